From an optimization exercise on the open Yosys and OpenROAD flow, aimed at small area, a short achievable clock period and few clock cycles per item; shortcuts taken in it are not production practice. RTL that was checked went through simulation tests only; none was proved equivalent to the original. Order is by start time. A run may have started before the one above it ended, and the first run may already hold edits. The series may have gaps, and a smaller design here may also do less where the tests do not look. The RTL of run 1 was laid out without a check of its function. Power figures rest on the tool's default switching activity, not on a simulated workload.

--- flow/config.mk ---
export PLATFORM = sky130hd
export DESIGN_NAME = palette_remap_nearest_color_unit
export DESIGN_NICKNAME = palette_remap_nearest_color_unit
export VERILOG_FILES = /design/flow/design.v
export SDC_FILE = /design/flow/constraint.sdc
export NUM_CORES = 4
export LEC_CHECK = 0
export CAP_MARGIN = 20
export CELL_PAD_IN_SITES_DETAIL_PLACEMENT = 2
export CELL_PAD_IN_SITES_GLOBAL_PLACEMENT = 4
export CORE_MARGIN = 2
export CORE_UTILIZATION = 25
export PLACE_DENSITY = 0.35
export SETUP_SLACK_MARGIN = 4.0
export SLEW_MARGIN = 20
export SYNTH_MEMORY_MAX_BITS = 8192
export TNS_END_PERCENT = 100
--- flow/constraint.sdc ---
create_clock -name core_clock -period 8.0 [get_ports {clk}]
set_input_delay 1.6000 -clock core_clock [delete_from_list [all_inputs] [get_ports {clk}]]
set_output_delay 1.6000 -clock core_clock [all_outputs]
set_load 0.01 [all_outputs]
--- flow/design.v ---
`timescale 1ns / 1ps
package prc_pkg;
	localparam int PALETTE_ENTRIES   = 128;
	localparam int HOUSE_RANGE_FIRST = 80;
	localparam int FADE_STEPS        = 16;
	localparam int HOUSE_SHADES      = 16;
	localparam int CHAN_W   = 8;
	localparam int RGB_W    = 3 * CHAN_W;
	localparam int DIST_W   = 18;
	localparam int SHADOW_W = 9;
	localparam int FACTOR_W = 9;
	localparam logic REQ_WRITE = 1'b0;
	localparam logic REQ_QUERY = 1'b1;
	localparam logic [2:0] MODE_DIRECT = 3'd0;
	localparam logic [2:0] MODE_HOUSE  = 3'd1;
	localparam logic [2:0] MODE_SHADOW = 3'd2;
	localparam logic [2:0] MODE_FADE   = 3'd3;
	localparam logic [2:0] MODE_GHOST  = 3'd4;
	localparam logic [CHAN_W-1:0]   CHAN_MAX      = 8'hFF;
	localparam logic [SHADOW_W-1:0] SHADOW_FULL   = 9'd256;
	localparam logic [SHADOW_W-1:0] SHADOW_RESET  = 9'd128;
	localparam logic [FACTOR_W-1:0] HOUSE_BIAS    = 9'd45;
	localparam logic [FACTOR_W-1:0] HOUSE_STEP    = 9'd7;
	localparam int                 RECIP_SHIFT  = 24;
	localparam int                 RECIP_W      = 25;
	localparam logic [RECIP_W-1:0] HOUSE_RECIP  = 25'd111849;
	localparam logic [RECIP_W-1:0] SHADOW_RECIP = 25'd65536;
	typedef enum logic [1:0] {
		SCALE_HOUSE  = 2'd0,
		SCALE_SHADOW = 2'd1,
		SCALE_FADE   = 2'd2
	} scale_kind_t;
	typedef struct packed {
		logic wr_en;
		logic rd_en;
		logic scan;
	} mem_ctl_t;
	function automatic logic [RGB_W-1:0] house_base(input logic [2:0] sel);
		logic [RGB_W-1:0] rgb;
		unique case (sel)
			3'd0:    rgb = {8'd255, 8'd255, 8'd0};
			3'd1:    rgb = {8'd0,   8'd160, 8'd255};
			3'd2:    rgb = {8'd255, 8'd0,   8'd0};
			3'd3:    rgb = {8'd0,   8'd200, 8'd0};
			3'd4:    rgb = {8'd255, 8'd128, 8'd0};
			3'd5:    rgb = {8'd128, 8'd128, 8'd128};
			3'd6:    rgb = {8'd0,   8'd0,   8'd255};
			default: rgb = {8'd140, 8'd80,  8'd40};
		endcase
		house_base = rgb;
	endfunction
endpackage
`timescale 1ns / 1ps
module prc_mul (
	input  logic [7:0]  p,
	input  logic [16:0] f,
	output logic [24:0] ra,
	output logic [24:0] rb
);
	logic m1, m2, m3, m4, m5, m6, m7, m8, m9, m10, m11, m12, m13, m14, m15, m16, m17, m18, m19, m20, m21, m22, m23, m24, m25, m26, m27, m28, m29, m30, m31, m32, m33, m34, m35, m36, m37, m38, m39, m40, m41, m42, m43, m44, m45, m46, m47, m48, m49, m50, m51, m52, m53, m54, m55, m56, m57, m58, m59, m60, m61, m62, m63, m64, m65, m66, m67, m68, m69, m70, m71, m72, m73, m74, m75, m76, m77, m78, m79, m80, m81, m82, m83, m84, m85, m86, m87, m88, m89, m90, m91, m92, m93, m94, m95, m96, m97, m98, m99, m100, m101, m102, m103, m104, m105, m106, m107, m108, m109, m110, m111, m112, m113, m114, m115, m116, m117, m118, m119, m120, m121, m122, m123, m124, m125, m126, m127, m128, m129, m130, m131, m132, m133, m134, m135, m136, m137, m138, m139, m140, m141, m142, m143, m144, m145, m146, m147, m148, m149, m150, m151, m152, m153, m154, m155, m156, m157, m158, m159, m160, m161, m162, m163, m164, m165, m166, m167, m168, m169, m170, m171, m172, m173, m174, m175, m176, m177, m178, m179, m180, m181, m182, m183, m184, m185, m186, m187, m188, m189, m190, m191, m192;
	assign m1 = (p[0] & f[6]) ^ (p[1] & f[5]);
	assign m2 = (p[0] & f[6]) & (p[1] & f[5]);
	assign m3 = ~((p[0] & f[7]) ^ (p[1] & f[6]) ^ ~(p[2] & f[5]));
	assign m4 = ~((~(p[0] & f[7]) & ~(p[1] & f[6])) | (~(p[2] & f[5]) & (~(p[0] & f[7]) | ~(p[1] & f[6]))));
	assign m5 = (p[3] & f[4]) ^ (p[4] & f[3]);
	assign m6 = (p[3] & f[4]) & (p[4] & f[3]);
	assign m7 = ~((p[0] & f[8]) ^ (p[1] & f[7]) ^ ~(p[2] & f[6]));
	assign m8 = ~((~(p[0] & f[8]) & ~(p[1] & f[7])) | (~(p[2] & f[6]) & (~(p[0] & f[8]) | ~(p[1] & f[7]))));
	assign m9 = ~((p[3] & f[5]) ^ (p[4] & f[4]) ^ ~(p[5] & f[3]));
	assign m10 = ~((~(p[3] & f[5]) & ~(p[4] & f[4])) | (~(p[5] & f[3]) & (~(p[3] & f[5]) | ~(p[4] & f[4]))));
	assign m11 = ~((p[0] & f[9]) ^ (p[1] & f[8]) ^ ~(p[2] & f[7]));
	assign m12 = ~((~(p[0] & f[9]) & ~(p[1] & f[8])) | (~(p[2] & f[7]) & (~(p[0] & f[9]) | ~(p[1] & f[8]))));
	assign m13 = ~((p[3] & f[6]) ^ (p[4] & f[5]) ^ ~(p[5] & f[4]));
	assign m14 = ~((~(p[3] & f[6]) & ~(p[4] & f[5])) | (~(p[5] & f[4]) & (~(p[3] & f[6]) | ~(p[4] & f[5]))));
	assign m15 = ~((p[0] & f[10]) ^ (p[1] & f[9]) ^ ~(p[2] & f[8]));
	assign m16 = ~((~(p[0] & f[10]) & ~(p[1] & f[9])) | (~(p[2] & f[8]) & (~(p[0] & f[10]) | ~(p[1] & f[9]))));
	assign m17 = ~((p[3] & f[7]) ^ (p[4] & f[6]) ^ ~(p[5] & f[5]));
	assign m18 = ~((~(p[3] & f[7]) & ~(p[4] & f[6])) | (~(p[5] & f[5]) & (~(p[3] & f[7]) | ~(p[4] & f[6]))));
	assign m19 = ~((p[0] & f[11]) ^ (p[1] & f[10]) ^ ~(p[2] & f[9]));
	assign m20 = ~((~(p[0] & f[11]) & ~(p[1] & f[10])) | (~(p[2] & f[9]) & (~(p[0] & f[11]) | ~(p[1] & f[10]))));
	assign m21 = ~((p[3] & f[8]) ^ (p[4] & f[7]) ^ ~(p[5] & f[6]));
	assign m22 = ~((~(p[3] & f[8]) & ~(p[4] & f[7])) | (~(p[5] & f[6]) & (~(p[3] & f[8]) | ~(p[4] & f[7]))));
	assign m23 = ~((p[0] & f[12]) ^ (p[1] & f[11]) ^ ~(p[2] & f[10]));
	assign m24 = ~((~(p[0] & f[12]) & ~(p[1] & f[11])) | (~(p[2] & f[10]) & (~(p[0] & f[12]) | ~(p[1] & f[11]))));
	assign m25 = ~((p[3] & f[9]) ^ (p[4] & f[8]) ^ ~(p[5] & f[7]));
	assign m26 = ~((~(p[3] & f[9]) & ~(p[4] & f[8])) | (~(p[5] & f[7]) & (~(p[3] & f[9]) | ~(p[4] & f[8]))));
	assign m27 = ~((p[0] & f[13]) ^ (p[1] & f[12]) ^ ~(p[2] & f[11]));
	assign m28 = ~((~(p[0] & f[13]) & ~(p[1] & f[12])) | (~(p[2] & f[11]) & (~(p[0] & f[13]) | ~(p[1] & f[12]))));
	assign m29 = ~((p[3] & f[10]) ^ (p[4] & f[9]) ^ ~(p[5] & f[8]));
	assign m30 = ~((~(p[3] & f[10]) & ~(p[4] & f[9])) | (~(p[5] & f[8]) & (~(p[3] & f[10]) | ~(p[4] & f[9]))));
	assign m31 = ~((p[0] & f[14]) ^ (p[1] & f[13]) ^ ~(p[2] & f[12]));
	assign m32 = ~((~(p[0] & f[14]) & ~(p[1] & f[13])) | (~(p[2] & f[12]) & (~(p[0] & f[14]) | ~(p[1] & f[13]))));
	assign m33 = ~((p[3] & f[11]) ^ (p[4] & f[10]) ^ ~(p[5] & f[9]));
	assign m34 = ~((~(p[3] & f[11]) & ~(p[4] & f[10])) | (~(p[5] & f[9]) & (~(p[3] & f[11]) | ~(p[4] & f[10]))));
	assign m35 = ~((p[0] & f[15]) ^ (p[1] & f[14]) ^ ~(p[2] & f[13]));
	assign m36 = ~((~(p[0] & f[15]) & ~(p[1] & f[14])) | (~(p[2] & f[13]) & (~(p[0] & f[15]) | ~(p[1] & f[14]))));
	assign m37 = ~((p[3] & f[12]) ^ (p[4] & f[11]) ^ ~(p[5] & f[10]));
	assign m38 = ~((~(p[3] & f[12]) & ~(p[4] & f[11])) | (~(p[5] & f[10]) & (~(p[3] & f[12]) | ~(p[4] & f[11]))));
	assign m39 = ~((p[0] & f[16]) ^ (p[1] & f[15]) ^ ~(p[2] & f[14]));
	assign m40 = ~((~(p[0] & f[16]) & ~(p[1] & f[15])) | (~(p[2] & f[14]) & (~(p[0] & f[16]) | ~(p[1] & f[15]))));
	assign m41 = ~((p[3] & f[13]) ^ (p[4] & f[12]) ^ ~(p[5] & f[11]));
	assign m42 = ~((~(p[3] & f[13]) & ~(p[4] & f[12])) | (~(p[5] & f[11]) & (~(p[3] & f[13]) | ~(p[4] & f[12]))));
	assign m43 = ~((p[1] & f[16]) ^ (p[2] & f[15]) ^ ~(p[3] & f[14]));
	assign m44 = ~((~(p[1] & f[16]) & ~(p[2] & f[15])) | (~(p[3] & f[14]) & (~(p[1] & f[16]) | ~(p[2] & f[15]))));
	assign m45 = (p[4] & f[13]) ^ (p[5] & f[12]);
	assign m46 = (p[4] & f[13]) & (p[5] & f[12]);
	assign m47 = ~((p[2] & f[16]) ^ (p[3] & f[15]) ^ ~(p[4] & f[14]));
	assign m48 = ~((~(p[2] & f[16]) & ~(p[3] & f[15])) | (~(p[4] & f[14]) & (~(p[2] & f[16]) | ~(p[3] & f[15]))));
	assign m49 = (p[0] & f[4]) ^ (p[1] & f[3]);
	assign m50 = (p[0] & f[4]) & (p[1] & f[3]);
	assign m51 = ~((p[0] & f[5]) ^ (p[1] & f[4]) ^ ~(p[2] & f[3]));
	assign m52 = ~((~(p[0] & f[5]) & ~(p[1] & f[4])) | (~(p[2] & f[3]) & (~(p[0] & f[5]) | ~(p[1] & f[4]))));
	assign m53 = (p[3] & f[2]) ^ (p[4] & f[1]);
	assign m54 = (p[3] & f[2]) & (p[4] & f[1]);
	assign m55 = ~(m1 ^ (p[2] & f[4]) ^ ~(p[3] & f[3]));
	assign m56 = ~((~m1 & ~(p[2] & f[4])) | (~(p[3] & f[3]) & (~m1 | ~(p[2] & f[4]))));
	assign m57 = ~((p[4] & f[2]) ^ (p[5] & f[1]) ^ ~(p[6] & f[0]));
	assign m58 = ~((~(p[4] & f[2]) & ~(p[5] & f[1])) | (~(p[6] & f[0]) & (~(p[4] & f[2]) | ~(p[5] & f[1]))));
	assign m59 = ~(m2 ^ m3 ^ ~m5);
	assign m60 = ~((~m2 & ~m3) | (~m5 & (~m2 | ~m3)));
	assign m61 = ~((p[5] & f[2]) ^ (p[6] & f[1]) ^ ~(p[7] & f[0]));
	assign m62 = ~((~(p[5] & f[2]) & ~(p[6] & f[1])) | (~(p[7] & f[0]) & (~(p[5] & f[2]) | ~(p[6] & f[1]))));
	assign m63 = ~(m4 ^ m6 ^ ~m7);
	assign m64 = ~((~m4 & ~m6) | (~m7 & (~m4 | ~m6)));
	assign m65 = ~(m9 ^ (p[6] & f[2]) ^ ~(p[7] & f[1]));
	assign m66 = ~((~m9 & ~(p[6] & f[2])) | (~(p[7] & f[1]) & (~m9 | ~(p[6] & f[2]))));
	assign m67 = ~(m8 ^ m10 ^ ~m11);
	assign m68 = ~((~m8 & ~m10) | (~m11 & (~m8 | ~m10)));
	assign m69 = ~(m13 ^ (p[6] & f[3]) ^ ~(p[7] & f[2]));
	assign m70 = ~((~m13 & ~(p[6] & f[3])) | (~(p[7] & f[2]) & (~m13 | ~(p[6] & f[3]))));
	assign m71 = ~(m12 ^ m14 ^ ~m15);
	assign m72 = ~((~m12 & ~m14) | (~m15 & (~m12 | ~m14)));
	assign m73 = ~(m17 ^ (p[6] & f[4]) ^ ~(p[7] & f[3]));
	assign m74 = ~((~m17 & ~(p[6] & f[4])) | (~(p[7] & f[3]) & (~m17 | ~(p[6] & f[4]))));
	assign m75 = ~(m16 ^ m18 ^ ~m19);
	assign m76 = ~((~m16 & ~m18) | (~m19 & (~m16 | ~m18)));
	assign m77 = ~(m21 ^ (p[6] & f[5]) ^ ~(p[7] & f[4]));
	assign m78 = ~((~m21 & ~(p[6] & f[5])) | (~(p[7] & f[4]) & (~m21 | ~(p[6] & f[5]))));
	assign m79 = ~(m20 ^ m22 ^ ~m23);
	assign m80 = ~((~m20 & ~m22) | (~m23 & (~m20 | ~m22)));
	assign m81 = ~(m25 ^ (p[6] & f[6]) ^ ~(p[7] & f[5]));
	assign m82 = ~((~m25 & ~(p[6] & f[6])) | (~(p[7] & f[5]) & (~m25 | ~(p[6] & f[6]))));
	assign m83 = ~(m24 ^ m26 ^ ~m27);
	assign m84 = ~((~m24 & ~m26) | (~m27 & (~m24 | ~m26)));
	assign m85 = ~(m29 ^ (p[6] & f[7]) ^ ~(p[7] & f[6]));
	assign m86 = ~((~m29 & ~(p[6] & f[7])) | (~(p[7] & f[6]) & (~m29 | ~(p[6] & f[7]))));
	assign m87 = ~(m28 ^ m30 ^ ~m31);
	assign m88 = ~((~m28 & ~m30) | (~m31 & (~m28 | ~m30)));
	assign m89 = ~(m33 ^ (p[6] & f[8]) ^ ~(p[7] & f[7]));
	assign m90 = ~((~m33 & ~(p[6] & f[8])) | (~(p[7] & f[7]) & (~m33 | ~(p[6] & f[8]))));
	assign m91 = ~(m32 ^ m34 ^ ~m35);
	assign m92 = ~((~m32 & ~m34) | (~m35 & (~m32 | ~m34)));
	assign m93 = ~(m37 ^ (p[6] & f[9]) ^ ~(p[7] & f[8]));
	assign m94 = ~((~m37 & ~(p[6] & f[9])) | (~(p[7] & f[8]) & (~m37 | ~(p[6] & f[9]))));
	assign m95 = ~(m36 ^ m38 ^ ~m39);
	assign m96 = ~((~m36 & ~m38) | (~m39 & (~m36 | ~m38)));
	assign m97 = ~(m41 ^ (p[6] & f[10]) ^ ~(p[7] & f[9]));
	assign m98 = ~((~m41 & ~(p[6] & f[10])) | (~(p[7] & f[9]) & (~m41 | ~(p[6] & f[10]))));
	assign m99 = ~(m40 ^ m42 ^ ~m43);
	assign m100 = ~((~m40 & ~m42) | (~m43 & (~m40 | ~m42)));
	assign m101 = ~(m45 ^ (p[6] & f[11]) ^ ~(p[7] & f[10]));
	assign m102 = ~((~m45 & ~(p[6] & f[11])) | (~(p[7] & f[10]) & (~m45 | ~(p[6] & f[11]))));
	assign m103 = ~(m44 ^ m46 ^ ~m47);
	assign m104 = ~((~m44 & ~m46) | (~m47 & (~m44 | ~m46)));
	assign m105 = ~((p[5] & f[13]) ^ (p[6] & f[12]) ^ ~(p[7] & f[11]));
	assign m106 = ~((~(p[5] & f[13]) & ~(p[6] & f[12])) | (~(p[7] & f[11]) & (~(p[5] & f[13]) | ~(p[6] & f[12]))));
	assign m107 = ~(m48 ^ (p[3] & f[16]) ^ ~(p[4] & f[15]));
	assign m108 = ~((~m48 & ~(p[3] & f[16])) | (~(p[4] & f[15]) & (~m48 | ~(p[3] & f[16]))));
	assign m109 = ~((p[5] & f[14]) ^ (p[6] & f[13]) ^ ~(p[7] & f[12]));
	assign m110 = ~((~(p[5] & f[14]) & ~(p[6] & f[13])) | (~(p[7] & f[12]) & (~(p[5] & f[14]) | ~(p[6] & f[13]))));
	assign m111 = ~((p[4] & f[16]) ^ (p[5] & f[15]) ^ ~(p[6] & f[14]));
	assign m112 = ~((~(p[4] & f[16]) & ~(p[5] & f[15])) | (~(p[6] & f[14]) & (~(p[4] & f[16]) | ~(p[5] & f[15]))));
	assign m113 = (p[0] & f[3]) ^ (p[1] & f[2]);
	assign m114 = (p[0] & f[3]) & (p[1] & f[2]);
	assign m115 = ~(m49 ^ (p[2] & f[2]) ^ ~(p[3] & f[1]));
	assign m116 = ~((~m49 & ~(p[2] & f[2])) | (~(p[3] & f[1]) & (~m49 | ~(p[2] & f[2]))));
	assign m117 = ~(m50 ^ m51 ^ ~m53);
	assign m118 = ~((~m50 & ~m51) | (~m53 & (~m50 | ~m51)));
	assign m119 = ~(m52 ^ m54 ^ ~m55);
	assign m120 = ~((~m52 & ~m54) | (~m55 & (~m52 | ~m54)));
	assign m121 = ~(m56 ^ m58 ^ ~m59);
	assign m122 = ~((~m56 & ~m58) | (~m59 & (~m56 | ~m58)));
	assign m123 = ~(m60 ^ m62 ^ ~m63);
	assign m124 = ~((~m60 & ~m62) | (~m63 & (~m60 | ~m62)));
	assign m125 = ~(m64 ^ m66 ^ ~m67);
	assign m126 = ~((~m64 & ~m66) | (~m67 & (~m64 | ~m66)));
	assign m127 = ~(m68 ^ m70 ^ ~m71);
	assign m128 = ~((~m68 & ~m70) | (~m71 & (~m68 | ~m70)));
	assign m129 = ~(m72 ^ m74 ^ ~m75);
	assign m130 = ~((~m72 & ~m74) | (~m75 & (~m72 | ~m74)));
	assign m131 = ~(m76 ^ m78 ^ ~m79);
	assign m132 = ~((~m76 & ~m78) | (~m79 & (~m76 | ~m78)));
	assign m133 = ~(m80 ^ m82 ^ ~m83);
	assign m134 = ~((~m80 & ~m82) | (~m83 & (~m80 | ~m82)));
	assign m135 = ~(m84 ^ m86 ^ ~m87);
	assign m136 = ~((~m84 & ~m86) | (~m87 & (~m84 | ~m86)));
	assign m137 = ~(m88 ^ m90 ^ ~m91);
	assign m138 = ~((~m88 & ~m90) | (~m91 & (~m88 | ~m90)));
	assign m139 = ~(m92 ^ m94 ^ ~m95);
	assign m140 = ~((~m92 & ~m94) | (~m95 & (~m92 | ~m94)));
	assign m141 = ~(m96 ^ m98 ^ ~m99);
	assign m142 = ~((~m96 & ~m98) | (~m99 & (~m96 | ~m98)));
	assign m143 = ~(m100 ^ m102 ^ ~m103);
	assign m144 = ~((~m100 & ~m102) | (~m103 & (~m100 | ~m102)));
	assign m145 = ~(m104 ^ m106 ^ ~m107);
	assign m146 = ~((~m104 & ~m106) | (~m107 & (~m104 | ~m106)));
	assign m147 = ~(m108 ^ m110 ^ ~m111);
	assign m148 = ~((~m108 & ~m110) | (~m111 & (~m108 | ~m110)));
	assign m149 = ~(m112 ^ (p[5] & f[16]) ^ ~(p[6] & f[15]));
	assign m150 = ~((~m112 & ~(p[5] & f[16])) | (~(p[6] & f[15]) & (~m112 | ~(p[5] & f[16]))));
	assign m151 = (p[0] & f[2]) ^ (p[1] & f[1]);
	assign m152 = (p[0] & f[2]) & (p[1] & f[1]);
	assign m153 = ~(m113 ^ (p[2] & f[1]) ^ ~(p[3] & f[0]));
	assign m154 = ~((~m113 & ~(p[2] & f[1])) | (~(p[3] & f[0]) & (~m113 | ~(p[2] & f[1]))));
	assign m155 = ~(m114 ^ m115 ^ ~(p[4] & f[0]));
	assign m156 = ~((~m114 & ~m115) | (~(p[4] & f[0]) & (~m114 | ~m115)));
	assign m157 = ~(m116 ^ m117 ^ ~(p[5] & f[0]));
	assign m158 = ~((~m116 & ~m117) | (~(p[5] & f[0]) & (~m116 | ~m117)));
	assign m159 = ~(m118 ^ m119 ^ ~m57);
	assign m160 = ~((~m118 & ~m119) | (~m57 & (~m118 | ~m119)));
	assign m161 = ~(m120 ^ m121 ^ ~m61);
	assign m162 = ~((~m120 & ~m121) | (~m61 & (~m120 | ~m121)));
	assign m163 = ~(m122 ^ m123 ^ ~m65);
	assign m164 = ~((~m122 & ~m123) | (~m65 & (~m122 | ~m123)));
	assign m165 = ~(m124 ^ m125 ^ ~m69);
	assign m166 = ~((~m124 & ~m125) | (~m69 & (~m124 | ~m125)));
	assign m167 = ~(m126 ^ m127 ^ ~m73);
	assign m168 = ~((~m126 & ~m127) | (~m73 & (~m126 | ~m127)));
	assign m169 = ~(m128 ^ m129 ^ ~m77);
	assign m170 = ~((~m128 & ~m129) | (~m77 & (~m128 | ~m129)));
	assign m171 = ~(m130 ^ m131 ^ ~m81);
	assign m172 = ~((~m130 & ~m131) | (~m81 & (~m130 | ~m131)));
	assign m173 = ~(m132 ^ m133 ^ ~m85);
	assign m174 = ~((~m132 & ~m133) | (~m85 & (~m132 | ~m133)));
	assign m175 = ~(m134 ^ m135 ^ ~m89);
	assign m176 = ~((~m134 & ~m135) | (~m89 & (~m134 | ~m135)));
	assign m177 = ~(m136 ^ m137 ^ ~m93);
	assign m178 = ~((~m136 & ~m137) | (~m93 & (~m136 | ~m137)));
	assign m179 = ~(m138 ^ m139 ^ ~m97);
	assign m180 = ~((~m138 & ~m139) | (~m97 & (~m138 | ~m139)));
	assign m181 = ~(m140 ^ m141 ^ ~m101);
	assign m182 = ~((~m140 & ~m141) | (~m101 & (~m140 | ~m141)));
	assign m183 = ~(m142 ^ m143 ^ ~m105);
	assign m184 = ~((~m142 & ~m143) | (~m105 & (~m142 | ~m143)));
	assign m185 = ~(m144 ^ m145 ^ ~m109);
	assign m186 = ~((~m144 & ~m145) | (~m109 & (~m144 | ~m145)));
	assign m187 = ~(m146 ^ m147 ^ ~(p[7] & f[13]));
	assign m188 = ~((~m146 & ~m147) | (~(p[7] & f[13]) & (~m146 | ~m147)));
	assign m189 = ~(m148 ^ m149 ^ ~(p[7] & f[14]));
	assign m190 = ~((~m148 & ~m149) | (~(p[7] & f[14]) & (~m148 | ~m149)));
	assign m191 = ~(m150 ^ (p[6] & f[16]) ^ ~(p[7] & f[15]));
	assign m192 = ~((~m150 & ~(p[6] & f[16])) | (~(p[7] & f[15]) & (~m150 | ~(p[6] & f[16]))));
	assign ra = {1'b0, m192, m190, m188, m186, m184, m182, m180, m178, m176, m174, m172, m170, m168, m166, m164, m162, m160, m158, m156, m154, m152, m151, (p[0] & f[1]), (p[0] & f[0])};
	assign rb = {1'b0, (p[7] & f[16]), m191, m189, m187, m185, m183, m181, m179, m177, m175, m173, m171, m169, m167, m165, m163, m161, m159, m157, m155, m153, (p[2] & f[0]), (p[1] & f[0]), 1'b0};
endmodule
`timescale 1ns / 1ps
module prc_dist (
	input  logic        clk,
	input  logic [23:0] t,
	input  logic [23:0] pn,
	output logic [17:0] d
);
	logic [8:0] x0, x1, x2;
	logic [7:0] y0, y1, y2;
	logic       s0, s1, s2;
	assign x0 = {1'b0, t[7:0]} + {1'b0, pn[7:0]} + 9'd1;
	assign x1 = {1'b0, t[15:8]} + {1'b0, pn[15:8]} + 9'd1;
	assign x2 = {1'b0, t[23:16]} + {1'b0, pn[23:16]} + 9'd1;
	always_ff @(posedge clk) begin
		s0 <= !x0[8];
		y0 <= x0[7:0] ^ {8{!x0[8]}};
		s1 <= !x1[8];
		y1 <= x1[7:0] ^ {8{!x1[8]}};
		s2 <= !x2[8];
		y2 <= x2[7:0] ^ {8{!x2[8]}};
	end
	logic c1, c2, c3, c4, c5, c6, c7, c8, c9, c10, c11, c12, c13, c14, c15, c16, c17, c18, c19, c20, c21, c22, c23, c24, c25, c26, c27, c28, c29, c30, c31, c32, c33, c34, c35, c36, c37, c38, c39, c40, c41, c42, c43, c44, c45, c46, c47, c48, c49, c50, c51, c52, c53, c54, c55, c56, c57, c58, c59, c60, c61, c62, c63, c64, c65, c66, c67, c68, c69, c70, c71, c72, c73, c74, c75, c76, c77, c78, c79, c80, c81, c82, c83, c84, c85, c86, c87, c88, c89, c90, c91, c92, c93, c94, c95, c96, c97, c98, c99, c100, c101, c102, c103, c104, c105, c106, c107, c108, c109, c110, c111, c112, c113, c114, c115, c116, c117, c118, c119, c120, c121, c122, c123, c124, c125, c126, c127, c128, c129, c130, c131, c132, c133, c134, c135, c136, c137, c138, c139, c140, c141, c142, c143, c144, c145, c146, c147, c148, c149, c150, c151, c152, c153, c154, c155, c156, c157, c158, c159, c160, c161, c162, c163, c164, c165, c166, c167, c168, c169, c170, c171, c172, c173, c174, c175, c176, c177, c178, c179, c180, c181, c182, c183, c184, c185, c186, c187, c188, c189, c190, c191, c192, c193, c194, c195, c196, c197, c198, c199, c200, c201, c202, c203, c204, c205, c206, c207, c208, c209, c210, c211, c212, c213, c214, c215, c216, c217, c218, c219, c220, c221, c222, c223, c224, c225, c226, c227, c228, c229, c230, c231, c232, c233, c234;
	assign c1 = ~((y0[0] & y0[5]) ^ (y0[1] & y0[4]) ^ ~(y0[2] & y0[3]));
	assign c2 = ~((~(y0[0] & y0[5]) & ~(y0[1] & y0[4])) | (~(y0[2] & y0[3]) & (~(y0[0] & y0[5]) | ~(y0[1] & y0[4]))));
	assign c3 = ~((y0[0] & y0[7]) ^ (y0[1] & y0[6]) ^ ~(y0[2] & y0[5]));
	assign c4 = ~((~(y0[0] & y0[7]) & ~(y0[1] & y0[6])) | (~(y0[2] & y0[5]) & (~(y0[0] & y0[7]) | ~(y0[1] & y0[6]))));
	assign c5 = ~((y0[3] & y0[4]) ^ y0[4] ^ ~(y0[7] & s0));
	assign c6 = ~((~(y0[3] & y0[4]) & ~y0[4]) | (~(y0[7] & s0) & (~(y0[3] & y0[4]) | ~y0[4])));
	assign c7 = (y1[0] & y1[7]) ^ (y1[1] & y1[6]);
	assign c8 = (y1[0] & y1[7]) & (y1[1] & y1[6]);
	assign c9 = ~((y0[0] & y0[3]) ^ (y0[1] & y0[2]) ^ ~y0[2]);
	assign c10 = ~((~(y0[0] & y0[3]) & ~(y0[1] & y0[2])) | (~y0[2] & (~(y0[0] & y0[3]) | ~(y0[1] & y0[2]))));
	assign c11 = (y0[3] & s0) ^ (y1[0] & y1[3]);
	assign c12 = (y0[3] & s0) & (y1[0] & y1[3]);
	assign c13 = ~((y0[0] & y0[4]) ^ (y0[1] & y0[3]) ^ ~(y0[4] & s0));
	assign c14 = ~((~(y0[0] & y0[4]) & ~(y0[1] & y0[3])) | (~(y0[4] & s0) & (~(y0[0] & y0[4]) | ~(y0[1] & y0[3]))));
	assign c15 = ~(c1 ^ y0[3] ^ ~(y0[5] & s0));
	assign c16 = ~((~c1 & ~y0[3]) | (~(y0[5] & s0) & (~c1 | ~y0[3])));
	assign c17 = ~((y1[0] & y1[5]) ^ (y1[1] & y1[4]) ^ ~(y1[2] & y1[3]));
	assign c18 = ~((~(y1[0] & y1[5]) & ~(y1[1] & y1[4])) | (~(y1[2] & y1[3]) & (~(y1[0] & y1[5]) | ~(y1[1] & y1[4]))));
	assign c19 = y1[3] ^ (y1[5] & s1);
	assign c20 = y1[3] & (y1[5] & s1);
	assign c21 = ~(c2 ^ (y0[0] & y0[6]) ^ ~(y0[1] & y0[5]));
	assign c22 = ~((~c2 & ~(y0[0] & y0[6])) | (~(y0[1] & y0[5]) & (~c2 | ~(y0[0] & y0[6]))));
	assign c23 = ~((y0[2] & y0[4]) ^ (y0[6] & s0) ^ ~(y1[0] & y1[6]));
	assign c24 = ~((~(y0[2] & y0[4]) & ~(y0[6] & s0)) | (~(y1[0] & y1[6]) & (~(y0[2] & y0[4]) | ~(y0[6] & s0))));
	assign c25 = ~((y1[1] & y1[5]) ^ (y1[2] & y1[4]) ^ ~(y1[6] & s1));
	assign c26 = ~((~(y1[1] & y1[5]) & ~(y1[2] & y1[4])) | (~(y1[6] & s1) & (~(y1[1] & y1[5]) | ~(y1[2] & y1[4]))));
	assign c27 = (y2[0] & y2[6]) ^ (y2[1] & y2[5]);
	assign c28 = (y2[0] & y2[6]) & (y2[1] & y2[5]);
	assign c29 = ~(c3 ^ c5 ^ ~c7);
	assign c30 = ~((~c3 & ~c5) | (~c7 & (~c3 | ~c5)));
	assign c31 = ~((y1[2] & y1[5]) ^ (y1[3] & y1[4]) ^ ~y1[4]);
	assign c32 = ~((~(y1[2] & y1[5]) & ~(y1[3] & y1[4])) | (~y1[4] & (~(y1[2] & y1[5]) | ~(y1[3] & y1[4]))));
	assign c33 = ~((y1[7] & s1) ^ (y2[0] & y2[7]) ^ ~(y2[1] & y2[6]));
	assign c34 = ~((~(y1[7] & s1) & ~(y2[0] & y2[7])) | (~(y2[1] & y2[6]) & (~(y1[7] & s1) | ~(y2[0] & y2[7]))));
	assign c35 = ~((y2[2] & y2[5]) ^ (y2[3] & y2[4]) ^ ~y2[4]);
	assign c36 = ~((~(y2[2] & y2[5]) & ~(y2[3] & y2[4])) | (~y2[4] & (~(y2[2] & y2[5]) | ~(y2[3] & y2[4]))));
	assign c37 = ~(c4 ^ c6 ^ ~c8);
	assign c38 = ~((~c4 & ~c6) | (~c8 & (~c4 | ~c6)));
	assign c39 = ~((y0[1] & y0[7]) ^ (y0[2] & y0[6]) ^ ~(y0[3] & y0[5]));
	assign c40 = ~((~(y0[1] & y0[7]) & ~(y0[2] & y0[6])) | (~(y0[3] & y0[5]) & (~(y0[1] & y0[7]) | ~(y0[2] & y0[6]))));
	assign c41 = ~((y1[1] & y1[7]) ^ (y1[2] & y1[6]) ^ ~(y1[3] & y1[5]));
	assign c42 = ~((~(y1[1] & y1[7]) & ~(y1[2] & y1[6])) | (~(y1[3] & y1[5]) & (~(y1[1] & y1[7]) | ~(y1[2] & y1[6]))));
	assign c43 = (y2[1] & y2[7]) ^ (y2[2] & y2[6]);
	assign c44 = (y2[1] & y2[7]) & (y2[2] & y2[6]);
	assign c45 = ~((y0[2] & y0[7]) ^ (y0[3] & y0[6]) ^ ~(y0[4] & y0[5]));
	assign c46 = ~((~(y0[2] & y0[7]) & ~(y0[3] & y0[6])) | (~(y0[4] & y0[5]) & (~(y0[2] & y0[7]) | ~(y0[3] & y0[6]))));
	assign c47 = ~(y0[5] ^ (y1[2] & y1[7]) ^ ~(y1[3] & y1[6]));
	assign c48 = ~((~y0[5] & ~(y1[2] & y1[7])) | (~(y1[3] & y1[6]) & (~y0[5] | ~(y1[2] & y1[7]))));
	assign c49 = ~((y1[4] & y1[5]) ^ y1[5] ^ ~(y2[2] & y2[7]));
	assign c50 = ~((~(y1[4] & y1[5]) & ~y1[5]) | (~(y2[2] & y2[7]) & (~(y1[4] & y1[5]) | ~y1[5])));
	assign c51 = (y2[3] & y2[6]) ^ (y2[4] & y2[5]);
	assign c52 = (y2[3] & y2[6]) & (y2[4] & y2[5]);
	assign c53 = (y0[3] & y0[7]) ^ (y0[4] & y0[6]);
	assign c54 = (y0[3] & y0[7]) & (y0[4] & y0[6]);
	assign c55 = (y0[4] & y0[7]) ^ (y0[5] & y0[6]);
	assign c56 = (y0[4] & y0[7]) & (y0[5] & y0[6]);
	assign c57 = ~((y0[0] & y0[1]) ^ y0[1] ^ ~(y0[1] & s0));
	assign c58 = ~((~(y0[0] & y0[1]) & ~y0[1]) | (~(y0[1] & s0) & (~(y0[0] & y0[1]) | ~y0[1])));
	assign c59 = (y1[0] & y1[1]) ^ y1[1];
	assign c60 = (y1[0] & y1[1]) & y1[1];
	assign c61 = ~((y0[0] & y0[2]) ^ (y0[2] & s0) ^ ~(y1[0] & y1[2]));
	assign c62 = ~((~(y0[0] & y0[2]) & ~(y0[2] & s0)) | (~(y1[0] & y1[2]) & (~(y0[0] & y0[2]) | ~(y0[2] & s0))));
	assign c63 = ~(c9 ^ c11 ^ ~(y1[1] & y1[2]));
	assign c64 = ~((~c9 & ~c11) | (~(y1[1] & y1[2]) & (~c9 | ~c11)));
	assign c65 = ~(y1[2] ^ (y1[3] & s1) ^ ~(y2[0] & y2[3]));
	assign c66 = ~((~y1[2] & ~(y1[3] & s1)) | (~(y2[0] & y2[3]) & (~y1[2] | ~(y1[3] & s1))));
	assign c67 = ~(c10 ^ c12 ^ ~c13);
	assign c68 = ~((~c10 & ~c12) | (~c13 & (~c10 | ~c12)));
	assign c69 = ~((y1[0] & y1[4]) ^ (y1[1] & y1[3]) ^ ~(y1[4] & s1));
	assign c70 = ~((~(y1[0] & y1[4]) & ~(y1[1] & y1[3])) | (~(y1[4] & s1) & (~(y1[0] & y1[4]) | ~(y1[1] & y1[3]))));
	assign c71 = (y2[0] & y2[4]) ^ (y2[1] & y2[3]);
	assign c72 = (y2[0] & y2[4]) & (y2[1] & y2[3]);
	assign c73 = ~(c14 ^ c15 ^ ~c17);
	assign c74 = ~((~c14 & ~c15) | (~c17 & (~c14 | ~c15)));
	assign c75 = ~(c19 ^ (y2[0] & y2[5]) ^ ~(y2[1] & y2[4]));
	assign c76 = ~((~c19 & ~(y2[0] & y2[5])) | (~(y2[1] & y2[4]) & (~c19 | ~(y2[0] & y2[5]))));
	assign c77 = ~((y2[2] & y2[3]) ^ y2[3] ^ ~(y2[5] & s2));
	assign c78 = ~((~(y2[2] & y2[3]) & ~y2[3]) | (~(y2[5] & s2) & (~(y2[2] & y2[3]) | ~y2[3])));
	assign c79 = ~(c16 ^ c18 ^ ~c20);
	assign c80 = ~((~c16 & ~c18) | (~c20 & (~c16 | ~c18)));
	assign c81 = ~(c21 ^ c23 ^ ~c25);
	assign c82 = ~((~c21 & ~c23) | (~c25 & (~c21 | ~c23)));
	assign c83 = ~(c27 ^ (y2[2] & y2[4]) ^ ~(y2[6] & s2));
	assign c84 = ~((~c27 & ~(y2[2] & y2[4])) | (~(y2[6] & s2) & (~c27 | ~(y2[2] & y2[4]))));
	assign c85 = ~(c22 ^ c24 ^ ~c26);
	assign c86 = ~((~c22 & ~c24) | (~c26 & (~c22 | ~c24)));
	assign c87 = ~(c28 ^ c29 ^ ~c31);
	assign c88 = ~((~c28 & ~c29) | (~c31 & (~c28 | ~c29)));
	assign c89 = ~(c33 ^ c35 ^ ~(y2[7] & s2));
	assign c90 = ~((~c33 & ~c35) | (~(y2[7] & s2) & (~c33 | ~c35)));
	assign c91 = ~(c30 ^ c32 ^ ~c34);
	assign c92 = ~((~c30 & ~c32) | (~c34 & (~c30 | ~c32)));
	assign c93 = ~(c36 ^ c37 ^ ~c39);
	assign c94 = ~((~c36 & ~c37) | (~c39 & (~c36 | ~c37)));
	assign c95 = ~(c41 ^ c43 ^ ~(y2[3] & y2[5]));
	assign c96 = ~((~c41 & ~c43) | (~(y2[3] & y2[5]) & (~c41 | ~c43)));
	assign c97 = ~(c38 ^ c40 ^ ~c42);
	assign c98 = ~((~c38 & ~c40) | (~c42 & (~c38 | ~c40)));
	assign c99 = ~(c44 ^ c45 ^ ~c47);
	assign c100 = ~((~c44 & ~c45) | (~c47 & (~c44 | ~c45)));
	assign c101 = ~(c49 ^ c51 ^ ~y2[5]);
	assign c102 = ~((~c49 & ~c51) | (~y2[5] & (~c49 | ~c51)));
	assign c103 = ~(c46 ^ c48 ^ ~c50);
	assign c104 = ~((~c46 & ~c48) | (~c50 & (~c46 | ~c48)));
	assign c105 = ~(c52 ^ c53 ^ ~(y1[3] & y1[7]));
	assign c106 = ~((~c52 & ~c53) | (~(y1[3] & y1[7]) & (~c52 | ~c53)));
	assign c107 = ~((y1[4] & y1[6]) ^ (y2[3] & y2[7]) ^ ~(y2[4] & y2[6]));
	assign c108 = ~((~(y1[4] & y1[6]) & ~(y2[3] & y2[7])) | (~(y2[4] & y2[6]) & (~(y1[4] & y1[6]) | ~(y2[3] & y2[7]))));
	assign c109 = ~(c54 ^ c55 ^ ~y0[6]);
	assign c110 = ~((~c54 & ~c55) | (~y0[6] & (~c54 | ~c55)));
	assign c111 = ~((y1[4] & y1[7]) ^ (y1[5] & y1[6]) ^ ~y1[6]);
	assign c112 = ~((~(y1[4] & y1[7]) & ~(y1[5] & y1[6])) | (~y1[6] & (~(y1[4] & y1[7]) | ~(y1[5] & y1[6]))));
	assign c113 = ~((y2[4] & y2[7]) ^ (y2[5] & y2[6]) ^ ~y2[6]);
	assign c114 = ~((~(y2[4] & y2[7]) & ~(y2[5] & y2[6])) | (~y2[6] & (~(y2[4] & y2[7]) | ~(y2[5] & y2[6]))));
	assign c115 = c56 ^ (y0[5] & y0[7]);
	assign c116 = c56 & (y0[5] & y0[7]);
	assign c117 = (y0[6] & y0[7]) ^ y0[7];
	assign c118 = (y0[6] & y0[7]) & y0[7];
	assign c119 = ~(y0[0] ^ s0 ^ ~y1[0]);
	assign c120 = ~((~y0[0] & ~s0) | (~y1[0] & (~y0[0] | ~s0)));
	assign c121 = ~(c57 ^ c59 ^ ~(y1[1] & s1));
	assign c122 = ~((~c57 & ~c59) | (~(y1[1] & s1) & (~c57 | ~c59)));
	assign c123 = ~(c58 ^ c60 ^ ~c61);
	assign c124 = ~((~c58 & ~c60) | (~c61 & (~c58 | ~c60)));
	assign c125 = (y1[2] & s1) ^ (y2[0] & y2[2]);
	assign c126 = (y1[2] & s1) & (y2[0] & y2[2]);
	assign c127 = ~(c62 ^ c63 ^ ~c65);
	assign c128 = ~((~c62 & ~c63) | (~c65 & (~c62 | ~c63)));
	assign c129 = ~((y2[1] & y2[2]) ^ y2[2] ^ ~(y2[3] & s2));
	assign c130 = ~((~(y2[1] & y2[2]) & ~y2[2]) | (~(y2[3] & s2) & (~(y2[1] & y2[2]) | ~y2[2])));
	assign c131 = ~(c64 ^ c66 ^ ~c67);
	assign c132 = ~((~c64 & ~c66) | (~c67 & (~c64 | ~c66)));
	assign c133 = ~(c69 ^ c71 ^ ~(y2[4] & s2));
	assign c134 = ~((~c69 & ~c71) | (~(y2[4] & s2) & (~c69 | ~c71)));
	assign c135 = ~(c68 ^ c70 ^ ~c72);
	assign c136 = ~((~c68 & ~c70) | (~c72 & (~c68 | ~c70)));
	assign c137 = ~(c73 ^ c75 ^ ~c77);
	assign c138 = ~((~c73 & ~c75) | (~c77 & (~c73 | ~c75)));
	assign c139 = ~(c74 ^ c76 ^ ~c78);
	assign c140 = ~((~c74 & ~c76) | (~c78 & (~c74 | ~c76)));
	assign c141 = ~(c79 ^ c81 ^ ~c83);
	assign c142 = ~((~c79 & ~c81) | (~c83 & (~c79 | ~c81)));
	assign c143 = ~(c80 ^ c82 ^ ~c84);
	assign c144 = ~((~c80 & ~c82) | (~c84 & (~c80 | ~c82)));
	assign c145 = ~(c85 ^ c87 ^ ~c89);
	assign c146 = ~((~c85 & ~c87) | (~c89 & (~c85 | ~c87)));
	assign c147 = ~(c86 ^ c88 ^ ~c90);
	assign c148 = ~((~c86 & ~c88) | (~c90 & (~c86 | ~c88)));
	assign c149 = ~(c91 ^ c93 ^ ~c95);
	assign c150 = ~((~c91 & ~c93) | (~c95 & (~c91 | ~c93)));
	assign c151 = ~(c92 ^ c94 ^ ~c96);
	assign c152 = ~((~c92 & ~c94) | (~c96 & (~c92 | ~c94)));
	assign c153 = ~(c97 ^ c99 ^ ~c101);
	assign c154 = ~((~c97 & ~c99) | (~c101 & (~c97 | ~c99)));
	assign c155 = ~(c98 ^ c100 ^ ~c102);
	assign c156 = ~((~c98 & ~c100) | (~c102 & (~c98 | ~c100)));
	assign c157 = ~(c103 ^ c105 ^ ~c107);
	assign c158 = ~((~c103 & ~c105) | (~c107 & (~c103 | ~c105)));
	assign c159 = ~(c104 ^ c106 ^ ~c108);
	assign c160 = ~((~c104 & ~c106) | (~c108 & (~c104 | ~c106)));
	assign c161 = ~(c109 ^ c111 ^ ~c113);
	assign c162 = ~((~c109 & ~c111) | (~c113 & (~c109 | ~c111)));
	assign c163 = ~(c110 ^ c112 ^ ~c114);
	assign c164 = ~((~c110 & ~c112) | (~c114 & (~c110 | ~c112)));
	assign c165 = ~(c115 ^ (y1[5] & y1[7]) ^ ~(y2[5] & y2[7]));
	assign c166 = ~((~c115 & ~(y1[5] & y1[7])) | (~(y2[5] & y2[7]) & (~c115 | ~(y1[5] & y1[7]))));
	assign c167 = ~(c116 ^ c117 ^ ~(y1[6] & y1[7]));
	assign c168 = ~((~c116 & ~c117) | (~(y1[6] & y1[7]) & (~c116 | ~c117)));
	assign c169 = ~(y1[7] ^ (y2[6] & y2[7]) ^ ~y2[7]);
	assign c170 = ~((~y1[7] & ~(y2[6] & y2[7])) | (~y2[7] & (~y1[7] | ~(y2[6] & y2[7]))));
	assign c171 = c119 ^ s1;
	assign c172 = c119 & s1;
	assign c173 = ~(c120 ^ (y0[0] & s0) ^ ~(y1[0] & s1));
	assign c174 = ~((~c120 & ~(y0[0] & s0)) | (~(y1[0] & s1) & (~c120 | ~(y0[0] & s0))));
	assign c175 = ~(c121 ^ (y2[0] & y2[1]) ^ ~y2[1]);
	assign c176 = ~((~c121 & ~(y2[0] & y2[1])) | (~y2[1] & (~c121 | ~(y2[0] & y2[1]))));
	assign c177 = ~(c122 ^ c123 ^ ~c125);
	assign c178 = ~((~c122 & ~c123) | (~c125 & (~c122 | ~c123)));
	assign c179 = ~(c124 ^ c126 ^ ~c127);
	assign c180 = ~((~c124 & ~c126) | (~c127 & (~c124 | ~c126)));
	assign c181 = ~(c128 ^ c130 ^ ~c131);
	assign c182 = ~((~c128 & ~c130) | (~c131 & (~c128 | ~c130)));
	assign c183 = ~(c132 ^ c134 ^ ~c135);
	assign c184 = ~((~c132 & ~c134) | (~c135 & (~c132 | ~c134)));
	assign c185 = ~(c136 ^ c138 ^ ~c139);
	assign c186 = ~((~c136 & ~c138) | (~c139 & (~c136 | ~c138)));
	assign c187 = ~(c140 ^ c142 ^ ~c143);
	assign c188 = ~((~c140 & ~c142) | (~c143 & (~c140 | ~c142)));
	assign c189 = ~(c144 ^ c146 ^ ~c147);
	assign c190 = ~((~c144 & ~c146) | (~c147 & (~c144 | ~c146)));
	assign c191 = ~(c148 ^ c150 ^ ~c151);
	assign c192 = ~((~c148 & ~c150) | (~c151 & (~c148 | ~c150)));
	assign c193 = ~(c152 ^ c154 ^ ~c155);
	assign c194 = ~((~c152 & ~c154) | (~c155 & (~c152 | ~c154)));
	assign c195 = ~(c156 ^ c158 ^ ~c159);
	assign c196 = ~((~c156 & ~c158) | (~c159 & (~c156 | ~c158)));
	assign c197 = ~(c160 ^ c162 ^ ~c163);
	assign c198 = ~((~c160 & ~c162) | (~c163 & (~c160 | ~c162)));
	assign c199 = ~(c164 ^ c166 ^ ~c167);
	assign c200 = ~((~c164 & ~c166) | (~c167 & (~c164 | ~c166)));
	assign c201 = c168 ^ c170;
	assign c202 = c168 & c170;
	assign c203 = c171 ^ y2[0];
	assign c204 = c171 & y2[0];
	assign c205 = ~(c172 ^ c173 ^ ~(y2[0] & s2));
	assign c206 = ~((~c172 & ~c173) | (~(y2[0] & s2) & (~c172 | ~c173)));
	assign c207 = ~(c174 ^ c175 ^ ~(y2[1] & s2));
	assign c208 = ~((~c174 & ~c175) | (~(y2[1] & s2) & (~c174 | ~c175)));
	assign c209 = ~(c176 ^ c177 ^ ~(y2[2] & s2));
	assign c210 = ~((~c176 & ~c177) | (~(y2[2] & s2) & (~c176 | ~c177)));
	assign c211 = ~(c178 ^ c179 ^ ~c129);
	assign c212 = ~((~c178 & ~c179) | (~c129 & (~c178 | ~c179)));
	assign c213 = ~(c180 ^ c181 ^ ~c133);
	assign c214 = ~((~c180 & ~c181) | (~c133 & (~c180 | ~c181)));
	assign c215 = ~(c182 ^ c183 ^ ~c137);
	assign c216 = ~((~c182 & ~c183) | (~c137 & (~c182 | ~c183)));
	assign c217 = ~(c184 ^ c185 ^ ~c141);
	assign c218 = ~((~c184 & ~c185) | (~c141 & (~c184 | ~c185)));
	assign c219 = ~(c186 ^ c187 ^ ~c145);
	assign c220 = ~((~c186 & ~c187) | (~c145 & (~c186 | ~c187)));
	assign c221 = ~(c188 ^ c189 ^ ~c149);
	assign c222 = ~((~c188 & ~c189) | (~c149 & (~c188 | ~c189)));
	assign c223 = ~(c190 ^ c191 ^ ~c153);
	assign c224 = ~((~c190 & ~c191) | (~c153 & (~c190 | ~c191)));
	assign c225 = ~(c192 ^ c193 ^ ~c157);
	assign c226 = ~((~c192 & ~c193) | (~c157 & (~c192 | ~c193)));
	assign c227 = ~(c194 ^ c195 ^ ~c161);
	assign c228 = ~((~c194 & ~c195) | (~c161 & (~c194 | ~c195)));
	assign c229 = ~(c196 ^ c197 ^ ~c165);
	assign c230 = ~((~c196 & ~c197) | (~c165 & (~c196 | ~c197)));
	assign c231 = ~(c198 ^ c199 ^ ~c169);
	assign c232 = ~((~c198 & ~c199) | (~c169 & (~c198 | ~c199)));
	assign c233 = ~(c200 ^ c201 ^ ~c118);
	assign c234 = ~((~c200 & ~c201) | (~c118 & (~c200 | ~c201)));
	logic [17:0] ra, rb;
	always_ff @(posedge clk) begin
		ra <= {1'b0, c234, c232, c230, c228, c226, c224, c222, c220, c218, c216, c214, c212, c210, c208, c206, c204, c203};
		rb <= {1'b0, c202, c233, c231, c229, c227, c225, c223, c221, c219, c217, c215, c213, c211, c209, c207, c205, s2};
	end
	assign d = ra + rb;
endmodule
`timescale 1ns / 1ps
module palette_remap_nearest_color_unit (
	input  logic                            clk,
	input  logic                            arst_n,
	input  logic                            req_valid,
	output logic                            req_ready,
	input  logic                            req_type,
	input  logic [7:0]                      req_color_index,
	input  logic [7:0]                      req_red,
	input  logic [7:0]                      req_green,
	input  logic [7:0]                      req_blue,
	input  logic [2:0]                      req_remap_mode,
	input  logic [3:0]                      req_fade_level,
	input  logic [2:0]                      req_house_color,
	output logic                            rsp_valid,
	input  logic                            rsp_ready,
	output logic [7:0]                      rsp_match_index,
	input  logic                            cfg_write,
	input  logic [prc_pkg::SHADOW_W-1:0]    cfg_wdata
);
	localparam int K   = 32;    
	localparam int L   = 4;    
	localparam int KB  = 5;
	localparam int LB  = 2;
	localparam int WQD = 2;    
	localparam int FD  = 6;    
	function automatic logic [23:0] house_target(input logic [6:0] hp);
		logic [23:0] t;
		case (hp)
			7'd0: t = 24'h4c4c00;
			7'd1: t = 24'h585800;
			7'd2: t = 24'h646400;
			7'd3: t = 24'h707000;
			7'd4: t = 24'h7c7c00;
			7'd5: t = 24'h888800;
			7'd6: t = 24'h939300;
			7'd7: t = 24'h9f9f00;
			7'd8: t = 24'habab00;
			7'd9: t = 24'hb7b700;
			7'd10: t = 24'hc3c300;
			7'd11: t = 24'hcfcf00;
			7'd12: t = 24'hdbdb00;
			7'd13: t = 24'he7e700;
			7'd14: t = 24'hf3f300;
			7'd15: t = 24'hffff00;
			7'd16: t = 24'h00304c;
			7'd17: t = 24'h003758;
			7'd18: t = 24'h003e64;
			7'd19: t = 24'h004670;
			7'd20: t = 24'h004d7c;
			7'd21: t = 24'h005588;
			7'd22: t = 24'h005c93;
			7'd23: t = 24'h00649f;
			7'd24: t = 24'h006bab;
			7'd25: t = 24'h0073b7;
			7'd26: t = 24'h007ac3;
			7'd27: t = 24'h0082cf;
			7'd28: t = 24'h0089db;
			7'd29: t = 24'h0091e7;
			7'd30: t = 24'h0098f3;
			7'd31: t = 24'h00a0ff;
			7'd32: t = 24'h4c0000;
			7'd33: t = 24'h580000;
			7'd34: t = 24'h640000;
			7'd35: t = 24'h700000;
			7'd36: t = 24'h7c0000;
			7'd37: t = 24'h880000;
			7'd38: t = 24'h930000;
			7'd39: t = 24'h9f0000;
			7'd40: t = 24'hab0000;
			7'd41: t = 24'hb70000;
			7'd42: t = 24'hc30000;
			7'd43: t = 24'hcf0000;
			7'd44: t = 24'hdb0000;
			7'd45: t = 24'he70000;
			7'd46: t = 24'hf30000;
			7'd47: t = 24'hff0000;
			7'd48: t = 24'h003c00;
			7'd49: t = 24'h004500;
			7'd50: t = 24'h004e00;
			7'd51: t = 24'h005800;
			7'd52: t = 24'h006100;
			7'd53: t = 24'h006a00;
			7'd54: t = 24'h007400;
			7'd55: t = 24'h007d00;
			7'd56: t = 24'h008600;
			7'd57: t = 24'h009000;
			7'd58: t = 24'h009900;
			7'd59: t = 24'h00a200;
			7'd60: t = 24'h00ac00;
			7'd61: t = 24'h00b500;
			7'd62: t = 24'h00be00;
			7'd63: t = 24'h00c800;
			7'd64: t = 24'h4c2600;
			7'd65: t = 24'h582c00;
			7'd66: t = 24'h643200;
			7'd67: t = 24'h703800;
			7'd68: t = 24'h7c3e00;
			7'd69: t = 24'h884400;
			7'd70: t = 24'h934a00;
			7'd71: t = 24'h9f5000;
			7'd72: t = 24'hab5600;
			7'd73: t = 24'hb75c00;
			7'd74: t = 24'hc36200;
			7'd75: t = 24'hcf6800;
			7'd76: t = 24'hdb6e00;
			7'd77: t = 24'he77400;
			7'd78: t = 24'hf37a00;
			7'd79: t = 24'hff8000;
			7'd80: t = 24'h262626;
			7'd81: t = 24'h2c2c2c;
			7'd82: t = 24'h323232;
			7'd83: t = 24'h383838;
			7'd84: t = 24'h3e3e3e;
			7'd85: t = 24'h444444;
			7'd86: t = 24'h4a4a4a;
			7'd87: t = 24'h505050;
			7'd88: t = 24'h565656;
			7'd89: t = 24'h5c5c5c;
			7'd90: t = 24'h626262;
			7'd91: t = 24'h686868;
			7'd92: t = 24'h6e6e6e;
			7'd93: t = 24'h747474;
			7'd94: t = 24'h7a7a7a;
			7'd95: t = 24'h808080;
			7'd96: t = 24'h00004c;
			7'd97: t = 24'h000058;
			7'd98: t = 24'h000064;
			7'd99: t = 24'h000070;
			7'd100: t = 24'h00007c;
			7'd101: t = 24'h000088;
			7'd102: t = 24'h000093;
			7'd103: t = 24'h00009f;
			7'd104: t = 24'h0000ab;
			7'd105: t = 24'h0000b7;
			7'd106: t = 24'h0000c3;
			7'd107: t = 24'h0000cf;
			7'd108: t = 24'h0000db;
			7'd109: t = 24'h0000e7;
			7'd110: t = 24'h0000f3;
			7'd111: t = 24'h0000ff;
			7'd112: t = 24'h2a180c;
			7'd113: t = 24'h301b0d;
			7'd114: t = 24'h371f0f;
			7'd115: t = 24'h3d2311;
			7'd116: t = 24'h442613;
			7'd117: t = 24'h4a2a15;
			7'd118: t = 24'h512e17;
			7'd119: t = 24'h573219;
			7'd120: t = 24'h5e351a;
			7'd121: t = 24'h64391c;
			7'd122: t = 24'h6b3d1e;
			7'd123: t = 24'h714120;
			7'd124: t = 24'h784422;
			7'd125: t = 24'h7e4824;
			7'd126: t = 24'h854c26;
			7'd127: t = 24'h8c5028;
			default: t = 24'h000000;
		endcase
		house_target = t;
	endfunction
	function automatic logic [19:0] min4(input logic [17:0] d0, input logic [17:0] d1,
	                                    input logic [17:0] d2, input logic [17:0] d3);
		logic c01, c02, c03, c12, c13, c23, w0, w1, w2, w3;
		c01 = d1 < d0; c02 = d2 < d0; c03 = d3 < d0;
		c12 = d2 < d1; c13 = d3 < d1; c23 = d3 < d2;
		w1 = c01 && !c12 && !c13;
		w2 = c02 && c12 && !c23;
		w3 = c03 && c13 && c23;
		w0 = !(w1 || w2 || w3);
		min4 = {w2 || w3, w1 || w3,
		        ({18{w0}} & d0) | ({18{w1}} & d1) | ({18{w2}} & d2) | ({18{w3}} & d3)};
	endfunction
	logic [LB-1:0] ph;
	always_ff @(posedge clk or negedge arst_n) begin
		if (!arst_n) ph <= '0;
		else         ph <= ph + 1'b1;
	end
	logic [WQD-1:0]  wq_v;
	logic [6:0]      wq_a [WQD];
	logic [23:0]     wq_d [WQD];
	logic [2:0]      wc_acc, wc_land;
	logic            wq_elig, land;
	logic            acc, acc_q, acc_w;
	logic            ready_q;
	assign req_ready = ready_q;
	assign acc   = req_valid && ready_q;
	assign acc_q = acc && req_type;
	assign acc_w = acc && !req_type && !req_color_index[7];
	logic          land_d;
	logic [K-1:0]  hit_q;
	assign land_d = wq_v[0] && wq_elig && !land && ((ph + LB'(2)) == wq_a[0][6:KB]);
	always_ff @(posedge clk or negedge arst_n) begin
		if (!arst_n) land <= 1'b0;
		else         land <= land_d;
	end
	always_ff @(posedge clk) begin
		for (int j = 0; j < K; j++) hit_q[j] <= land_d && (wq_a[0][KB-1:0] == KB'(j));
	end
	logic [WQD-1:0]  wqv_n;
	logic [6:0]      wqa_n [WQD];
	logic [23:0]     wqd_n [WQD];
	logic [$clog2(WQD+1)-1:0] wq_cnt_n;
	logic placed;
	always_comb begin
		for (int i = 0; i < WQD; i++) begin
			wqv_n[i] = wq_v[i];
			wqa_n[i] = wq_a[i];
			wqd_n[i] = wq_d[i];
		end
		if (land) begin
			for (int i = 0; i < WQD - 1; i++) begin
				wqv_n[i] = wq_v[i+1];
				wqa_n[i] = wq_a[i+1];
				wqd_n[i] = wq_d[i+1];
			end
			wqv_n[WQD-1] = 1'b0;
		end
		placed = 1'b0;
		if (acc_w) begin
			for (int i = 0; i < WQD; i++) begin
				if (!wqv_n[i] && !placed) begin
					wqv_n[i] = 1'b1;
					wqa_n[i] = req_color_index[6:0];
					wqd_n[i] = {req_red, req_green, req_blue};
					placed   = 1'b1;
				end
			end
		end
		wq_cnt_n = '0;
		for (int i = 0; i < WQD; i++) wq_cnt_n = wq_cnt_n + wqv_n[i];
	end
	always_ff @(posedge clk or negedge arst_n) begin
		if (!arst_n) begin
			wq_v    <= '0;
			wc_acc  <= '0;
			wc_land <= '0;
		end else begin
			wq_v <= wqv_n;
			if (acc_w) wc_acc  <= wc_acc + 1'b1;
			if (land)  wc_land <= wc_land + 1'b1;
		end
	end
	always_ff @(posedge clk) begin
		for (int i = 0; i < WQD; i++) begin
			wq_a[i] <= wqa_n[i];
			wq_d[i] <= wqd_n[i];
		end
	end
	logic [23:0] head [K];    
	genvar gj;
	for (gj = 0; gj < K; gj++) begin : g_lane
		logic [L*24-1:0] sh;
		always_ff @(posedge clk) begin
			sh <= {sh[23:0], sh[L*24-1:48], hit_q[gj] ? ~wq_d[0] : sh[47:24]};
		end
		assign head[gj] = sh[23:0];
	end
	logic [8:0] keep_q;
	always_ff @(posedge clk or negedge arst_n) begin
		if (!arst_n) keep_q <= 9'd128;
		else if (cfg_write) keep_q <= cfg_wdata[8] ? 9'd0 : 9'd256 - {1'b0, cfg_wdata[7:0]};
	end
	logic        r_v;
	logic [2:0]  r_mode;
	logic [7:0]  r_idx;
	logic [23:0] r_rgb;
	logic [3:0]  r_lvl;
	logic [2:0]  r_house;
	logic [2:0]  r_qwc;
	logic        s_v;
	logic [1:0]  s_kind;    
	logic [16:0] s_fac;     
	logic [23:0] s_raw;     
	logic        s_blk;     
	logic [2:0]  s_qwc;
	logic        m_v;
	logic [24:0] m_ra [3];
	logic [24:0] m_rb [3];
	logic [2:0]  m_qwc;
	logic        t_v;
	logic        t_pass;
	logic [7:0]  t_res;
	logic [23:0] t_tgt;
	logic [2:0]  t_qwc;
	logic        w_v;        
	logic        w_pass;
	logic [LB-1:0] w_cnt;
	logic [7:0]  w_res;
	logic [23:0] w_tgt;
	logic [2:0]  w_qwc;
	logic        w_last;
	logic        r_src, r_pass, r_in_house;
	logic [7:0]  r_pres;
	logic        r_src_now;
	logic        t_free, m_free, s_free;
	logic        t_start, m_go, s_go, r_to_s, r_to_t;
	logic        cred_ok, blocked;
	logic [2:0]  t_nold, r_nold;
	logic        r_fwd;
	logic [16:0] r_fac;
	assign r_in_house = (r_idx[7:4] == 4'd5);
	assign r_src   = (r_mode == 3'd2 || r_mode == 3'd3 || r_mode == 3'd4) && (r_idx != 8'd0);
	assign r_pass  = !r_src && !(r_mode == 3'd0) && !(r_mode == 3'd1 && r_in_house);
	assign r_pres  = (r_mode == 3'd2 || r_mode == 3'd3 || r_mode == 3'd4) ? 8'd0 : r_idx;
	assign w_last  = w_pass || (w_cnt == LB'(L - 1));
	assign t_nold  = t_qwc - wc_land;
	assign blocked = !t_pass && ((t_nold > 3'd1) ||
	                 ((t_nold == 3'd1) && ((ph + 1'b1) == wq_a[0][6:KB])));
	assign t_start = t_v && (!w_v || w_last) && cred_ok && !blocked;
	assign t_free  = !t_v || t_start;
	assign m_go    = m_v && t_free;
	assign m_free  = !m_v || m_go;
	assign s_go    = s_v && m_free;
	assign s_free  = !s_v || s_go;
	assign r_src_now = r_idx[7] || (ph == r_idx[6:KB]);
	assign r_to_s  = r_v && r_src && r_src_now && s_free;
	assign r_to_t  = r_v && !r_src && !s_v && !m_v && t_free;
	assign r_nold = r_qwc - wc_land;
	assign r_fwd  = wq_v[0] && (r_nold != 3'd0) && (wq_a[0] == r_idx[6:0]);
	always_comb begin
		case (r_lvl)
			4'd0: r_fac = 17'd65550;
			4'd1: r_fac = 17'd61180;
			4'd2: r_fac = 17'd56810;
			4'd3: r_fac = 17'd52440;
			4'd4: r_fac = 17'd48070;
			4'd5: r_fac = 17'd43700;
			4'd6: r_fac = 17'd39330;
			4'd7: r_fac = 17'd34960;
			4'd8: r_fac = 17'd30590;
			4'd9: r_fac = 17'd26220;
			4'd10: r_fac = 17'd21850;
			4'd11: r_fac = 17'd17480;
			4'd12: r_fac = 17'd13110;
			4'd13: r_fac = 17'd8740;
			4'd14: r_fac = 17'd4370;
			4'd15: r_fac = 17'd0;
		endcase
		if (r_mode == 3'd2) r_fac = {keep_q, 8'd0};
	end
	assign wq_elig = !(r_v && r_qwc == wc_land) && !(s_v && s_qwc == wc_land) &&
	                 !(m_v && m_qwc == wc_land) && !(t_v && t_qwc == wc_land) &&
	                 !(w_v && !w_last && w_qwc == wc_land);
	logic [23:0] s_src;
	logic [24:0] mul_ra [3];
	logic [24:0] mul_rb [3];
	assign s_src = s_blk ? 24'd0 : ~s_raw;
	for (gj = 0; gj < 3; gj++) begin : g_mul
		logic [24:0] ra, rb;
		prc_mul u_mul (.p(s_src[23-8*gj -: 8]), .f(s_fac), .ra(ra), .rb(rb));
		assign mul_ra[gj] = (s_kind == 2'd2) ? {2'd0, s_src[23-8*gj -: 8], 15'd0} : ra;
		assign mul_rb[gj] = (s_kind == 2'd2) ? {2'd0, 8'd255, 15'd0} : rb;
	end
	logic [23:0] m_tgt;
	logic [24:0] m_sum [3];
	always_comb begin
		for (int c = 0; c < 3; c++) begin
			m_sum[c] = m_ra[c] + m_rb[c];
			m_tgt[23-8*c -: 8] = m_sum[c][23:16];
		end
	end
	logic [$clog2(FD+1)-1:0] outst;
	logic rsp_pop;
	logic r_v_n;
	assign cred_ok = (outst < FD);
	assign r_v_n   = acc_q || (r_v && !r_to_s && !r_to_t);
	always_ff @(posedge clk or negedge arst_n) begin
		if (!arst_n) begin
			r_v <= 1'b0; s_v <= 1'b0; m_v <= 1'b0; t_v <= 1'b0; w_v <= 1'b0;
			w_cnt <= '0; ready_q <= 1'b0; outst <= '0;
		end else begin
			r_v <= r_v_n;
			ready_q <= !r_v_n && (wq_cnt_n < WQD);
			if (r_to_s)    s_v <= 1'b1; else if (s_go) s_v <= 1'b0;
			if (s_go)      m_v <= 1'b1; else if (m_go) m_v <= 1'b0;
			if (m_go || r_to_t) t_v <= 1'b1; else if (t_start) t_v <= 1'b0;
			if (t_start) begin
				w_v   <= 1'b1;
				w_cnt <= '0;
			end else if (w_v && w_last) begin
				w_v <= 1'b0;
			end else if (w_v) begin
				w_cnt <= w_cnt + 1'b1;
			end
			outst <= outst + (t_start ? 1'b1 : 1'b0) - (rsp_pop ? 1'b1 : 1'b0);
		end
	end
	always_ff @(posedge clk) begin
		if (acc_q) begin
			r_mode  <= req_remap_mode;
			r_idx   <= req_color_index;
			r_rgb   <= {req_red, req_green, req_blue};
			r_lvl   <= req_fade_level;
			r_house <= req_house_color;
			r_qwc   <= wc_acc;
		end
		if (r_to_s) begin
			s_kind <= (r_mode == 3'd2) ? 2'd0 : (r_mode == 3'd3) ? 2'd1 : 2'd2;
			s_fac  <= r_fac;
			s_raw  <= r_fwd ? ~wq_d[0] : head[r_idx[KB-1:0]];
			s_blk  <= r_idx[7];
			s_qwc  <= r_qwc;
		end
		if (s_go) begin
			for (int c = 0; c < 3; c++) begin
				m_ra[c] <= mul_ra[c];
				m_rb[c] <= mul_rb[c];
			end
			m_qwc  <= s_qwc;
		end
		if (m_go) begin
			t_pass <= 1'b0;
			t_res  <= 8'd0;
			t_tgt  <= m_tgt;
			t_qwc  <= m_qwc;
		end else if (r_to_t) begin
			t_pass <= r_pass;
			t_res  <= r_pres;
			t_tgt  <= (r_mode == 3'd1) ? house_target({r_house, r_idx[3:0]}) : r_rgb;
			t_qwc  <= r_qwc;
		end
		if (t_start) begin
			w_pass <= t_pass;
			w_res  <= t_res;
			w_tgt  <= t_tgt;
			w_qwc  <= t_qwc;
		end
	end
	localparam int NT = 5;
	logic        tk0_v, tk0_first, tk0_last, tk0_pass;
	logic [7:0]  tk0_aux;
	logic [NT:1] tk_v, tk_first, tk_last, tk_pass;
	logic [7:0]  tk_aux [1:NT];
	assign tk0_v     = w_v;
	assign tk0_first = (w_cnt == '0);
	assign tk0_last  = w_last;
	assign tk0_pass  = w_pass;
	assign tk0_aux   = w_pass ? w_res : 8'(ph);
	always_ff @(posedge clk or negedge arst_n) begin
		if (!arst_n) tk_v <= '0;
		else         tk_v <= {tk_v[NT-1:1], tk0_v};
	end
	always_ff @(posedge clk) begin
		tk_first <= {tk_first[NT-1:1], tk0_first};
		tk_last  <= {tk_last[NT-1:1], tk0_last};
		tk_pass  <= {tk_pass[NT-1:1], tk0_pass};
		tk_aux[1] <= tk0_aux;
		for (int i = 2; i <= NT; i++) tk_aux[i] <= tk_aux[i-1];
	end
	logic [17:0] lane_d [K];
	for (gj = 0; gj < K; gj++) begin : g_dist
		logic [17:0] d;
		prc_dist u_dist (.clk(clk), .t(w_tgt), .pn(head[gj]), .d(d));
		always_ff @(posedge clk) begin
			if (gj == 0 && tk_aux[2][LB-1:0] == '0) lane_d[gj] <= 18'h3FFFF;
			else                                       lane_d[gj] <= d;
		end
	end
	logic [17:0] g1_d [8];
	logic [1:0]  g1_j [8];
	logic [17:0] g2_d [2];
	logic [3:0]  g2_j [2];
	always_ff @(posedge clk) begin
		for (int g = 0; g < 8; g++) {g1_j[g], g1_d[g]} <= min4(lane_d[4*g], lane_d[4*g+1], lane_d[4*g+2], lane_d[4*g+3]);
		for (int g = 0; g < 2; g++) begin
			logic [19:0] m;
			m = min4(g1_d[4*g], g1_d[4*g+1], g1_d[4*g+2], g1_d[4*g+3]);
			g2_d[g] <= m[17:0];
			g2_j[g] <= {m[19:18], g1_j[4*g + m[19:18]]};
		end
	end
	logic [17:0] cand_xd, cand_yd;
	logic [3:0]  cand_xj, cand_yj;
	assign cand_xd = g2_d[0]; assign cand_xj = g2_j[0];
	assign cand_yd = g2_d[1]; assign cand_yj = g2_j[1];
	logic [17:0]   best_d;
	logic [LB-1:0] best_ph;
	logic [KB-1:0] best_j;
	logic [17:0]   nb_d;
	logic [LB-1:0] nb_ph;
	logic [KB-1:0] nb_j;
	logic          f_v;
	logic [7:0]    f_res;
	logic x_lt_b, y_lt_b, y_lt_x, take_x, take_y;
	assign x_lt_b = {cand_xd, tk_aux[NT][LB-1:0]} < {best_d, best_ph};
	assign y_lt_b = {cand_yd, tk_aux[NT][LB-1:0]} < {best_d, best_ph};
	assign y_lt_x = cand_yd < cand_xd;
	assign take_x = (tk_first[NT] || x_lt_b) && !y_lt_x;
	assign take_y = (tk_first[NT] || y_lt_b) && y_lt_x;
	assign nb_d  = take_x ? cand_xd : take_y ? cand_yd : best_d;
	assign nb_ph = (take_x || take_y) ? tk_aux[NT][LB-1:0] : best_ph;
	assign nb_j  = take_x ? {1'b0, cand_xj} : take_y ? {1'b1, cand_yj} : best_j;
	always_ff @(posedge clk) begin
		if (tk_v[NT] && !tk_pass[NT]) begin
			best_d  <= nb_d;
			best_ph <= nb_ph;
			best_j  <= nb_j;
		end
		f_res <= tk_pass[NT] ? tk_aux[NT] : 8'({nb_ph, nb_j});
	end
	always_ff @(posedge clk or negedge arst_n) begin
		if (!arst_n) f_v <= 1'b0;
		else         f_v <= tk_v[NT] && tk_last[NT];
	end
	logic [FD-1:0] q_v, qv_n;
	logic [7:0]    q_d [FD];
	logic [7:0]    qd_n [FD];
	assign rsp_pop = q_v[0] && rsp_ready;
	always_comb begin
		logic done;
		for (int i = 0; i < FD; i++) begin
			qv_n[i] = q_v[i];
			qd_n[i] = q_d[i];
		end
		if (rsp_pop) begin
			for (int i = 0; i < FD - 1; i++) begin
				qv_n[i] = q_v[i+1];
				qd_n[i] = q_d[i+1];
			end
			qv_n[FD-1] = 1'b0;
		end
		done = 1'b0;
		if (f_v) begin
			for (int i = 0; i < FD; i++) begin
				if (!qv_n[i] && !done) begin
					qv_n[i] = 1'b1;
					qd_n[i] = f_res;
					done = 1'b1;
				end
			end
		end
	end
	always_ff @(posedge clk or negedge arst_n) begin
		if (!arst_n) q_v <= '0;
		else         q_v <= qv_n;
	end
	always_ff @(posedge clk) begin
		for (int i = 0; i < FD; i++) q_d[i] <= qd_n[i];
	end
	assign rsp_valid       = q_v[0];
	assign rsp_match_index = q_d[0];
endmodule
--- flow/run.sh ---
#!/bin/bash
# synth_recipe.tcl (not shown) runs the flow's synth.tcl, then flattens the netlist and writes it again
# the make line also repeats each setting of config.mk as NAME=value (left out here)
make -C /OpenROAD-flow-scripts/flow DESIGN_CONFIG=/design/flow/config.mk WORK_HOME=/design/flow/orfs CLKGATE_MAP_FILE= SYNTH_SCRIPT=/design/flow/synth_recipe.tcl finish
==> results.txt, run 1 <==
- The number of global-route vias before repair is 270.0k.
- The number of fill cells is roughly 150k.
- Summing all placed instances gives a cell area of approximately 380,000 um^2.
- The core box area is 1,407,000 um^2.
- The initial core utilization is 0.2504.
- The area enclosed by the die boundary is 1,418,000 um^2.
- Setup total negative slack on the finished layout was measured at 0 ns.
- TritonCTS built the clock tree.
- The slowest stage of the critical path belongs to the cell sky130_fd_sc_hd__a222oi_1.
- The number of buffers added on ports is 66.
- For the worst flop-to-flop path, the logic depth is 9.
- Setup repair after global routing could not meet its margin everywhere.
- In this run the worst hold path is classified as flip-flop to flip-flop.
- The most used flip-flop cell after synthesis is sky130_fd_sc_hd__dfxtp_1.
- The first global-routing pass estimated about 2,300,000 um of wire.
- The count of warnings emitted by yosys is 38.
- Yosys mapped a number of flops with a built-in enable equal to 347.
- The maximum number of buffers from clock root to sink is 5.
- For this run, the total global-route usage over all layers was measured as 0.2342.
- The cell accounting for the most synthesized area is sky130_fd_sc_hd__dfxtp_1.
- The combined area of the multi-input logic cells is 200,600 um^2.
- The clock tree synthesis step divided the H-tree into 6 levels.
- At the pin with the least slew margin, the transition time is about 1.3 ns.
- The relative slew slack is 0.1103.
- The worst setup path is captured at a flip-flop.
- The synthesized design contains roughly 6.4k register bits.
- The number of buffers and inverters on the critical path is 2.
- The nature of the critical path startpoint is a flip-flop.
- For the worst setup path, the data required time is around 8.9 ns.
- The share of post-route cells with drive strength above 1 is 0.07807.
- Of the available clock period, the critical path in the final layout requires 0.5593.
- The data arrival time at the worst-slack endpoint is about 5.4 ns.
- The fmax is roughly 220 MHz.
- Compared with the post-synthesis result, the final layout area differs by 16.14%.
- The final count of pins violating max slew is 0.
- The worst hold path passes through 0 cells.
- Max-cap violations in this run came to 0.
- The worst clock skew on the final layout is 0.1235 ns.
- Traced cell by cell, the critical path runs through buf_4, or3b_2, nor2_4, buf_4, a222oi_1, nand3_1, or4_1, o211ai_1, o21ai_0.
- The internal reg-to-reg setup slack is approximately 3.5 ns.
- After routing the design area is just over 400,000 um^2.
- In the global route stage, met3 resource usage came out at 0.02702.
- A synthesized cell averages roughly 11 um^2.
- For this run, design rule violations remaining after detail routing come to 0.
- Registers take 132,600 um^2.
- The global routing met1 resource utilization is 0.3153.
- The family of cells with the greatest summed delay on the critical path is simple AND/OR/NAND/NOR gates.
- The final period demand of the worst path is around 4.5 ns.
- The endpoint identified for the worst register-to-register timing path is s_raw[3].
- Clock-pin slew was measured on the worst setup and hold paths at 0.07 ns.
- The run finished with no timing, DRC or antenna violations.
- 67 I/O pins were placed.
- By instance count, the cell type seen most on the critical path is sky130_fd_sc_hd__buf_4.
- The net count of the finished layout is between 40k and 50k.
- The commonest non-fill, non-tap cell in the layout is sky130_fd_sc_hd__dfxtp_1.
- The number of violations reported at the end of detailed-routing iteration 0 is between 10k and 15k.
- The worst hold path begins at g_lane[28].sh[93].
- The routability congestion estimate is approximately 0.88.
- After detailed routing, the number of vias per cell comes to between 4 and 5.
- Leaving out fill and tap cells, the most frequent cells in the layout are sky130_fd_sc_hd__dfxtp_1, sky130_fd_sc_hd__inv_1, sky130_fd_sc_hd__fa_1.
- The largest net degree at the start of global routing is roughly 130.
- Ranked by total cell area, the synthesized netlist is headed by sky130_fd_sc_hd__dfxtp_1, sky130_fd_sc_hd__fa_1, sky130_fd_sc_hd__ha_1.
- The detailed router placed between 200k and 250k vias in this run.
- In the global route stage, met2 resource usage came out at 0.3987.
- The total standard cell area after synthesis is 352,200 um^2.
- The tree is rooted in a sky130_fd_sc_hd__clkbuf_16.
- The initial antenna violation count came to roughly 330.
- After global routing the overflow that remains totals 0.
- Of all nets on the critical path, the largest fanout is 16.
- The total wirelength of the detailed-routed design is around 1,700,000 um.
- Buffers inserted to repair hold after CTS numbered 0.
- The terminating pin of the worst hold path is g_lane[28].sh[69].
- In this run the remaining antenna-violating nets after routing total 0.
- After detailed routing, the average wire length per cell comes to between 30 and 40 um.
- The chip width is around 1200 um.
- The worst register-to-register path begins at r_idx[4].
- The share of synthesized area occupied by flip-flops and latches is 0.3745.
- The number of sinks on the clock net is 6,404.
- The total count of hold-check failures in the final report came to 0.
- For this run, asynchronously set or reset flops after synthesis account for 0.006715.
- The critical path in this run is classified as flip-flop to flip-flop.
- The insertion delay to the later sink of the worst-skew pair is ~1.3 ns.
- From bottom edge to top edge, the die measures about 1200 um.
- Yosys mapped the design onto about 90 distinct sky130hd cell types.
- The cell row count is 436.
- The number of nets in the synthesized netlist is 39.60k.
- The count of TritonRoute iterations in the first routing pass is 19.
- Counting the buffers created by CTS gives 793.
- After global routing, the most crowded layer is met2.
- The half-perimeter wire length after placement is between 1,000,000 and 1,500,000 um.
- Synthesis produced around 33k cells.
- The biggest cell delay along the critical path is approximately 1.0 ns.
- Setup violations remaining at the end of the flow were counted as 0.
- Of the post-synthesis cell area, the dominant cell type holds 0.3418.
[metrics by stage]
step | hold WS (ns) | util | instances | setup WS, ns
finish | 0.2438 | 0.2908 | 53132 | 3.525
global route | 0.2737 | 0.2906 | 53030 | 3.838
CTS | 0.2540 | 0.2898 | 52918 | 3.838
detailed placement | 0.3132 | 0.2692 | 51413 | 2.160
global placement | 0.3095 | 0.2685 | 51369 | 0.2658
floorplan | 0.3096 | - | 33079 | 3.744
[logic make-up after synthesis]
group                    after synthesis  share of synthesized area
XOR/XNOR                            1746                    0.04342
flip-flops                          6404                     0.3745
buffers and inverters               5833                    0.06220
AO/OA/AOI/OAI                       4355                    0.08147
multiplexers                        1014                    0.02895
AND/OR/NAND/NOR                     7262                     0.1069
adder cells (fa/ha/maj)             6465                     0.3026
[final cells by class]
class | instances | area share
multi-input cells | 20843 | 0.4905
diodes | 188 | 0.001150
repair buffers | 579 | 0.01302
well taps | 18615 | 0.05694
clock inverters | 385 | 0.01267
inverters | 5035 | 0.04640
flip-flops and latches | 6404 | 0.3240
clock buffers | 1083 | 0.05533
[cell usage after synthesis (all sizes together), types with 347 or more instances]
library cell,n
a21oi,1205
inv,5035
and2,2175
a21o,590
xnor2,1457
clkbuf,754
ha,3043
nand2b,351
nand2,2136
nor2b,814
fa,3422
o21ai,908
mux2i,976
nor2,876
dfxtp,6014
edfxtp,347
[worst max-delay path by stage]
stage	slack (ns)	cells past startpoint	start	end
2_1_floorplan	3.74	9	wc_land[0]	m_qwc[0]
3_3_place_gp	0.27	10	lane_d[3][9]	g1_d[0][1]
3_5_place_dp	2.16	13	req_type	flip-flop
4_1_cts	3.84	10	r_idx[2]	s_raw[3]
5_1_grt	3.84	9	r_idx[4]	s_raw[3]
6_report	3.53	9	r_idx[4]	s_raw[3]
[per-layer routing]
metal / wire (um) / share of wire
met1: 769800 / 0.46
met2: 801200 / 0.48
met3: 62930 / 0.037
met4: 48770 / 0.029
met5: 195 / 0.00012
[sequential cells by signal (all words and copies together) (netlist names), 18 cells and up, named ones only]
name              cells
m_ra                 63
g_dist.u_dist.s1     32
g2_d                 36
g_lane.sh          3072
lane_d              576
hit_q                32
best_d               18
t_tgt                24
g_dist.u_dist.y0    256
r_rgb                24
g_dist.u_dist.s0     32
g1_d                144
w_tgt                24
g_dist.u_dist.s2     32
s_raw                24
tk_aux               40
g_dist.u_dist.y1    256
g_dist.u_dist.y2    256
q_d                  48
m_rb                 63
g_dist.u_dist.ra    544
wq_d                 48
g_dist.u_dist.rb    544
[what timing repair did]
| action | 4_1_cts | 5_1_grt |
|---|---|---|
| resized for setup | 286 | 256 |
| hold endpoints to repair | 0 | 0 |
| pin swaps | 13 | 15 |
| endpoints found under the setup margin | 831 | 478 |
| setup buffers | 35 | 25 |
| cloned | 2 | 1 |
Power of run 1 is not shown: default switching activity piles up to over one toggle a cycle in this logic, so the estimate is an artifact.
==> run 2: changes to the inputs <==
--- a/flow/design.v
+++ b/flow/design.v
@@ -542,3 +542,3 @@
 	localparam int LB  = 2;
-	localparam int WQD = 2;    
+	localparam int WQD = 3;    
 	localparam int FD  = 6;    
@@ -788,2 +788,3 @@
 	logic [2:0]  r_qwc;
+	logic [K-1:0] r_lsel;   
 	logic        s_v;
@@ -836,4 +837,19 @@
 	assign r_to_t  = r_v && !r_src && !s_v && !m_v && t_free;
+	logic [23:0] r_fwd_d;
+	logic [23:0] r_head;
+	always_comb begin
+		r_head = '0;
+		for (int j = 0; j < K; j++) r_head = r_head | ({24{r_lsel[j]}} & head[j]);
+	end
 	assign r_nold = r_qwc - wc_land;
-	assign r_fwd  = wq_v[0] && (r_nold != 3'd0) && (wq_a[0] == r_idx[6:0]);
+	always_comb begin
+		r_fwd   = 1'b0;
+		r_fwd_d = wq_d[0];
+		for (int i = 0; i < WQD; i++) begin
+			if (wq_v[i] && (r_nold > 3'(i)) && (wq_a[i] == r_idx[6:0])) begin
+				r_fwd   = 1'b1;
+				r_fwd_d = wq_d[i];
+			end
+		end
+	end
 	always_comb begin
@@ -914,2 +930,3 @@
 			r_qwc   <= wc_acc;
+			r_lsel  <= K'(1) << req_color_index[KB-1:0];
 		end
@@ -918,3 +935,3 @@
 			s_fac  <= r_fac;
-			s_raw  <= r_fwd ? ~wq_d[0] : head[r_idx[KB-1:0]];
+			s_raw  <= r_fwd ? ~r_fwd_d : r_head;
 			s_blk  <= r_idx[7];
==> results.txt, run 2 <==
- The run finished with no timing, DRC or antenna violations.
- The leading cell type by number of instances after synthesis is sky130_fd_sc_hd__dfxtp_1.
- The final period demand of the worst path is 4.214 ns (-0.2609 ns).
- The number of top-level pins is 67 (unchanged).
- The predominant post-synthesis flop cell is sky130_fd_sc_hd__dfxtp_1.
- The number of sinks on the clock net is 6,468 (+1.0%).
- The mean area per synthesized cell was 10.83 um^2 (+1.7%).
- The fmax was 237.3 MHz (+6.2%).
- The number of synthesized register bits is 6,468 (+1.0%).
- The total wirelength of the detailed-routed design was 1,693,000 um (+0.62%).
- The async set or reset register ratio after synthesis is 0.006803 (+0.00008817).
- The largest net degree at the start of global routing is 126 (unchanged).
- The min-delay analysis places its worst path in the category flip-flop to flip-flop.
- The worst setup path is launched from a flip-flop.
- Setup repair after global routing could not meet its margin everywhere.
- The total standard cell area after synthesis is 352,700 um^2 (+0.14%).
- The remaining antenna violation count after routing is 0 (unchanged).
- The average detailed-routed wire length per instance is 32.06 um (+1.2%).
- The number of fill cells is 151.6k (+0.11%).
- The number of nets in the synthesized netlist was 39.08k (-1.3%).
- The share of post-route cells with drive strength above 1 is 0.07818 (+0.0001146).
- The total count of hold-check failures in the final report is 0 (unchanged).
- The commonest non-fill, non-tap cell in the layout is sky130_fd_sc_hd__dfxtp_1.
- The data arrival time at the worst-slack endpoint is 5.12 ns (-0.26 ns).
- The count of hold buffers inserted by post-cts repair is 0 (unchanged).
- The number of buffers added by the clock tree synthesis step is 814 (+2.6%).
- The share of synthesized area occupied by flip-flops and latches is 0.3785 (+0.004031).
- The count of warnings emitted by yosys is 38 (unchanged).
- The area enclosed by the die boundary came to 1,420,000 um^2 (+0.14%).
- The core box area was 1,408,000 um^2 (about the same).
- The half-perimeter wire length after placement is 1,381,000 um (+1.2%).
- The initial antenna violation count was 311 (-5.5%).
- The required time at the endpoint of the critical path was 8.91 ns (about the same).
- The worst clock skew on the final layout is 0.1402 ns (+0.01669 ns).
- The number of buffers added on ports is 66 (unchanged).
- The nature of the critical path endpoint is a flip-flop.
- The final critical-path share of the clock period is 0.5267 (-0.03261).
- The number of global-route vias before repair is 269.0k (-0.38%).
- The area growth from synthesis to layout is 16.13% (about the same).
- The critical path goes through buf_4, buf_4, a22o_1, a221oi_1, nand4_1, nor3_4, nand2_1, o21ai_0, mux2i_1.
- The number of violations reported at the end of detailed-routing iteration 0 was 13.68k (-0.91%).
- The largest fanout on the critical path was 17 (+1).
- The largest registers in the layout are g_lane.sh x3072, lane_d x576.
- The final count of pins violating max slew is 0 (unchanged).
- The count of TritonRoute iterations in the first routing pass is 10 (-9).
- The post-placement cell count is 51.14k (-0.54%).
- The transition time at the pin with the least slew margin is 1.353 ns (+0.02820 ns).
- The total routing resource utilization after global routing is 0.2355 (+0.001384).
- The root buffer selected by CTS is sky130_fd_sc_hd__clkbuf_16.
- By area the synthesized netlist is led by sky130_fd_sc_hd__dfxtp_1, sky130_fd_sc_hd__fa_1, sky130_fd_sc_hd__ha_1.
- The biggest cell delay along the critical path was 0.90 ns (-0.13 ns).
- In this run the worst setup path begins at r_lsel[22].
- The proportion of netlist area held by the largest area contributor is 0.3431 (+0.001282).
- The routability congestion estimate came to 0.8691 (-1.7%).
- By count the netlist is led by sky130_fd_sc_hd__dfxtp_1, sky130_fd_sc_hd__inv_1, sky130_fd_sc_hd__fa_1, sky130_fd_sc_hd__ha_1, sky130_fd_sc_hd__and2_1.
- The cell row count is 436 (unchanged).
- The via count is 239.9k (-0.55%).
- The flip-flop count of the largest register, all copies and words added is 3,072 (unchanged).
- The chip width came to 1192 um (about the same).
- The filler-free cell count of the finished design is 52.81k (-0.60%).
- The ratio of routed vias to standard cells is 4.543 (about the same).
- The relative slew slack came to 0.09289 (-0.01737).
- The unique cell type count in the Yosys netlist is 102 (+16%).
- The insertion delay to the later sink of the worst-skew pair is 1.28 ns (about the same).
- TritonCTS built the clock tree.
- The die height came to 1192 um (about the same).
- The number of cells produced by synthesis is 32.56k (-1.6%).
- The top cell types in the final layout, fill and taps aside, are sky130_fd_sc_hd__dfxtp_1, sky130_fd_sc_hd__inv_1, sky130_fd_sc_hd__fa_1.
- The global-route congestion overflow total was 0 (unchanged).
- By startpoint and endpoint, the worst setup path is classified as flip-flop to flip-flop.
- The total setup violations reported at the end of the flow came to 0 (unchanged).
- In this run the critical register-to-register path is launched from r_lsel[22].
- The master of the slowest instance on the critical path is sky130_fd_sc_hd__a221oi_1.
- The cell accounting for the most synthesized area is sky130_fd_sc_hd__dfxtp_1.
- The number of enable flip-flop cells after synthesis was 379 (+9.2%).
- More flip-flops sit in one register than any other, and that register is g_lane.sh.
- The internal reg-to-reg setup slack is 3.79 ns (+0.26 ns).
- The accumulated negative setup slack is 0 ns (unchanged).
- The number of remaining DRC errors is 0 (unchanged).
- The first-pass GRT wire length is 2,309,000 um (+0.47%).
- The net count of the finished layout is 39.67k (-1.3%).
- In this design, the critical path's most frequently occurring cell is sky130_fd_sc_hd__buf_4.
- The critical hold path startpoint is g_lane[19].sh[71].
- The clock transition at the registers of the reported paths is 0.06 ns (about the same).
- The H-tree depth was 6 (unchanged).
- The initial core utilization was 0.2505 (about the same).
- The maximum number of buffers from clock root to sink is 5 (unchanged).
- The total of max-cap violations was 0 (unchanged).
## run 2: cell types whose count changed after synthesis, sizes merged, moves of 71 or more
cell and delta:
inv -468, o32a -91, nand2 -291, a21o -89, nor2b -295, a32oi +91, a21oi -71, nor2 +208
nand2b +172, xnor2 +95, clkbuf -97, and2 +77, mux2 +90, a211o +81
## run 2: cell families after synthesis
logic type / count (synthesis) / share of synthesized area
AO/OA/AOI/OAI: 4308 / 0.08160
XOR/XNOR: 1861 / 0.04621
adder cells (fa/ha/maj): 6467 / 0.3023
buffers and inverters: 5320 / 0.05689
flip-flops: 6468 / 0.3785
multiplexers: 1084 / 0.03122
AND/OR/NAND/NOR: 7049 / 0.1033
## run 2: path summary, 6_finish.rpt
| check | end | depth (start not counted) |
|---|---|---|
| worst max-delay path | s_raw[13] | 9 |
| worst min-delay path | g_lane[19].sh[47] | 0 |
| worst max register to register | s_raw[13] | 9 |
| worst min register to register | g_lane[19].sh[47] | 0 |
| max in group asynchronous | keep_q[0] | 3 |
| min in group asynchronous | q_v[4] | 1 |
## run 2: repair_timing
action,in CTS,in global routing
resized for setup,154,197
setup buffers,1,24
pin swaps,7,14
endpoints found under the hold margin,0,0
endpoints found under the setup margin,596,470
gates cloned,1,2
## run 2: cell type report
class / instances / area, um^2 / area share
antenna: 147 / 367.9 / 0.0008980
clock buffer: 1121 / 23070 / 0.05633
multi-input combinational: 20771 / 201200 / 0.4911
clock inverter: 379 / 5694 / 0.01390
timing repair buffer: 525 / 4588 / 0.01120
inverter: 4567 / 17180 / 0.04194
tap: 18834 / 23570 / 0.05753
sequential: 6468 / 134000 / 0.3271
## run 2: critical path, delay by kind of cell (launching register included)
kind            cells  cell delay (ns)
simple gates        3             1.49
flops               1             0.38
buf+inv             2             0.58
mux                 1             0.09
compound gates      3             1.24
## run 2: stage by stage
step                      hold slack [ns]  setup slack [ns]  cell area (um^2)    util
final                              0.2095             3.786            409600  0.2909
after global routing               0.2323             3.949            409300  0.2907
after CTS                          0.2242             4.000            408500  0.2902
after detailed placement           0.3132             2.377            379300  0.2694
after global placement             0.3095            0.8552            378700  0.2690
after floorplan                    0.3096             3.798            353300       -
## run 2: layer usage
metal  track usage  up-vias  part of all wire
met5             0        -          0.000050
met4       0.05595       14             0.028
met3       0.02374     1354             0.033
met2        0.3975     3956              0.47
met1        0.3237   127491              0.47
li1              -   107105                 -
Testbench counts for the RTL of run 2, summed over its fixed seeds: cycles 2,755, queries 633.
Power of run 2 is left out for the same reason.
==> run 3: changes to the inputs <==
--- a/flow/design.v
+++ b/flow/design.v
@@ -543,3 +543,3 @@
 	localparam int WQD = 3;    
-	localparam int FD  = 6;    
+	localparam int FD  = 4;    
 	function automatic logic [23:0] house_target(input logic [6:0] hp);
@@ -679,2 +679,54 @@
 	endfunction
+	function automatic logic lt18(input logic [17:0] a, input logic [17:0] b);
+		logic [17:0] l, g;
+		l = ~a & b;
+		g = a & ~b;
+		for (int i = 0; i + 1 < 18; i += 2) begin
+			l[i] = l[i+1] | (~g[i+1] & l[i]);
+			g[i] = g[i+1] | (~l[i+1] & g[i]);
+		end
+		for (int i = 0; i + 2 < 18; i += 4) begin
+			l[i] = l[i+2] | (~g[i+2] & l[i]);
+			g[i] = g[i+2] | (~l[i+2] & g[i]);
+		end
+		for (int i = 0; i + 4 < 18; i += 8) begin
+			l[i] = l[i+4] | (~g[i+4] & l[i]);
+			g[i] = g[i+4] | (~l[i+4] & g[i]);
+		end
+		for (int i = 0; i + 8 < 18; i += 16) begin
+			l[i] = l[i+8] | (~g[i+8] & l[i]);
+			g[i] = g[i+8] | (~l[i+8] & g[i]);
+		end
+		for (int i = 0; i + 16 < 18; i += 32) begin
+			l[i] = l[i+16] | (~g[i+16] & l[i]);
+			g[i] = g[i+16] | (~l[i+16] & g[i]);
+		end
+		lt18 = l[0];
+	endfunction
+	function automatic logic lt20(input logic [19:0] a, input logic [19:0] b);
+		logic [19:0] l, g;
+		l = ~a & b;
+		g = a & ~b;
+		for (int i = 0; i + 1 < 20; i += 2) begin
+			l[i] = l[i+1] | (~g[i+1] & l[i]);
+			g[i] = g[i+1] | (~l[i+1] & g[i]);
+		end
+		for (int i = 0; i + 2 < 20; i += 4) begin
+			l[i] = l[i+2] | (~g[i+2] & l[i]);
+			g[i] = g[i+2] | (~l[i+2] & g[i]);
+		end
+		for (int i = 0; i + 4 < 20; i += 8) begin
+			l[i] = l[i+4] | (~g[i+4] & l[i]);
+			g[i] = g[i+4] | (~l[i+4] & g[i]);
+		end
+		for (int i = 0; i + 8 < 20; i += 16) begin
+			l[i] = l[i+8] | (~g[i+8] & l[i]);
+			g[i] = g[i+8] | (~l[i+8] & g[i]);
+		end
+		for (int i = 0; i + 16 < 20; i += 32) begin
+			l[i] = l[i+16] | (~g[i+16] & l[i]);
+			g[i] = g[i+16] | (~l[i+16] & g[i]);
+		end
+		lt20 = l[0];
+	endfunction
 	function automatic logic [19:0] min4(input logic [17:0] d0, input logic [17:0] d1,
@@ -682,4 +734,4 @@
 		logic c01, c02, c03, c12, c13, c23, w0, w1, w2, w3;
-		c01 = d1 < d0; c02 = d2 < d0; c03 = d3 < d0;
-		c12 = d2 < d1; c13 = d3 < d1; c23 = d3 < d2;
+		c01 = lt18(d1, d0); c02 = lt18(d2, d0); c03 = lt18(d3, d0);
+		c12 = lt18(d2, d1); c13 = lt18(d3, d1); c23 = lt18(d3, d2);
 		w1 = c01 && !c12 && !c13;
@@ -1020,5 +1072,5 @@
 	logic x_lt_b, y_lt_b, y_lt_x, take_x, take_y;
-	assign x_lt_b = {cand_xd, tk_aux[NT][LB-1:0]} < {best_d, best_ph};
-	assign y_lt_b = {cand_yd, tk_aux[NT][LB-1:0]} < {best_d, best_ph};
-	assign y_lt_x = cand_yd < cand_xd;
+	assign x_lt_b = lt20({cand_xd, tk_aux[NT][LB-1:0]}, {best_d, best_ph});
+	assign y_lt_b = lt20({cand_yd, tk_aux[NT][LB-1:0]}, {best_d, best_ph});
+	assign y_lt_x = lt18(cand_yd, cand_xd);
 	assign take_x = (tk_first[NT] || x_lt_b) && !y_lt_x;
--- a/flow/config.mk
+++ b/flow/config.mk
@@ -13,3 +13,3 @@
 export PLACE_DENSITY = 0.35
-export SETUP_SLACK_MARGIN = 4.0
+export SETUP_SLACK_MARGIN = 4.8
 export SLEW_MARGIN = 20
==> results.txt, run 3 <==
- The run finished, with violations left.
- The checks that failed were max-capacitance violations, max-slew violations.
- The core box area is 1,377,000 um^2 (-2.2%).
- The share of synthesized area occupied by flip-flops and latches is 0.3857 (+0.007227).
- The transition time at the pin with the least slew margin is 1.492 ns (+0.1389 ns).
- The total routing resource utilization after global routing is 0.2522 (+0.01665).
- The clock tree from TritonCTS is done.
- The unique cell type count in the Yosys netlist is 100 (-2.0%).
- The required time at the endpoint of the critical path came to 9.03 ns (+0.12 ns).
- The via count is 248.3k (+3.5%).
- sky130_fd_sc_hd__dfxtp_1 is the most common cell in the netlist.
- The worst setup path is captured at a flip-flop.
- The root buffer selected by CTS is sky130_fd_sc_hd__clkbuf_16.
- The final core area utilization was 0.3256 (+0.03465).
- The count of TritonRoute iterations in the first routing pass was 8 (-2).
- The initial core utilization is 0.2507 (about the same).
- The remaining antenna violation count after routing is 0 (unchanged).
- The H-tree depth is 6 (unchanged).
- The classification of the worst-slack hold path is flip-flop to flip-flop.
- The combined area of the multi-input logic cells was 215,800 um^2 (+7.3%).
- The relative slew slack came to -0.001931 (-0.09482).
- The total setup violations reported at the end of the flow is 0 (unchanged).
- The number of synthesized register bits was 6,450 (-0.28%).
- The clock transition at the registers of the reported paths is 0.06 ns (about the same).
- The area growth from synthesis to layout is 29.87%.
- The number of buffers added by the clock tree synthesis step is 805 (-1.1%).
- The insertion delay to the later sink of the worst-skew pair is 1.28 ns (about the same).
- The largest net degree at the start of global routing is 63 (-50%).
- Leaving out fill and tap cells, the most frequent cells in the layout are sky130_fd_sc_hd__dfxtp_1, sky130_fd_sc_hd__inv_1, sky130_fd_sc_hd__and2_1.
- Sorting the synthesized cells by area gives the leading types as sky130_fd_sc_hd__dfxtp_1, sky130_fd_sc_hd__fa_1, sky130_fd_sc_hd__ha_1.
- The maximum number of buffers from clock root to sink was 5 (unchanged).
- The share of post-route cells with drive strength above 1 is 0.2783 (+0.2001).
- The number of buffers added on ports came to 66 (unchanged).
- The cell occurring most often along the worst timing path is sky130_fd_sc_hd__maj3_2.
- The count of warnings emitted by yosys is 38 (unchanged).
- The async set or reset register ratio after synthesis is 0.006512 (-0.0002911).
- The worst clock skew on the final layout is 0.1232 ns (-0.01693 ns).
- The routability congestion estimate is 0.8596 (-1.1%).
- The area enclosed by the die boundary is 1,390,000 um^2 (-2.1%).
- The final count of pins violating max slew is 1 (+1).
- The number of nets in the synthesized netlist is 37.45k (-4.2%).
- The initial antenna violation count was 287 (-7.7%).
- The signal on the critical path passes through nand2b_4, maj3_2, maj3_2, maj3_2, a211oi_4, o31ai_4, maj3_2, a21oi_4, nor4_4, buf_6, a222oi_1, o31ai_4, buf_16.
- The flip-flop count of the largest register, all copies and words added is 3,072 (unchanged).
- The largest fanout on the critical path is 4 (-13).
- The chip width is 1179 um (-1.1%).
- The half-perimeter wire length after placement is 1,399,000 um (+1.3%).
- The leakage power of the design is around 0.19 uW.
- The library cell used most frequently in the layout, excluding fill and tap cells, is sky130_fd_sc_hd__dfxtp_1.
- The number of violations reported at the end of detailed-routing iteration 0 is 14.76k (+7.9%).
- The post-layout instance area is 448,200 um^2 (+9.4%).
- The predominant post-synthesis flop cell is sky130_fd_sc_hd__dfxtp_1.
- The master of the slowest instance on the critical path is sky130_fd_sc_hd__a222oi_1.
- The instance area at placement was 371,900 um^2 (-2.0%).
- The biggest area contributor in the post-synthesis netlist is sky130_fd_sc_hd__dfxtp_1.
- The average detailed-routed wire length per instance is 33.10 um (+3.2%).
- The final critical-path share of the clock period was 0.5098 (-0.01692).
- The number of sinks on the clock net is 6,450 (-0.28%).
- In the final layout, the registers with the most flip-flops are g_lane.sh x3072, lane_d x576.
- Setup repair after global routing could not meet its margin everywhere.
- The number of cells produced by synthesis came to 32.00k (-1.7%).
- IR analysis of the VDD net gives a maximum drop of around 0.00040 V.
- The number of global-route vias before repair is 275.2k (+2.3%).
- The ratio of routed vias to standard cells is 4.590 (+1.0%).
- The final period demand of the worst path came to 4.078 ns (-0.1353 ns).
- The number of remaining DRC errors is 0 (unchanged).
- The area of all sequential standard cells is 135,500 um^2 (+1.1%).
- The mean area per synthesized cell is 10.79 um^2 (-0.44%).
- In the synthesized netlist, the cells that appear most often are sky130_fd_sc_hd__dfxtp_1, sky130_fd_sc_hd__inv_1, sky130_fd_sc_hd__fa_1, sky130_fd_sc_hd__and2_1, sky130_fd_sc_hd__ha_1.
- The total count of hold-check failures in the final report was 0 (unchanged).
- The number of enable flip-flop cells after synthesis is 379 (unchanged).
- The net count of the finished layout is 40.28k (+1.5%).
- STA classifies the critical path startpoint as a flip-flop.
- The number of top-level pins was 67 (unchanged).
- The die height is 1179 um (-1.1%).
- The proportion of netlist area held by the largest area contributor is 0.3497 (+0.006595).
- The total of max-cap violations is 1 (+1).
- The data arrival time at the worst-slack endpoint is 5.11 ns (about the same).
- The count of hold buffers inserted by post-cts repair is 0 (unchanged).
- The total wirelength of the detailed-routed design was 1,791,000 um (+5.8%).
- The total standard cell area after synthesis is 345,100 um^2 (-2.1%).
- The number of buffers and inverters on the critical path is 2 (unchanged).
- The fmax was 245.2 MHz (+3.3%).
- Dividing total power by cell area gives a power density of roughly 450 nW/um^2.
- The accumulated negative setup slack is 0 ns (unchanged).
- The cell row count came to 431 (-1.1%).
- The first-pass GRT wire length came to 2,408,000 um (+4.3%).
- The classification of the worst setup path is flip-flop to flip-flop.
- The biggest cell delay along the critical path is 0.56 ns (-0.34 ns).
- The global-route congestion overflow total is 0 (unchanged).
- The number of fill cells was 144.9k (-4.4%).
- The register with the most flip-flops in the final layout is g_lane.sh.
- The family of cells with the greatest summed delay on the critical path is compound AO/OA/AOI/OAI gates.
-- run 3: changes by cell type in the layout (fill, tap and decap cells not counted), sizes merged, moves of 130 or more --
cell,before,now
buf,459,2671
ha,3043,1968
maj3,0,498
inv,4602,4203
a21o,501,751
o21ai,953,743
nor2,1084,1264
and2,2252,2382
-- run 3: routing by layer --
metal	share of wire	global-route usage	wire length (um)	vias to the layer above
met3	0.032	0.02279	56740	1525
met4	0.032	0.06724	57730	6
li1	-	-	-	110572
met1	0.46	0.3486	832500	132177
met2	0.47	0.4222	843700	4023
met5	0.000019	0	34	-
-- run 3: report_power, final --
part	total (uW)	leakage [uW]	switching, uW	internal, uW
clock	39000	0.0137	16100	22900
combinational	109000	0.124	61700	47600
sequential	54500	0.0539	12200	42300
-- run 3: cell type report --
class                      instances  share of cell area
inverter                        4212             0.03608
sequential                      6450              0.3023
clock inverter                   375             0.01159
timing repair inverter             3          0.00006979
antenna                          188            0.001050
timing repair buffer            2745             0.06498
clock buffer                    1110             0.05114
tap                            18402             0.05137
multi-input combinational      20613              0.4814
-- run 3: kinds of logic (layout without fill, tap and decap cells) --
kind of cell               Yosys count  in the layout  share of synthesized area
DFF                               6450           6450                     0.3857
other                                0            188                          0
xor gates and xnor gates          1837           1837                    0.04662
adders and majority gates         5890           5890                     0.2845
and+or+nand+nor                   7329           7345                     0.1103
buffers and inverters             4957           8445                    0.05426
muxes                              960            960                    0.02795
AOI/OAI and AO/OA                 4577           4581                    0.09064
-- run 3: metrics by stage --
stage               cells  hold slack [ns]  setup WS [ns]  total power [uW]
global route        53986           0.2859          3.899            218000
global placement    50208           0.3095          1.291            144400
floorplan           32000           0.3096          2.329             98540
CTS                 53310           0.2705          3.923            202000
detailed placement  50240           0.3132          2.749            146100
finish              54098           0.2633          3.922            202700
-- run 3: path summary, 6_finish.rpt --
| check | startpoint | to | slack (ns) | cells past startpoint |
|---|---|---|---|---|
| worst max-delay path | lane_d[3][0] | g1_d[0][1] | 3.92 | 13 |
| worst min-delay path | g_lane[22].sh[65] | g_lane[22].sh[41] | 0.26 | 0 |
| worst max register to register | lane_d[3][0] | g1_d[0][1] | 3.92 | 13 |
| worst min register to register | g_lane[22].sh[65] | g_lane[22].sh[41] | 0.26 | 0 |
| max in group asynchronous | arst_n | land | 6.80 | 1 |
| min in group asynchronous | arst_n | tk_v[2] | 0.48 | 1 |
-- run 3: timing repair --
action,4_1_cts,5_1_grt
pin swaps,2411,1883
endpoints found under the setup margin,2442,2274
gates cloned,73,19
setup buffers,1512,580
gates resized for setup,5774,2332
-- run 3: worst reg2reg max path, delay by kind of cell, from the launching register on --
kind / cells / cell delay (ns)
AOI/OAI and AO/OA: 5 / 1.58
and+or+nand+nor: 2 / 0.20
DFF: 1 / 0.33
adders and majority gates: 4 / 1.34
buffers and inverters: 2 / 0.43
Testbench counts for the RTL of run 3, summed over its fixed seeds: cycles 2,755, queries 633.
==> run 4: changes to the inputs <==
--- a/flow/config.mk
+++ b/flow/config.mk
@@ -13,3 +13,3 @@
 export PLACE_DENSITY = 0.35
-export SETUP_SLACK_MARGIN = 4.8
+export SETUP_SLACK_MARGIN = 4.0
 export SLEW_MARGIN = 20
==> results.txt, run 4 <==
- The chip width is 1179 um (unchanged).
- The ratio of routed vias to standard cells is 4.592 (about the same).
- The worst setup path is launched from a flip-flop.
- The total standard cell area after synthesis is 345,100 um^2 (unchanged).
- The count of hold buffers inserted by post-cts repair was 0 (unchanged).
- The remaining antenna violation count after routing is 0 (unchanged).
- The top cell types in the final layout, fill and taps aside, are sky130_fd_sc_hd__dfxtp_1, sky130_fd_sc_hd__inv_1, sky130_fd_sc_hd__fa_1.
- The post-layout instance area is 403,900 um^2 (-9.9%).
- The transition time at the pin with the least slew margin is 1.335 ns (-0.1572 ns).
- Setup repair after global routing could not meet its margin everywhere.
- The unique cell type count in the Yosys netlist was 100 (unchanged).
- The area enclosed by the die boundary came to 1,390,000 um^2 (unchanged).
- The run finished with no timing, DRC or antenna violations.
- The initial antenna violation count is 331 (+15%).
- The cell row count is 431 (unchanged).
- The classification of the worst setup path is flip-flop to flip-flop.
- The count of warnings emitted by yosys is 38 (unchanged).
- The via count is 239.2k (-3.7%).
- The total of max-cap violations was 0 (-1).
- The number of global-route vias before repair is 266.0k (-3.3%).
- The number of enable flip-flop cells after synthesis is 379 (unchanged).
- The flip-flop count of the largest register, all copies and words added came to 3,072 (unchanged).
- The average detailed-routed wire length per instance is 33.02 um (-0.25%).
- The nature of the critical path endpoint is a flip-flop.
- The largest net degree at the start of global routing was 130 (+110%).
- The largest fanout on the critical path came to 14 (+10).
- The clock tree from TritonCTS is done.
- The share of synthesized area occupied by flip-flops and latches is 0.3857 (unchanged).
- The total power consumption of the routed design came to 184,400 uW (-9.0%).
- The fmax is 239.5 MHz (-2.3%).
- Sorting the synthesized cells by area gives the leading types as sky130_fd_sc_hd__dfxtp_1, sky130_fd_sc_hd__fa_1, sky130_fd_sc_hd__ha_1.
- The net count of the finished layout is 38.26k (-5.0%).
- The number of sinks on the clock net came to 6,450 (unchanged).
- The data arrival time at the worst-slack endpoint is 5.08 ns (-0.03 ns).
- The routability congestion estimate is 0.8534 (-0.72%).
- The clock transition at the registers of the reported paths came to 0.06 ns (about the same).
- The accumulated negative setup slack was 0 ns (unchanged).
- The die height is 1179 um (unchanged).
- The number of buffers added on ports is 66 (unchanged).
- The number of synthesized register bits is 6,450 (unchanged).
- The final critical-path share of the clock period is 0.5219 (+0.01212).
- The maximum number of buffers from clock root to sink is 5 (unchanged).
- The number of remaining DRC errors is 0 (unchanged).
- The post-placement cell count was 50.24k (-0.0060%).
- The number of violations reported at the end of detailed-routing iteration 0 is 14.32k (-3.0%).
- The ratio of total power to cell area is 456.7 nW/um^2 (+0.99%).
- The commonest non-fill, non-tap cell in the layout is sky130_fd_sc_hd__dfxtp_1.
- The largest registers in the layout are g_lane.sh x3072, lane_d x576.
- The final count of pins violating max slew is 0 (-1).
- The share of post-route cells with drive strength above 1 is 0.08814 (-0.1902).
- The path class of the tightest hold or removal check is flip-flop to flip-flop.
- The leakage power of the design is 0.1763 uW (-8.0%).
- The area growth from synthesis to layout is 17.01%.
- The async set or reset register ratio after synthesis was 0.006512 (unchanged).
- The number of top-level pins is 67 (unchanged).
- The insertion delay to the later sink of the worst-skew pair is 1.27 ns (about the same).
- The total routing resource utilization after global routing is 0.2434 (-0.008828).
- The total wirelength of the detailed-routed design is 1,720,000 um (-3.9%).
- The half-perimeter wire length after placement was 1,390,000 um (-0.62%).
- The required time at the endpoint of the critical path is 8.91 ns (-0.12 ns).
- The proportion of netlist area held by the largest area contributor came to 0.3497 (unchanged).
- The instance area at placement is 371,800 um^2 (about the same).
- The worst clock skew on the final layout was 0.1499 ns (+0.02661 ns).
- The mean area per synthesized cell is 10.79 um^2 (unchanged).
- The maximum ir drop on the vdd rail is 0.0005853 V (+47%).
- The core box area is 1,377,000 um^2 (unchanged).
- The global-route congestion overflow total came to 0 (unchanged).
- The first-pass GRT wire length is 2,326,000 um (-3.4%).
- The total setup violations reported at the end of the flow is 0 (unchanged).
- The relative slew slack is 0.1100 (+0.1120).
- The filler-free cell count of the finished design is 52.10k (-3.7%).
- g_lane.sh holds more flip-flops than any other register.
- The number of cells produced by synthesis is 32.00k (unchanged).
- The cell accounting for the most synthesized area is sky130_fd_sc_hd__dfxtp_1.
- Sorting the synthesized cells by how often they occur yields sky130_fd_sc_hd__dfxtp_1, sky130_fd_sc_hd__inv_1, sky130_fd_sc_hd__fa_1, sky130_fd_sc_hd__and2_1, sky130_fd_sc_hd__ha_1.
- The H-tree depth is 6 (unchanged).
- The count of TritonRoute iterations in the first routing pass is 8 (unchanged).
- The number of nets in the synthesized netlist is 37.45k (unchanged).
- The number of buffers added by the clock tree synthesis step is 805 (unchanged).
- The initial core utilization is 0.2507 (unchanged).
- In this run the clock root is driven by a sky130_fd_sc_hd__clkbuf_16.
- In the synthesized netlist the dominant register cell turns out to be sky130_fd_sc_hd__dfxtp_1.
- The total count of hold-check failures in the final report is 0 (unchanged).
- By instance count, the leading cell after synthesis is sky130_fd_sc_hd__dfxtp_1.
- The final period demand of the worst path came to 4.175 ns (+0.09695 ns).
==> run 4: path summary, 6_finish.rpt <==
kind	startpoint	to	slack, ns	depth (start not counted)
worst max-delay path	r_lsel[5]	s_raw[8]	3.82	6
worst max register to register	r_lsel[5]	s_raw[8]	3.82	6
worst min-delay path	g_lane[20].sh[51]	g_lane[20].sh[27]	0.24	0
max in group asynchronous	arst_n	land	6.71	2
min in group asynchronous	arst_n	f_v	0.28	1
worst min register to register	g_lane[20].sh[51]	g_lane[20].sh[27]	0.24	0
==> run 4: cell type report <==
class | instances | area [um^2]
Antenna cell | 226 | 565.5
Multi-Input combinational cell | 20597 | 196000
Sequential cell | 6450 | 133700
Fill cell | 148206 | 972900
Inverter | 4212 | 15880
Clock buffer | 1166 | 23710
Tap cell | 18402 | 23020
Timing Repair Buffer | 740 | 6900
Clock inverter | 301 | 4023
Timing Repair inverter | 2 | 12.51
==> run 4: metal layers <==
layer / vias to the layer above / track usage / share of wire / wire [um]
li1: 106372 / - / - / -
met1: 127447 / 0.3337 / 0.46 / 798300
met2: 4017 / 0.4102 / 0.47 / 815100
met3: 1376 / 0.02274 / 0.032 / 55610
met4: 12 / 0.06457 / 0.030 / 51140
met5: - / 0 / 0.000047 / 81
==> run 4: kinds of logic after synthesis <==
kind of cell,after synthesis,share of synthesized area
and+or+nand+nor,7329,0.1103
DFF,6450,0.3857
adders and majority gates,5890,0.2845
buffers and inverters,4957,0.05426
muxes,960,0.02795
xor gates and xnor gates,1837,0.04662
AOI/OAI and AO/OA,4577,0.09064
==> run 4: what timing repair did <==
action	CTS	global route
setup buffers	93	54
gates resized for setup	422	301
pin swaps	88	79
gates cloned	11	6
setup endpoints to repair	954	527
==> run 4: per-stage QoR <==
step | utilization | setup slack, ns | hold WS, ns
2_1_floorplan | - | 2.326 | 0.3096
3_3_place_gp | 0.2693 | 0.3442 | 0.3096
3_5_place_dp | 0.2701 | 2.644 | 0.3132
4_1_cts | 0.2920 | 3.787 | 0.1921
5_1_grt | 0.2932 | 3.844 | 0.2368
6_report | 0.2933 | 3.825 | 0.2430
==> run 4: critical path: stages, from the launching register on <==
cell,delay (ns)
sky130_fd_sc_hd__edfxtp_1,0.36
sky130_fd_sc_hd__buf_4,0.26
sky130_fd_sc_hd__buf_4,0.33
sky130_fd_sc_hd__a22oi_1,1.02
sky130_fd_sc_hd__nand4_1,0.65
sky130_fd_sc_hd__nor3_1,0.94
sky130_fd_sc_hd__a21oi_1,0.17
==> run 4: power by group <==
group / internal [uW] / switching [uW]
logic: 36100 / 55900
clock network: 22600 / 15900
registers: 42000 / 12000
==> run 5: changes to the inputs <==
--- a/flow/config.mk
+++ b/flow/config.mk
@@ -11,4 +11,4 @@
 export CORE_MARGIN = 2
-export CORE_UTILIZATION = 25
-export PLACE_DENSITY = 0.35
+export CORE_UTILIZATION = 35
+export PLACE_DENSITY = 0.45
 export SETUP_SLACK_MARGIN = 4.0
==> results.txt, run 5 <==
- The share of synthesized area occupied by flip-flops and latches is 0.3857 (unchanged).
- The number of nets in the synthesized netlist came to 37.45k (unchanged).
- The flow ran to the end and the layout has no timing, DRC or antenna violations.
- The worst hold margin is 0.2679 ns (+0.02491 ns).
- The final count of pins violating max slew came to 0 (unchanged).
- The area growth from synthesis to layout is 13.24%.
- The first-pass GRT wire length is 2,100,000 um (-9.7%).
- The largest total area in the synthesized netlist belongs to sky130_fd_sc_hd__dfxtp_1.
- The library cell used most frequently in the layout, excluding fill and tap cells, is sky130_fd_sc_hd__dfxtp_1.
- The cell sitting at the root of the clock tree is a sky130_fd_sc_hd__clkbuf_16.
- The number of buffers and inverters on the critical path is 2 (unchanged).
- The number of buffers added by the clock tree synthesis step is 756 (-6.1%).
- The global routing met1 resource utilization is 0.4101 (+0.07641).
- The transition time at the pin with the least slew margin came to 1.357 ns (+0.02204 ns).
- The net count of the finished layout is 37.96k (-0.77%).
- The count of TritonRoute iterations in the first routing pass is 8 (unchanged).
- The number of sinks on the clock net is 6,450 (unchanged).
- met2 is the most crowded layer.
- The fmax was 232.9 MHz (-2.7%).
- The number of buffers added on ports came to 66 (unchanged).
- The half-perimeter wire length after placement was 1,203,000 um (-13%).
- The predominant post-synthesis flop cell is sky130_fd_sc_hd__dfxtp_1.
- The clock transition at the registers of the reported paths is 0.06 ns (about the same).
- The leading cell type by number of instances after synthesis is sky130_fd_sc_hd__dfxtp_1.
- The initial core utilization is 0.3512 (+0.1005).
- The core box area is 982,800 um^2 (-29%).
- The fraction of met3 tracks used by global routing is 0.03923 (+0.01649).
- The biggest cell delay along the critical path is 1.12 ns (+0.10 ns).
- The data arrival time at the worst-slack endpoint came to 5.03 ns (-0.05 ns).
- The final core area utilization came to 0.3977 (+0.1043).
- The accumulated negative setup slack came to 0 ns (unchanged).
- The number of cells on the worst hold path was 0 (unchanged).
- The classification of the worst-slack hold path is flip-flop to flip-flop.
- The total routing resource utilization after global routing is 0.2991 (+0.05574).
- The total of max-cap violations is 0 (unchanged).
- The area of all sequential standard cells was 133,500 um^2 (-0.17%).
- The worst clock skew on the final layout is 0.1112 ns (-0.03861 ns).
- The number of synthesized register bits was 6,450 (unchanged).
- The final critical-path share of the clock period is 0.5367 (+0.01473).
- The number of global-route vias before repair is 265.1k (-0.36%).
- The nature of the critical path startpoint is a flip-flop.
- The number of fill cells is 102.1k (-31%).
- The number of cells produced by synthesis came to 32.00k (unchanged).
- The number of violations reported at the end of detailed-routing iteration 0 was 17.46k (+22%).
- The H-tree depth is 6 (unchanged).
- The maximum ir drop on the vdd rail is 0.0003306 V (-44%).
- The signal on the critical path passes through buf_4, buf_4, a22oi_1, nand4_1, nor3_1, a21oi_1.
- The insertion delay to the later sink of the worst-skew pair is 1.14 ns (-0.13 ns).
- The classification of the worst setup path is flip-flop to flip-flop.
- The total setup violations reported at the end of the flow is 0 (unchanged).
- The cell occurring most often along the worst timing path is sky130_fd_sc_hd__buf_4.
- The share of post-route cells with drive strength above 1 is 0.07145 (-0.01669).
- The post-layout instance area is 390,800 um^2 (-3.2%).
- The worst reg-to-reg path cell count came to 6 (unchanged).
- The total power consumption of the routed design came to 174,500 uW (-5.4%).
- The chip width came to 997.0 um (-15%).
- The total count of hold-check failures in the final report was 0 (unchanged).
- The maximum number of buffers from clock root to sink is 5 (unchanged).
- The largest net degree at the start of global routing was 130 (unchanged).
- The ratio of routed vias to standard cells is 5.215 (+14%).
- The count of warnings emitted by yosys came to 38 (unchanged).
- The instance count on the critical path is 6 (unchanged).
- The ratio of total power to cell area is 446.6 nW/um^2 (-2.2%).
- The required time at the endpoint of the critical path was 8.74 ns (-0.17 ns).
- The flip-flop count of the largest register, all copies and words added came to 3,072 (unchanged).
- The master of the slowest instance on the critical path is sky130_fd_sc_hd__nor3_1.
- Setup repair after global routing could not meet its margin everywhere.
- Ranked by flip-flop count, first place goes to g_lane.sh.
- After synthesis, the most frequently instantiated cells are sky130_fd_sc_hd__dfxtp_1, sky130_fd_sc_hd__inv_1, sky130_fd_sc_hd__fa_1, sky130_fd_sc_hd__and2_1, sky130_fd_sc_hd__ha_1.
- The async set or reset register ratio after synthesis is 0.006512 (unchanged).
- The family of cells with the greatest summed delay on the critical path is simple AND/OR/NAND/NOR gates.
- The global-route congestion overflow total is 0 (unchanged).
- The leakage power of the design is 0.1736 uW (-1.6%).
- The largest registers in the layout are g_lane.sh x3072, lane_d x576.
- The remaining antenna violation count after routing is 0 (unchanged).
- The routability congestion estimate is 0.9287 (+8.8%).
- The nature of the critical path endpoint is a flip-flop.
- The unique cell type count in the Yosys netlist is 100 (unchanged).
- The instance area at placement is 363,100 um^2 (-2.3%).
- The proportion of netlist area held by the largest area contributor came to 0.3497 (unchanged).
- The number of enable flip-flop cells after synthesis is 379 (unchanged).
- The final period demand of the worst path is 4.293 ns (+0.1179 ns).
- The relative slew slack came to 0.08838 (-0.02165).
- The cell row count was 364 (-16%).
- The top cell types in the final layout, fill and taps aside, are sky130_fd_sc_hd__dfxtp_1, sky130_fd_sc_hd__inv_1, sky130_fd_sc_hd__fa_1.
- The number of top-level pins is 67 (unchanged).
- The number of remaining DRC errors was 0 (unchanged).
- The area enclosed by the die boundary came to 994,100 um^2 (-28%).
- The die height is 997.0 um (-15%).
- In the post-synthesis netlist, the biggest area contributors are sky130_fd_sc_hd__dfxtp_1, sky130_fd_sc_hd__fa_1, sky130_fd_sc_hd__ha_1.
- The mean area per synthesized cell is 10.79 um^2 (unchanged).
- TritonCTS built the clock tree.
- The via count is 241.0k (+0.73%).
- The largest fanout on the critical path is 15 (+1).
- The combined area of the multi-input logic cells is 195,000 um^2 (-0.53%).
- The total standard cell area after synthesis is 345,100 um^2 (unchanged).
- The met2 track utilization from global routing is 0.4839 (+0.07364).
- The total wirelength of the detailed-routed design is 1,507,000 um (-12%).
- The initial antenna violation count is 274 (-17%).
- The average detailed-routed wire length per instance is 32.62 um (-1.2%).
==> run 5: cell types whose count changed in the layout (fill, tap and decap cells not counted), moves of 36 or more <==
cell	delta
sky130_fd_sc_hd__dfxtp_2	-50
sky130_fd_sc_hd__clkbuf_8	-42
sky130_fd_sc_hd__clkbuf_16	-63
sky130_fd_sc_hd__diode_2	-143
sky130_fd_sc_hd__dfxtp_1	+94
sky130_fd_sc_hd__a21oi_1	+36
sky130_fd_sc_hd__dfxtp_4	-44
sky130_fd_sc_hd__buf_4	-190
==> run 5: final timing paths <==
path | start | to | slack (ns)
setup / recovery | r_lsel[19] | s_raw[18] | 3.71
hold / removal | g_lane[26].sh[53] | g_lane[26].sh[29] | 0.27
setup reg to reg | r_lsel[19] | s_raw[18] | 3.71
hold reg to reg | g_lane[26].sh[53] | g_lane[26].sh[29] | 0.27
max in group asynchronous | arst_n | land | 6.67
min in group asynchronous | arst_n | tk_v[1] | 0.61
==> run 5: per-stage QoR <==
step / setup slack (ns) / cells
CTS: 3.803 / 46079
global placement: 0.8397 / 44670
global route: 3.765 / 46138
detailed placement: 2.717 / 44679
finish: 3.707 / 46204
floorplan: 2.326 / 32000
==> run 5: cell families (layout without fill, tap and decap cells) <==
kind of cell,Yosys count,count (layout),synth area share
AND/OR/NAND/NOR,7329,7331,0.1103
other,0,83,0
flip-flops,6450,6450,0.3857
XOR/XNOR,1837,1837,0.04662
multiplexers,960,960,0.02795
adder cells (fa/ha/maj),5890,5890,0.2845
buffers and inverters,4957,6081,0.05426
AO/OA/AOI/OAI,4577,4579,0.09064
==> run 5: where the power goes <==
| part | total [uW] | switching, uW | internal (uW) | leakage (uW) |
|---|---|---|---|---|
| Combinational | 84800 | 51000 | 33800 | 0.107 |
| Clock | 36100 | 15100 | 21000 | 0.0125 |
| Sequential | 53600 | 11700 | 41900 | 0.0537 |
| Total | 175000 | 77700 | 96800 | 0.174 |
==> run 5: area by class of cell <==
| type | instances | area share |
|---|---|---|
| Tap cell | 12993 | 0.04159 |
| Antenna cell | 83 | 0.0005314 |
| Clock inverter | 332 | 0.01035 |
| Inverter | 4212 | 0.04054 |
| Clock buffer | 1039 | 0.05518 |
| Timing Repair inverter | 2 | 0.00003201 |
| Multi-Input combinational cell | 20597 | 0.4988 |
| Sequential cell | 6450 | 0.3416 |
| Timing Repair Buffer | 496 | 0.01133 |
==> run 5: repair_timing <==
action,4_1_cts,5_1_grt
pin swaps,17,49
gates cloned,6,3
setup endpoints to repair,796,612
setup buffers,23,37
gates resized for setup,149,282
hold buffers,0,0
==> run 5: routing by layer <==
layer  wire (um)  vias up  share of wire
li1            -   105564              -
met1      681900   127862           0.45
met2      686600     5712           0.46
met3       73060     1790          0.048
met4       65180       32          0.043
met5         214        -        0.00014
==> run 5: worst register-to-register path, delay by kind of cell (launching register included) <==
kind | cells | cell delay, ns
simple gates | 2 | 1.73
compound gates | 2 | 1.14
buf+inv | 2 | 0.67
flops | 1 | 0.37

==> port drivers added, routing unchanged <==
How much do the figures lean on ideal ports? The routed layouts below were timed once more, with nothing changed but the port constraints.
Step 1 assumes that a clkbuf_16 drives the clock port and a buf_2 every other input.
Step 2 adds t to the input delays and takes it off the output delays; t is the mean of the earliest and latest rising clock arrival at the registers after step 1. Input paths then give back, and output paths get back, about the clock's delay inside the block.
Slacks: no drivers / after step 1 / after step 2; pairs: no drivers / after step 1.
run	t (ns)	setup WS [ns]	worst hold slack (ns)	worst setup path at the end	latest minus earliest clock arrival (ns)
run 1	1.399	3.525 / 3.525 / 2.987	0.244 / 0.225 / 0.244	input to register	0.132 / 0.132
run 2	1.383	3.786 / 3.786 / 2.828	0.209 / 0.209 / 0.209	input to register	0.157 / 0.157
run 3	1.378	3.922 / 3.922 / 3.648	0.263 / 0.263 / 0.263	input to register	0.151 / 0.151
run 4	1.378	3.825 / 3.825 / 2.926	0.243 / 0.133 / 0.243	input to register	0.159 / 0.159
run 5	1.264	3.707 / 3.707 / 3.026	0.268 / 0.268 / 0.268	input to register	0.119 / 0.119
The setup slack of run 2, which loses most, moves by 0.000 ns with the drivers and by -0.958 ns with both steps.
